Background: an optimization exercise with open tools, aiming at small area and a short achievable clock period. Do not read the settings as production practice.
Only simulation tests tie the RTL to the original design; equivalence was not proved.
The runs stand in the order in which they began. Some may have run side by side, so a run need not build on the results above it, and the first need not be the original design.
Some runs may be left out. An edit can pass the tests and still lose a function that they never use.
Power figures rest on the tool's default switching activity, not on a simulated workload.

File: flow/design.v
package param_fifo_pkg;
    localparam int unsigned DEF_DATA_W    = 8;
    localparam int unsigned DEF_DEPTH     = 256;
    localparam int unsigned DEF_AF_MARGIN = 4;
    localparam int unsigned DEF_AE_LEVEL  = 4;
    localparam int unsigned FLAG_FULL   = 0;
    localparam int unsigned FLAG_EMPTY  = 1;
    localparam int unsigned FLAG_AFULL  = 2;
    localparam int unsigned FLAG_AEMPTY = 3;
    localparam int unsigned FLAG_W      = 4;
    function automatic integer clog2(input integer value);
        integer result;
        integer i;
        result = 0;
        for (i = 0; i < 32; i = i + 1) begin
            if ((32'd1 << i) < value) begin
                result = i + 1;
            end
        end
        clog2 = result;
    endfunction
endpackage
module fifo_mem
#(
    parameter int unsigned DATA_W = param_fifo_pkg::DEF_DATA_W,
    parameter int unsigned DEPTH  = param_fifo_pkg::DEF_DEPTH,
    localparam int unsigned AW    = param_fifo_pkg::clog2(DEPTH)
) (
    input  logic              clk,
    input  logic              rst,
    input  logic              wr_en_i,
    input  logic [AW-1:0]     wr_addr_i,
    input  logic [DATA_W-1:0] wr_data_i,
    input  logic              rd_en_i,
    input  logic [AW-1:0]     rd_addr_i,
    output logic [DATA_W-1:0] rd_data_o
);
    logic [DATA_W-1:0] mem_q [DEPTH];
    logic [DATA_W-1:0] rd_data_q;
    always_ff @(posedge clk) begin
        if (wr_en_i) begin
            mem_q[wr_addr_i] <= wr_data_i;
        end
    end
    always_ff @(posedge clk or posedge rst) begin
        if (rst) begin
            rd_data_q <= '0;
        end else if (rd_en_i) begin
            rd_data_q <= mem_q[rd_addr_i];
        end
    end
    assign rd_data_o = rd_data_q;
endmodule
module param_fifo
#(
    parameter int unsigned DATA_W   = param_fifo_pkg::DEF_DATA_W,
    parameter int unsigned DEPTH    = param_fifo_pkg::DEF_DEPTH,
    parameter int unsigned AF_LEVEL = DEPTH - param_fifo_pkg::DEF_AF_MARGIN,
    parameter int unsigned AE_LEVEL = param_fifo_pkg::DEF_AE_LEVEL,
    localparam int unsigned AW      = param_fifo_pkg::clog2(DEPTH),
    localparam int unsigned CW      = AW + 1
) (
    input  logic              clk,
    input  logic              rst,
    input  logic              clear,
    input  logic              wr_en,
    input  logic [DATA_W-1:0] wr_data,
    input  logic              rd_en,
    output logic [DATA_W-1:0] rd_data,
    output logic              rd_valid,
    output logic              full,
    output logic              empty,
    output logic              almost_full,
    output logic              almost_empty,
    output logic [CW-1:0]     count,
    output logic              overflow,
    output logic              underflow
);
    logic [AW-1:0]     wr_ptr_q, wr_ptr_d;
    logic [AW-1:0]     rd_ptr_q, rd_ptr_d;
    logic [CW-1:0]     count_q, count_d;
    logic              rd_valid_q, rd_valid_d;
    logic              wr_acc, rd_acc;
    logic [param_fifo_pkg::FLAG_W-1:0] flags;
    always_comb begin
        flags              = '0;
        flags[param_fifo_pkg::FLAG_FULL]   = (32'(count_q) == DEPTH);
        flags[param_fifo_pkg::FLAG_EMPTY]  = (count_q == '0);
        flags[param_fifo_pkg::FLAG_AFULL]  = (32'(count_q) >= AF_LEVEL);
        flags[param_fifo_pkg::FLAG_AEMPTY] = (32'(count_q) <= AE_LEVEL);
    end
    always_comb begin
        rd_acc = rd_en && !flags[param_fifo_pkg::FLAG_EMPTY] && !clear;
        wr_acc = wr_en && (!flags[param_fifo_pkg::FLAG_FULL] || rd_acc) && !clear;
    end
    always_comb begin
        wr_ptr_d   = wr_ptr_q;
        rd_ptr_d   = rd_ptr_q;
        count_d    = count_q;
        rd_valid_d = rd_acc;
        if (clear) begin
            wr_ptr_d   = '0;
            rd_ptr_d   = '0;
            count_d    = '0;
            rd_valid_d = 1'b0;
        end else begin
            if (wr_acc) wr_ptr_d = wr_ptr_q + AW'(1);
            if (rd_acc) rd_ptr_d = rd_ptr_q + AW'(1);
            case ({wr_acc, rd_acc})
                2'b10:   count_d = count_q + CW'(1);
                2'b01:   count_d = count_q - CW'(1);
                default: count_d = count_q;
            endcase
        end
    end
    always_ff @(posedge clk or posedge rst) begin
        if (rst) begin
            wr_ptr_q   <= '0;
            rd_ptr_q   <= '0;
            count_q    <= '0;
            rd_valid_q <= 1'b0;
        end else begin
            wr_ptr_q   <= wr_ptr_d;
            rd_ptr_q   <= rd_ptr_d;
            count_q    <= count_d;
            rd_valid_q <= rd_valid_d;
        end
    end
    fifo_mem #(
        .DATA_W (DATA_W),
        .DEPTH  (DEPTH)
    ) u_mem (
        .clk       (clk),
        .rst       (rst),
        .wr_en_i   (wr_acc),
        .wr_addr_i (wr_ptr_q),
        .wr_data_i (wr_data),
        .rd_en_i   (rd_acc),
        .rd_addr_i (rd_ptr_q),
        .rd_data_o (rd_data)
    );
    assign rd_valid     = rd_valid_q;
    assign count        = count_q;
    assign full         = flags[param_fifo_pkg::FLAG_FULL];
    assign empty        = flags[param_fifo_pkg::FLAG_EMPTY];
    assign almost_full  = flags[param_fifo_pkg::FLAG_AFULL];
    assign almost_empty = flags[param_fifo_pkg::FLAG_AEMPTY];
    logic overflow_q, overflow_d;
    logic underflow_q, underflow_d;
    always_comb begin
        overflow_d  = overflow_q;
        underflow_d = underflow_q;
        if (clear) begin
            overflow_d  = 1'b0;
            underflow_d = 1'b0;
        end else begin
            if (wr_en && !wr_acc)            overflow_d  = 1'b1;
            if (rd_en && flags[param_fifo_pkg::FLAG_EMPTY])  underflow_d = 1'b1;
        end
    end
    always_ff @(posedge clk or posedge rst) begin
        if (rst) begin
            overflow_q  <= 1'b0;
            underflow_q <= 1'b0;
        end else begin
            overflow_q  <= overflow_d;
            underflow_q <= underflow_d;
        end
    end
    assign overflow  = overflow_q;
    assign underflow = underflow_q;
endmodule
File: flow/run.sh
#!/bin/bash
# synth_recipe.tcl (not shown) runs the flow's synth.tcl, then flattens the netlist and writes it again
# the make line also repeats each setting of config.mk as NAME=value (left out here)
make -C /OpenROAD-flow-scripts/flow DESIGN_CONFIG=/design/flow/config.mk WORK_HOME=/design/flow/orfs CLKGATE_MAP_FILE= SYNTH_SCRIPT=/design/flow/synth_recipe.tcl finish
File: flow/config.mk
export PLATFORM = sky130hd
export DESIGN_NAME = param_fifo
export DESIGN_NICKNAME = param_fifo
export VERILOG_FILES = /design/flow/design.v
export SDC_FILE = /design/flow/constraint.sdc
export NUM_CORES = 4
export LEC_CHECK = 0
export CAP_MARGIN = 20
export CORE_MARGIN = 2
export CORE_UTILIZATION = 40
export SLEW_MARGIN = 20
File: flow/constraint.sdc
create_clock -name core_clock -period 5.0 [get_ports {clk}]
set_input_delay 1.0000 -clock core_clock [delete_from_list [all_inputs] [get_ports {clk}]]
set_output_delay 1.0000 -clock core_clock [all_outputs]
set_load 0.01 [all_outputs]
==> flow_metrics.tcl, run 1 <==
set metrics [dict create \
    place_congestion 0.886 \
    final-max-slew-violation-count 0 \
    worst-r2r-cell-count 7 \
    postCtsSetupBuffers 0 \
    postCtsResizedCells 0 \
    critical_path.reg2reg.startpoint "count_q[1]" \
    max_slew.worst_pin.slew_ps 1200 \
    path_cells "or3_1 -> nor4b_2 -> a21bo_2 -> or2_2 -> nor3b_1 -> nand2_1 -> nor2_1" \
    worstSetupStartpointType "register" \
    mappedNetlistArea_mm2 0.0816 \
    worst_hold_path.num_cells 2 \
    worst_ir_drop_vdd_mv 0.373 \
    die_ht_um 456 \
    drt.antenna.violating_nets 0 \
    grt_setup_unrepaired "false" \
    initial_core_util 0.403 \
    cts-htree-levels 4 \
    clkSlewWorstSetupHoldPaths_ps 60 \
    global_route_usage_over_all_layers 0.209 \
    vias 41000 \
    ctsLongestPathBuffers 3 \
    ys_types 72 \
    postSynthRegisterBits 2084 \
    io-pin-count 37 \
    netlist_top_cells_area "sky130_fd_sc_hd__edfxtp_1 (75%), sky130_fd_sc_hd__mux4_2 (13%), sky130_fd_sc_hd__mux2i_1 (2.6%)" \
    grt_remaining_overflow 0 \
    origin_of_the_worst_min_delay_path "underflow_q" \
    cts.hold.buffers_added 0 \
    synth_largest_area_cell "sky130_fd_sc_hd__edfxtp_1" \
    min_to "underflow_q" \
    die_w_um 456 \
    grt_start_max_net_pins 130 \
    route.final.wire_length_mm 219 \
    final.period_utilization 0.880 \
    worst-endpoint-required_ps 5430 \
    timing.hold.worst.class "reg -> reg" \
    root_buffer_selected_by_cts "sky130_fd_sc_hd__clkbuf_16" \
    syn_avg_cell_area_um2 20.9 \
    dieArea_mm2 0.208 \
    worst_setup_slack_for_register_to_register_paths_ps 600 \
    first_global_vias 40600 \
    worst-setup-path-type "reg -> reg" \
    yosys_most_used_dff "sky130_fd_sc_hd__edfxtp_1" \
    finalSetupViolations 0 \
    crit_path_max_fanout 16 \
    hold_viol 0 \
    drt_first_pass_iters 6 \
    critPathBufInv 0 \
    seq_area_frac_synth 0.765 \
    yosys_warnings 2 \
    std_cell_rows 165 \
    report.power.total_w 0.0426 \
    cts-buffers-inserted 208 \
    max-cap-violations 0 \
    critPathMaxStageDelay_ps 960 \
    finalWorstPathRequiredPeriod_ps 4400 \
    detailedPlacementHpwl_mm 134 \
    p_per_area_mw_per_mm2 457 \
    dpl_cell_area_mm2 0.0861 \
    grt_antenna_before_repair 8 \
    clock_tree_from_tritoncts "done" \
    synthMostInstantiatedCell "sky130_fd_sc_hd__edfxtp_1" \
    post_synth_edffs 2048 \
    timing.slew.headroom 0.196 \
    worst_skew_pair.late_latency_ps 850 \
    drcViolationCount 0 \
    critical-path-top-delay-family "simple AND/OR/NAND/NOR gates" \
    hold_slack_ps 506 \
    arrival_ps 4830 \
    core-area_mm2 0.203 \
    area_growth_pct 14.2 \
    final_layout_size_suffix_gt1_frac 0.248 \
    number_of_nets_in_the_layout 4162 \
    synthesis.instances 3903 \
    result_of_the_run "complete, no violations" \
    utilization 0.460 \
    cellLeakagePower_nw 28.8 \
    worstSetupEndpointType "register" \
    synthArstFlopShare 0.0173 \
    detail_route.vias_per_cell 5.87 \
    stdcell_area_mm2 0.0932 \
    grt_first_pass_wirelength_mm 312 \
    cts.sinks 2084 \
    final.setup_skew_ps 41.0 \
    yosys_top_cell_area_share 0.754 \
    portBuffers 36 \
    dr.first_iter.drc_count 5463 \
    synth.cells.most_frequent "sky130_fd_sc_hd__edfxtp_1 (2048), sky130_fd_sc_hd__mux4_2 (486), sky130_fd_sc_hd__nor2_1 (262)" \
    r2r-end "u_mem.mem_q[71][7]" \
    routed_wire_length_per_instance_um 31.4 \
    max_freq_ghz 0.227 \
    critical_path.slowest_cell "sky130_fd_sc_hd__nor3b_1" \
]
## how the worst max path moves through the flow
stage | start | endpoint | slack, ps | depth (start not counted)
floorplan | count_q[4] | count_q[8] | 1000 | 14
finish | count_q[1] | u_mem.mem_q[71][7] | 600 | 7
global placement | clear | u_mem.mem_q[109][0] | -7 | 7
CTS | count_q[1] | u_mem.mem_q[71][1] | 730 | 7
global route | count_q[1] | u_mem.mem_q[71][1] | 430 | 7
detailed placement | rd_en | u_mem.mem_q[71][4] | -50 | 7
## cell usage in the layout (no fill, tap or decap), drive strengths merged, types with 34 or more instances in the layout
master / Yosys / final
edfxtp: 2048 / 2048
mux4: 486 / 486
nor2: 262 / 262
clkbuf: 83 / 258
buf: 153 / 223
mux2i: 210 / 210
nand2: 123 / 123
clkinv: 2 / 89
nor3: 67 / 67
a21oi: 59 / 59
o21ai: 40 / 40
dfrtp: 36 / 36
o22ai: 35 / 35
a22oi: 34 / 34
## metrics by stage
step | std cells | TNS, ps | worst slack, ps
6_report | 6985 | 0 | 600
5_1_grt | 6983 | 0 | 433
4_1_cts | 6983 | 0 | 726
3_5_place_dp | 6598 | -852 | -53.9
3_3_place_gp | 6597 | -100 | -7.07
2_1_floorplan | 3903 | 0 | 999
## tightest hold or removal path, stage by stage, from the launching register on
cell and delay (ps):
sky130_fd_sc_hd__dfrtp_1 350, sky130_fd_sc_hd__a21oi_1 50, sky130_fd_sc_hd__nor2_1 70
## per-layer routing
metal	up-vias	wire length, um	track usage
li1	16700	-	-
met1	21900	91600	0.298
met2	2022	102000	0.323
met3	352	18800	0.0454
met4	6	6560	0.0620
met5	-	41	0
## area by class of cell
cell class | instances | area (um^2)
fillers | 16700 | 109000
flip-flops and latches | 2084 | 62400
clock inverters | 135 | 1650
inverters | 15 | 61.3
multi-input cells | 1568 | 17800
diodes | 2 | 5.00
well taps | 2672 | 3340
repair buffers | 259 | 2450
clock buffers | 250 | 5400
## state kept, by name, summed over array words and instances (netlist names)
name and count:
count_q 9, rd_valid_q 1, u_mem.rd_data_q 8, underflow_q 1, u_mem.mem_q 2048, rd_ptr_q 8
overflow_q 1, wr_ptr_q 8
## cell families (layout without fill, tap and decap cells)
| kind of cell | Yosys count | count (layout) | synth area share |
|---|---|---|---|
| buf+inv | 251 | 659 | 0.0171 |
| mux | 701 | 701 | 0.161 |
| fa+ha+maj | 13 | 13 | 0.00209 |
| other cells | 0 | 2 | 0 |
| simple gates | 543 | 543 | 0.0288 |
| xor+xnor | 21 | 21 | 0.00225 |
| compound gates | 290 | 290 | 0.0243 |
| flops | 2084 | 2084 | 0.765 |
## report_power, final
part | total, W | internal (W) | switching [W]
sequential | 0.0195 | 0.0193 | 0.000275
combinational | 0.00700 | 0.00318 | 0.00382
clock | 0.0160 | 0.00926 | 0.00678
total | 0.0426 | 0.0317 | 0.0109
==> inputs of run 2 (changes only) <==
==> flow/design.v (replaced) <==
package param_fifo_pkg;
    localparam int unsigned DEF_DATA_W    = 8;
    localparam int unsigned DEF_DEPTH     = 256;
    localparam int unsigned DEF_AF_MARGIN = 4;
    localparam int unsigned DEF_AE_LEVEL  = 4;
    localparam int unsigned FLAG_FULL   = 0;
    localparam int unsigned FLAG_EMPTY  = 1;
    localparam int unsigned FLAG_AFULL  = 2;
    localparam int unsigned FLAG_AEMPTY = 3;
    localparam int unsigned FLAG_W      = 4;
    function automatic integer clog2(input integer value);
        integer result;
        integer i;
        result = 0;
        for (i = 0; i < 32; i = i + 1) begin
            if ((32'd1 << i) < value) begin
                result = i + 1;
            end
        end
        clog2 = result;
    endfunction
endpackage
module fifo_mem
#(
    parameter int unsigned DATA_W = param_fifo_pkg::DEF_DATA_W,
    parameter int unsigned DEPTH  = param_fifo_pkg::DEF_DEPTH,
    localparam int unsigned AW    = param_fifo_pkg::clog2(DEPTH),
    localparam int unsigned NG    = (DEPTH + 2) / 3,
    localparam int unsigned LW    = AW / 2,
    localparam int unsigned HW    = AW - LW
) (
    input  logic              clk,
    input  logic              shift_i,
    input  logic [DATA_W-1:0] wr_data_i,
    input  logic [(1<<LW)-1:0] rd_lo_i,
    input  logic [(1<<HW)-1:0] rd_hi_i,
    output logic [DATA_W-1:0] rd_word_n_o
);
    logic [DATA_W-1:0] mem_q [DEPTH];
    logic [DATA_W-1:0] rot [3*NG];
    logic [3*NG-1:0]   sel;
    logic [NG-1:0]     grp_n [DATA_W];
    always_ff @(posedge clk) begin
        if (shift_i) begin
            mem_q[0] <= wr_data_i;
            for (int i = 1; i < DEPTH; i++) mem_q[i] <= mem_q[i-1];
        end
    end
    always_comb begin
        for (int j = 0; j < 3*NG; j++) begin
            rot[j] = (j < DEPTH) ? mem_q[(j + DEPTH - 1) % DEPTH] : '0;
            sel[j] = (j < DEPTH) && rd_hi_i[(j >> LW) % (1 << HW)] && rd_lo_i[j % (1 << LW)];
        end
    end
    for (genvar b = 0; b < DATA_W; b++) begin : g_bit
        for (genvar g = 0; g < NG; g++) begin : g_grp
            fifo_aoi3 u_aoi (
                .a0 (rot[3*g][b]),   .s0 (sel[3*g]),
                .a1 (rot[3*g+1][b]), .s1 (sel[3*g+1]),
                .a2 (rot[3*g+2][b]), .s2 (sel[3*g+2]),
                .y_n(grp_n[b][g])
            );
        end
        localparam int unsigned N2 = (NG + 3) / 4;
        localparam int unsigned N3 = (N2 + 1) / 2;
        localparam int unsigned N4 = (N3 + 3) / 4;
        logic [4*N2-1:0] l1_n;
        logic [N2-1:0]   l2;
        logic [2*N3-1:0] l2_p;
        logic [N3-1:0]   l3_n;
        logic [4*N4-1:0] l3_p;
        logic [N4-1:0]   l4;
        assign l1_n = {{(4*N2-NG){1'b1}}, grp_n[b]};
        assign l2_p = {{(2*N3-N2){1'b0}}, l2};
        assign l3_p = {{(4*N4-N3){1'b1}}, l3_n};
        for (genvar k = 0; k < N2; k++) begin : g_l2
            fifo_nand4 u_n (.a(l1_n[4*k]), .b(l1_n[4*k+1]), .c(l1_n[4*k+2]), .d(l1_n[4*k+3]), .y(l2[k]));
        end
        for (genvar k = 0; k < N3; k++) begin : g_l3
            fifo_nor2 u_n (.a(l2_p[2*k]), .b(l2_p[2*k+1]), .y(l3_n[k]));
        end
        for (genvar k = 0; k < N4; k++) begin : g_l4
            fifo_nand4 u_n (.a(l3_p[4*k]), .b(l3_p[4*k+1]), .c(l3_p[4*k+2]), .d(l3_p[4*k+3]), .y(l4[k]));
        end
        logic [2:0] l4_p;
        assign l4_p = {{(3-N4){1'b0}}, l4};
        fifo_nor3 u_fin (.a(l4_p[0]), .b(l4_p[1]), .c(l4_p[2]), .y(rd_word_n_o[b]));
    end
endmodule
module fifo_aoi3 (
    input  logic a0, s0, a1, s1, a2, s2,
    output logic y_n
);
    assign y_n = !((a0 && s0) || (a1 && s1) || (a2 && s2));
endmodule
module fifo_nand4 (
    input  logic a, b, c, d,
    output logic y
);
    assign y = !(a && b && c && d);
endmodule
module fifo_nor3 (
    input  logic a, b, c,
    output logic y
);
    assign y = !(a || b || c);
endmodule
module fifo_nor2 (
    input  logic a, b,
    output logic y
);
    assign y = !(a || b);
endmodule
module param_fifo
#(
    parameter int unsigned DATA_W   = param_fifo_pkg::DEF_DATA_W,
    parameter int unsigned DEPTH    = param_fifo_pkg::DEF_DEPTH,
    parameter int unsigned AF_LEVEL = DEPTH - param_fifo_pkg::DEF_AF_MARGIN,
    parameter int unsigned AE_LEVEL = param_fifo_pkg::DEF_AE_LEVEL,
    localparam int unsigned AW      = param_fifo_pkg::clog2(DEPTH),
    localparam int unsigned CW      = AW + 1,
    localparam int unsigned LW      = AW / 2,
    localparam int unsigned HW      = AW - LW
) (
    input  logic              clk,
    input  logic              rst,
    input  logic              clear,
    input  logic              wr_en,
    input  logic [DATA_W-1:0] wr_data,
    input  logic              rd_en,
    output logic [DATA_W-1:0] rd_data,
    output logic              rd_valid,
    output logic              full,
    output logic              empty,
    output logic              almost_full,
    output logic              almost_empty,
    output logic [CW-1:0]     count,
    output logic              overflow,
    output logic              underflow
);
    logic [CW-1:0]     count_q, count_d, count_inc, count_dec;
    logic [(1<<LW)-1:0] lo_q, lo_d;
    logic [(1<<HW)-1:0] hi_q, hi_d;
    logic              full_q, empty_q, afull_q, aempty_q;
    logic              rd_valid_q, overflow_q, underflow_q;
    logic [DATA_W-1:0] rd_data_q, rd_word_n;
    logic              wr_acc, rd_acc, shift, up, down;
    assign rd_acc = rd_en && !empty_q && !clear;
    assign wr_acc = wr_en && (!full_q || rd_acc) && !clear;
    assign shift  = wr_en && (!full_q || rd_en);
    assign up     = wr_acc && !rd_acc;
    assign down   = rd_acc && !wr_acc;
    assign count_inc = count_q + CW'(1);
    assign count_dec = count_q - CW'(1);
    always_comb begin
        count_d = count_q;
        if (clear)     count_d = '0;
        else if (up)   count_d = count_inc;
        else if (down) count_d = count_dec;
    end
    always_comb begin
        lo_d = lo_q;
        hi_d = hi_q;
        if (clear) begin
            lo_d = (1<<LW)'(1);
            hi_d = (1<<HW)'(1);
        end else if (up) begin
            lo_d = {lo_q[(1<<LW)-2:0], lo_q[(1<<LW)-1]};
            if (lo_q[(1<<LW)-1]) hi_d = {hi_q[(1<<HW)-2:0], hi_q[(1<<HW)-1]};
        end else if (down) begin
            lo_d = {lo_q[0], lo_q[(1<<LW)-1:1]};
            if (lo_q[0]) hi_d = {hi_q[0], hi_q[(1<<HW)-1:1]};
        end
    end
    always_ff @(posedge clk or posedge rst) begin
        if (rst) begin
            count_q     <= '0;
            lo_q        <= (1<<LW)'(1);
            hi_q        <= (1<<HW)'(1);
            full_q      <= 1'b0;
            empty_q     <= 1'b1;
            afull_q     <= 1'b0;
            aempty_q    <= 1'b1;
            rd_valid_q  <= 1'b0;
            overflow_q  <= 1'b0;
            underflow_q <= 1'b0;
        end else begin
            count_q     <= count_d;
            lo_q        <= lo_d;
            hi_q        <= hi_d;
            if (clear) begin
                full_q   <= 1'b0;
                empty_q  <= 1'b1;
                afull_q  <= 1'b0;
                aempty_q <= 1'b1;
            end else if (up) begin
                full_q   <= (32'(count_q) == DEPTH - 1);
                empty_q  <= 1'b0;
                afull_q  <= (32'(count_q) >= AF_LEVEL - 1);
                aempty_q <= (32'(count_q) <= AE_LEVEL - 1);
            end else if (down) begin
                full_q   <= 1'b0;
                empty_q  <= (32'(count_q) == 1);
                afull_q  <= (32'(count_q) >= AF_LEVEL + 1);
                aempty_q <= (32'(count_q) <= AE_LEVEL + 1);
            end
            rd_valid_q  <= rd_acc;
            overflow_q  <= !clear && (overflow_q || (wr_en && !wr_acc));
            underflow_q <= !clear && (underflow_q || (rd_en && empty_q));
        end
    end
    always_ff @(posedge clk or posedge rst) begin
        if (rst)         rd_data_q <= '0;
        else if (rd_acc) rd_data_q <= ~rd_word_n;
    end
    fifo_mem #(
        .DATA_W (DATA_W),
        .DEPTH  (DEPTH)
    ) u_mem (
        .clk       (clk),
        .shift_i   (shift),
        .wr_data_i (wr_data),
        .rd_lo_i   (lo_q),
        .rd_hi_i   (hi_q),
        .rd_word_n_o (rd_word_n)
    );
    assign rd_data      = rd_data_q;
    assign rd_valid     = rd_valid_q;
    assign count        = count_q;
    assign full         = full_q;
    assign empty        = empty_q;
    assign almost_full  = afull_q;
    assign almost_empty = aempty_q;
    assign overflow     = overflow_q;
    assign underflow    = underflow_q;
endmodule
--- a/flow/config.mk
+++ b/flow/config.mk
@@ -8,4 +8,11 @@
 export CAP_MARGIN = 20
+export CELL_PAD_IN_SITES_DETAIL_PLACEMENT = 1
+export CELL_PAD_IN_SITES_GLOBAL_PLACEMENT = 1
 export CORE_MARGIN = 2
 export CORE_UTILIZATION = 40
+export CTS_CLUSTER_DIAMETER = 100
+export CTS_CLUSTER_SIZE = 25
+export SETUP_SLACK_MARGIN = 2.6
 export SLEW_MARGIN = 20
+export SYNTH_HIERARCHICAL = 1
+export SYNTH_MINIMUM_KEEP_SIZE = 0
==> flow_metrics.tcl, run 2 <==
set metrics [dict create \
    clock_tree_from_tritoncts "done" \
    detailedPlacementHpwl_mm 122 \
    final.setup_skew_ps 49.1 \
    max_slew.worst_pin.slew_ps 742 \
    worst_skew_pair.late_latency_ps 750 \
    layout.cells.most_common_list "sky130_fd_sc_hd__edfxtp_1 (2048), sky130_fd_sc_hd__a222oi_1 (688), sky130_fd_sc_hd__nand4_1 (202), sky130_fd_sc_hd__and2_1 (113), sky130_fd_sc_hd__clkbuf_16 (102)" \
    synth_largest_area_cell "sky130_fd_sc_hd__edfxtp_1" \
    synth-adder-area-share 0.000668 \
    final.period_utilization 0.560 \
    die_w_um 437 \
    detail_route.vias_per_cell 6.27 \
    vias 40700 \
    root_buffer_selected_by_cts "sky130_fd_sc_hd__clkbuf_16" \
    layout.cells.most_common "sky130_fd_sc_hd__edfxtp_1" \
    synthesis.instances 3644 \
    largest_family_of_logic_cells_by_synthesized_area "compound AO/OA/AOI/OAI gates" \
    max_ffs_per_register 2048 \
    r2r-end "rd_data_q[6]" \
    muxShareOfSynthArea 0.00236 \
    routed-wl-met2_mm 91.3 \
    cellLeakagePower_nw 27.3 \
    max_freq_ghz 0.357 \
    post_synth_xor_area_fraction 0.000234 \
    syn_avg_cell_area_um2 20.6 \
    worst-endpoint-required_ps 5610 \
    seq_area_frac_synth 0.840 \
    grt_first_pass_wirelength_mm 285 \
    netlist_top_cells_area "sky130_fd_sc_hd__edfxtp_1 (82%), sky130_fd_sc_hd__a222oi_1 (9.2%), sky130_fd_sc_hd__and2_1 (2.1%)" \
    max-cap-violations 0 \
    final-max-slew-violation-count 0 \
    worst_hold_path.num_cells 0 \
    postLayoutSetupSlackWorst_ps 2200 \
    drt_first_pass_iters 11 \
    initial_core_util 0.403 \
    met1Wirelength_mm 83.5 \
    dp_worst_setup_slack_ps 1100 \
    grt_setup_unrepaired "true" \
    synthMostInstantiatedCell "sky130_fd_sc_hd__edfxtp_1" \
    ctsLongestPathBuffers 3 \
    utilization 0.451 \
    cts.sinks 2104 \
    origin_of_the_worst_min_delay_path "u_mem.mem_q[96][0]" \
    cts-htree-levels 3 \
    postSynthRegisterBits 2104 \
    path_cells "buf_4 -> and2_2 -> a222oi_1 -> nand4_1 -> nor2_2 -> nand4_1 -> nor3_2 -> o21ai_1" \
    fillCellCount 17200 \
    post_synth_and_or_nand_nor_area_fraction 0.0524 \
    dieArea_mm2 0.191 \
    synthArstFlopShare 0.0266 \
    routed_wire_length_per_instance_um 29.7 \
    synth_compound_gate_area_share 0.0980 \
    ys_types 52 \
    worst_setup_slack_for_register_to_register_paths_ps 2200 \
    critPathBufInv 1 \
    layout_top_registers "u_mem.mem_q: 2048 flops, hi_q: 16 flops, lo_q: 16 flops" \
    drt.antenna.violating_nets 0 \
    min_to "u_mem.mem_q[97][0]" \
    core-area_mm2 0.186 \
    maxUsedRoutingLayer "met5" \
    std_cell_rows 158 \
    grt_start_max_net_pins 103 \
    drcViolationCount 0 \
    crit_path_max_fanout 8 \
    yosys_warnings 13 \
    dr.first_iter.drc_count 6963 \
    finalSetupViolations 0 \
    critPathMaxStageDelay_ps 510 \
    worstSetupStartpointType "register" \
    clkSlewWorstSetupHoldPaths_ps 110 \
    first_global_vias 40400 \
    worstSetupEndpointType "register" \
    portBuffers 36 \
    setup_tns_ps 0 \
    critical_path.most_common_cell "sky130_fd_sc_hd__nand4_1" \
    yosys_top_cell_area_share 0.821 \
    die_ht_um 437 \
    critical-path-top-delay-family "simple AND/OR/NAND/NOR gates" \
    dpl_cell_area_mm2 0.0791 \
    io-pin-count 37 \
    place_congestion 0.824 \
    cts-buffers-inserted 95 \
    worst-r2r-cell-count 8 \
    timing.hold.worst.class "reg -> reg" \
    grt_antenna_before_repair 12 \
    final_layout_size_suffix_gt1_frac 0.149 \
    area_growth_pct 11.9 \
    route.final.wire_length_mm 193 \
    hold_viol 0 \
    worst_ir_drop_vdd_mv 0.289 \
    worst-setup-path-type "reg -> reg" \
    global_route_usage_over_all_layers 0.197 \
    route.met3.wl_mm 13.2 \
    result_of_the_run "complete, no violations" \
    post_synth_edffs 2048 \
    yosys_most_used_dff "sky130_fd_sc_hd__edfxtp_1" \
    number_of_nets_in_the_layout 3971 \
    registers.top_by_ff_count "u_mem.mem_q" \
    critical_path.reg2reg.startpoint "lo_q[6]" \
    finalWorstPathRequiredPeriod_ps 2800 \
    synth.cells.most_frequent "sky130_fd_sc_hd__edfxtp_1 (2048), sky130_fd_sc_hd__a222oi_1 (688), sky130_fd_sc_hd__and2_1 (256)" \
    arrival_ps 3410 \
    p_per_area_mw_per_mm2 382 \
    timing.slew.headroom 0.505 \
    grt_remaining_overflow 0 \
    critical_path.slowest_cell "sky130_fd_sc_hd__dfrtp_4" \
    mappedNetlistArea_mm2 0.0749 \
    stdcell_area_mm2 0.0839 \
]
==> run 2: final cells by class <==
cell class              count  area [um^2]  area share
inverters                   8         30.0    0.000358
well taps                2480         3100      0.0370
diodes                      5         12.5    0.000149
flip-flops and latches   2104        63000       0.752
multi-input cells        1531        12400       0.147
clock buffers             142         2680      0.0320
clock inverters             4         72.6    0.000865
repair buffers            214         2580      0.0307
==> run 2: cell families after synthesis <==
logic type	Yosys count
AOI/OAI and AO/OA	756
xor gates and xnor gates	2
adders and majority gates	4
buffers and inverters	65
DFF	2104
muxes	17
other	2
and+or+nand+nor	694
==> run 2: metal layers <==
layer,track usage,vias to the layer above
met2,0.310,1744
met5,0,-
met4,0.0466,2
met1,0.294,21700
li1,-,17000
met3,0.0245,191
==> run 2: where the power goes <==
| group | switching (W) | total, W | internal [W] |
|---|---|---|---|
| Sequential | 0.000707 | 0.0212 | 0.0205 |
| Combinational | 0.00112 | 0.00167 | 0.000550 |
| Clock | 0.00534 | 0.00911 | 0.00376 |
| Total | 0.00717 | 0.0320 | 0.0248 |
==> run 2: metrics by stage <==
stage	total power [W]	hold slack, ps	std cells
6_report	0.0320	420	6488
5_1_grt	0.0330	435	6485
4_1_cts	0.0323	421	6469
3_5_place_dp	0.0230	434	6240
3_3_place_gp	0.0229	428	6240
2_1_floorplan	0.0229	426	3698
==> run 2: per-module statistics from Yosys, one instance, submodules excluded, a selection <==
| module | copies in the design | flip-flops and latches | cells |
|---|---|---|---|
| fifo_aoi3 | 688 | 0 | 1 |
| fifo_nand4 | 200 | 0 | 1 |
| fifo_nor2 | 88 | 0 | 1 |
| fifo_nor3 | 8 | 0 | 1 |
| param_fifo | 1 | 56 | 322 |
==> run 2: worst register-to-register path, stage by stage (launching register included) <==
cell and delay (ps):
sky130_fd_sc_hd__dfrtp_4 510, sky130_fd_sc_hd__buf_4 240, sky130_fd_sc_hd__and2_2 280, sky130_fd_sc_hd__a222oi_1 500, sky130_fd_sc_hd__nand4_1 300, sky130_fd_sc_hd__nor2_2 240, sky130_fd_sc_hd__nand4_1 300, sky130_fd_sc_hd__nor3_2 210
sky130_fd_sc_hd__o21ai_1 80
==> run 2: worst max path at each step <==
| stage | startpoint | end | slack (ps) | cells past startpoint |
|---|---|---|---|---|
| after CTS | lo_q[7] | rd_data_q[5] | 2230 | 8 |
| after detailed placement | wr_en | u_mem.mem_q[87][2] | 1100 | 4 |
| after global routing | lo_q[2] | rd_data_q[0] | 2160 | 8 |
| final | lo_q[6] | rd_data_q[6] | 2200 | 8 |
| after global placement | wr_en | u_mem.mem_q[87][1] | 1140 | 4 |
| after floorplan | full_q | u_mem.mem_q[0][0] | -31180 | 1 |
==> run 2: repair_timing <==
action | CTS | global route
setup buffers | 82 | 11
endpoints found under the setup margin | 2039 | 44
pin swaps | 139 | 144
gates cloned | 1 | 3
hold buffers | 0 | 0
gates resized for setup | 415 | 124
==> inputs of run 3 (changes only) <==
==> flow/design.v (replaced) <==
package param_fifo_pkg;
    localparam int unsigned DEF_DATA_W    = 8;
    localparam int unsigned DEF_DEPTH     = 256;
    localparam int unsigned DEF_AF_MARGIN = 4;
    localparam int unsigned DEF_AE_LEVEL  = 4;
    localparam int unsigned FLAG_FULL   = 0;
    localparam int unsigned FLAG_EMPTY  = 1;
    localparam int unsigned FLAG_AFULL  = 2;
    localparam int unsigned FLAG_AEMPTY = 3;
    localparam int unsigned FLAG_W      = 4;
    function automatic integer clog2(input integer value);
        integer result;
        integer i;
        result = 0;
        for (i = 0; i < 32; i = i + 1) begin
            if ((32'd1 << i) < value) begin
                result = i + 1;
            end
        end
        clog2 = result;
    endfunction
endpackage
module fifo_mem
#(
    parameter int unsigned DATA_W = param_fifo_pkg::DEF_DATA_W,
    parameter int unsigned DEPTH  = param_fifo_pkg::DEF_DEPTH,
    localparam int unsigned AW    = param_fifo_pkg::clog2(DEPTH),
    localparam int unsigned LW    = AW / 2,
    localparam int unsigned HW    = AW - LW
) (
    input  logic               clk,
    input  logic               shift_i,
    input  logic [DATA_W-1:0]  wr_data_i,
    input  logic [(1<<LW)-1:0] rd_lo_i,
    input  logic [(1<<HW)-1:0] rd_hi_i,
    output logic [DATA_W-1:0]  rd_word_n_o
);
    localparam int unsigned NL = 1 << LW;       
    localparam int unsigned NH = 1 << HW;       
    localparam int unsigned NG = (NL + 2) / 3;  
    localparam int unsigned NM = (NG + 2) / 3;  
    logic [DATA_W-1:0] mem_q [DEPTH];
    logic [DATA_W-1:0] rot [NH*NL];
    always_ff @(posedge clk) begin
        if (shift_i) begin
            mem_q[0] <= wr_data_i;
            for (int i = 1; i < DEPTH; i++) mem_q[i] <= mem_q[i-1];
        end
    end
    always_comb begin
        for (int j = 0; j < NH*NL; j++)
            rot[j] = (j < DEPTH) ? mem_q[(j + DEPTH - 1) % DEPTH] : '0;
    end
    logic [3*NG-1:0] lo_p;
    assign lo_p = {{(3*NG-NL){1'b0}}, rd_lo_i};
    for (genvar b = 0; b < DATA_W; b++) begin : g_bit
        logic [NH-1:0] row_n;    
        for (genvar h = 0; h < NH; h++) begin : g_row
            logic [3*NG-1:0] d;
            logic [3*NM-1:0] grp_n;
            logic [NM-1:0]   grp;
            for (genvar l = 0; l < 3*NG; l++) begin : g_d
                if (l < NL) begin : g_e
                    assign d[l] = rot[h*NL + l][b];
                end else begin : g_z
                    assign d[l] = 1'b0;
                end
            end
            for (genvar g = 0; g < 3*NM; g++) begin : g_grp
                if (3*g + 3 <= NL) begin : g_a3
                    fifo_aoi3 u_aoi (
                        .a0 (d[3*g]),   .s0 (lo_p[3*g]),
                        .a1 (d[3*g+1]), .s1 (lo_p[3*g+1]),
                        .a2 (d[3*g+2]), .s2 (lo_p[3*g+2]),
                        .y_n(grp_n[g])
                    );
                end else if (3*g + 2 == NL) begin : g_a2
                    fifo_aoi2 u_aoi (
                        .a0 (d[3*g]),   .s0 (lo_p[3*g]),
                        .a1 (d[3*g+1]), .s1 (lo_p[3*g+1]),
                        .y_n(grp_n[g])
                    );
                end else if (3*g + 1 == NL) begin : g_a1
                    fifo_nand2 u_aoi (.a(d[3*g]), .b(lo_p[3*g]), .y(grp_n[g]));
                end else begin : g_o
                    assign grp_n[g] = 1'b1;
                end
            end
            for (genvar m = 0; m < NM; m++) begin : g_m
                fifo_nand3 u_m (.a(grp_n[3*m]), .b(grp_n[3*m+1]), .c(grp_n[3*m+2]), .y(grp[m]));
            end
            if (NM == 2) begin : g_two
                fifo_o21ai u_r (.a1(grp[0]), .a2(grp[1]), .b1(rd_hi_i[h]), .y(row_n[h]));
            end else begin : g_any
                assign row_n[h] = !((|grp) && rd_hi_i[h]);
            end
        end
        localparam int unsigned N2 = (NH + 3) / 4;
        logic [4*N2-1:0] row_p;
        logic [N2-1:0]   l2;
        assign row_p = {{(4*N2-NH){1'b1}}, row_n};
        for (genvar k = 0; k < N2; k++) begin : g_l2
            fifo_nand4 u_n (.a(row_p[4*k]), .b(row_p[4*k+1]), .c(row_p[4*k+2]), .d(row_p[4*k+3]), .y(l2[k]));
        end
        if (N2 == 4) begin : g_fin4
            fifo_nor4 u_fin (.a(l2[0]), .b(l2[1]), .c(l2[2]), .d(l2[3]), .y(rd_word_n_o[b]));
        end else begin : g_finx
            assign rd_word_n_o[b] = !(|l2);
        end
    end
endmodule
module fifo_aoi3 (
    input  logic a0, s0, a1, s1, a2, s2,
    output logic y_n
);
    assign y_n = !((a0 && s0) || (a1 && s1) || (a2 && s2));
endmodule
module fifo_aoi2 (
    input  logic a0, s0, a1, s1,
    output logic y_n
);
    assign y_n = !((a0 && s0) || (a1 && s1));
endmodule
module fifo_nand2 (
    input  logic a, b,
    output logic y
);
    assign y = !(a && b);
endmodule
module fifo_nand3 (
    input  logic a, b, c,
    output logic y
);
    assign y = !(a && b && c);
endmodule
module fifo_o21ai (
    input  logic a1, a2, b1,
    output logic y
);
    assign y = !((a1 || a2) && b1);
endmodule
module fifo_nand4 (
    input  logic a, b, c, d,
    output logic y
);
    assign y = !(a && b && c && d);
endmodule
module fifo_nor4 (
    input  logic a, b, c, d,
    output logic y
);
    assign y = !(a || b || c || d);
endmodule
module param_fifo
#(
    parameter int unsigned DATA_W   = param_fifo_pkg::DEF_DATA_W,
    parameter int unsigned DEPTH    = param_fifo_pkg::DEF_DEPTH,
    parameter int unsigned AF_LEVEL = DEPTH - param_fifo_pkg::DEF_AF_MARGIN,
    parameter int unsigned AE_LEVEL = param_fifo_pkg::DEF_AE_LEVEL,
    localparam int unsigned AW      = param_fifo_pkg::clog2(DEPTH),
    localparam int unsigned CW      = AW + 1,
    localparam int unsigned LW      = AW / 2,
    localparam int unsigned HW      = AW - LW
) (
    input  logic              clk,
    input  logic              rst,
    input  logic              clear,
    input  logic              wr_en,
    input  logic [DATA_W-1:0] wr_data,
    input  logic              rd_en,
    output logic [DATA_W-1:0] rd_data,
    output logic              rd_valid,
    output logic              full,
    output logic              empty,
    output logic              almost_full,
    output logic              almost_empty,
    output logic [CW-1:0]     count,
    output logic              overflow,
    output logic              underflow
);
    logic [CW-1:0]      count_q, count_d, count_inc, count_dec;
    logic [(1<<LW)-1:0] lo_q, lo_d, lo_cur;
    logic [(1<<HW)-1:0] hi_q, hi_d, hi_cur;
    logic               full_q, nempty_q, afull_q, naempty_q;
    logic               rd_valid_q, overflow_q, underflow_q;
    logic [DATA_W-1:0]  rd_data_q, rd_word_n;
    logic               wr_acc, rd_acc, shift, up, down;
    assign rd_acc = rd_en && nempty_q && !clear;
    assign wr_acc = wr_en && (!full_q || rd_acc) && !clear;
    assign shift  = wr_en && (!full_q || rd_en);
    assign up     = wr_acc && !rd_acc;
    assign down   = rd_acc && !wr_acc;
    assign count_inc = count_q + CW'(1);
    assign count_dec = count_q - CW'(1);
    always_comb begin
        count_d = count_q;
        if (clear)     count_d = '0;
        else if (up)   count_d = count_inc;
        else if (down) count_d = count_dec;
    end
    always_comb begin
        lo_cur = '0;
        hi_cur = '0;
        lo_cur[count_q[LW-1:0]]  = 1'b1;
        hi_cur[count_q[AW-1:LW]] = 1'b1;
        lo_d = lo_cur;
        hi_d = hi_cur;
        if (clear) begin
            lo_d = (1<<LW)'(1);
            hi_d = (1<<HW)'(1);
        end else if (up) begin
            lo_d = {lo_cur[(1<<LW)-2:0], lo_cur[(1<<LW)-1]};
            if (&count_q[LW-1:0]) hi_d = {hi_cur[(1<<HW)-2:0], hi_cur[(1<<HW)-1]};
        end else if (down) begin
            lo_d = {lo_cur[0], lo_cur[(1<<LW)-1:1]};
            if (count_q[LW-1:0] == '0) hi_d = {hi_cur[0], hi_cur[(1<<HW)-1:1]};
        end
    end
    always_ff @(posedge clk) begin
        lo_q <= lo_d;
        hi_q <= hi_d;
    end
    always_ff @(posedge clk or posedge rst) begin
        if (rst) begin
            count_q     <= '0;
            full_q      <= 1'b0;
            nempty_q    <= 1'b0;
            afull_q     <= 1'b0;
            naempty_q   <= 1'b0;
            rd_valid_q  <= 1'b0;
            overflow_q  <= 1'b0;
            underflow_q <= 1'b0;
        end else begin
            count_q     <= count_d;
            if (clear) begin
                full_q    <= 1'b0;
                nempty_q  <= 1'b0;
                afull_q   <= 1'b0;
                naempty_q <= 1'b0;
            end else if (up) begin
                full_q    <= (32'(count_q) == DEPTH - 1);
                nempty_q  <= 1'b1;
                afull_q   <= (32'(count_q) >= AF_LEVEL - 1);
                naempty_q <= (32'(count_q) > AE_LEVEL - 1);
            end else if (down) begin
                full_q    <= 1'b0;
                nempty_q  <= (32'(count_q) != 1);
                afull_q   <= (32'(count_q) >= AF_LEVEL + 1);
                naempty_q <= (32'(count_q) > AE_LEVEL + 1);
            end
            rd_valid_q  <= rd_acc;
            overflow_q  <= !clear && (overflow_q || (wr_en && !wr_acc));
            underflow_q <= !clear && (underflow_q || (rd_en && !nempty_q));
        end
    end
    always_ff @(posedge clk or posedge rst) begin
        if (rst)         rd_data_q <= '0;
        else if (rd_acc) rd_data_q <= ~rd_word_n;
    end
    fifo_mem #(
        .DATA_W (DATA_W),
        .DEPTH  (DEPTH)
    ) u_mem (
        .clk         (clk),
        .shift_i     (shift),
        .wr_data_i   (wr_data),
        .rd_lo_i     (lo_q),
        .rd_hi_i     (hi_q),
        .rd_word_n_o (rd_word_n)
    );
    assign rd_data      = rd_data_q;
    assign rd_valid     = rd_valid_q;
    assign count        = count_q;
    assign full         = full_q;
    assign empty        = !nempty_q;
    assign almost_full  = afull_q;
    assign almost_empty = !naempty_q;
    assign overflow     = overflow_q;
    assign underflow    = underflow_q;
endmodule
==> flow_metrics.tcl, run 3 <==
set metrics [dict create \
    ys_types 73 \
    synthMostInstantiatedCell "sky130_fd_sc_hd__edfxtp_1" \
    timing.slew.headroom 0.229 \
    post_synth_edffs 2048 \
    global_route_usage_over_all_layers 0.220 \
    cts.sinks 2104 \
    layout.cells.most_common_list "sky130_fd_sc_hd__edfxtp_1 (2048), sky130_fd_sc_hd__a222oi_1 (640), sky130_fd_sc_hd__nand3_1 (274), sky130_fd_sc_hd__nand2_1 (160), sky130_fd_sc_hd__buf_4 (109)" \
    drcViolationCount 0 \
    yosys_warnings 10 \
    final.setup_skew_ps 33.4 \
    number_of_nets_in_the_layout 3975 \
    p_per_area_mw_per_mm2 390 \
    die_ht_um 433 \
    yosys_most_used_dff "sky130_fd_sc_hd__edfxtp_1" \
    finalWorstPathRequiredPeriod_ps 2710 \
    worst_ir_drop_vdd_mv 0.281 \
    netlist_top_cells_area "sky130_fd_sc_hd__edfxtp_1 (83%), sky130_fd_sc_hd__a222oi_1 (8.7%), sky130_fd_sc_hd__nand3_1 (1.9%)" \
    muxShareOfSynthArea 0.000458 \
    std_cell_rows 157 \
    worstSetupStartpointType "register" \
    setup_tns_ps 0 \
    max-cap-violations 0 \
    max_ffs_per_register 2048 \
    synth.cells.most_frequent "sky130_fd_sc_hd__edfxtp_1 (2048), sky130_fd_sc_hd__a222oi_1 (640), sky130_fd_sc_hd__nand3_1 (279)" \
    core-area_mm2 0.183 \
    drt.antenna.violating_nets 0 \
    synth-adder-area-share 0.00170 \
    portBuffers 36 \
    cts-htree-levels 3 \
    die_w_um 433 \
    registers.top_by_ff_count "u_mem.mem_q" \
    final.period_utilization 0.541 \
    grt_antenna_before_repair 9 \
    worst-setup-path-type "reg -> reg" \
    final_layout_size_suffix_gt1_frac 0.119 \
    mappedNetlistArea_mm2 0.0737 \
    ctsLongestPathBuffers 3 \
    post_synth_and_or_nand_nor_area_fraction 0.0381 \
    arrival_ps 3310 \
    worst-endpoint-required_ps 5610 \
    dr.first_iter.drc_count 7956 \
    place_congestion 0.771 \
    detailedPlacementHpwl_mm 107 \
    drt_first_pass_iters 10 \
    first_global_vias 41300 \
    root_buffer_selected_by_cts "sky130_fd_sc_hd__clkbuf_16" \
    syn_avg_cell_area_um2 20.5 \
    grt_start_max_net_pins 137 \
    result_of_the_run "complete, no violations" \
    grt_remaining_overflow 0 \
    cellLeakagePower_nw 27.1 \
    grt_first_pass_wirelength_mm 303 \
    utilization 0.456 \
    synthesis.instances 3605 \
    cts-buffers-inserted 94 \
    layout_top_registers "u_mem.mem_q: 2048 flops, hi_q: 16 flops, lo_q: 16 flops" \
    clock_tree_from_tritoncts "done" \
    yosys_top_cell_area_share 0.834 \
    post_synth_xor_area_fraction 0.00131 \
    timing.hold.worst.class "reg -> reg" \
    detail_route.vias_per_cell 6.46 \
    layout.cells.most_common "sky130_fd_sc_hd__edfxtp_1" \
    finalSetupViolations 0 \
    synthArstFlopShare 0.0114 \
    routed_wire_length_per_instance_um 32.4 \
    route.final.wire_length_mm 210 \
    worst_skew_pair.late_latency_ps 750 \
    worstSetupEndpointType "register" \
    hold_slack_ps 443 \
    synth_largest_area_cell "sky130_fd_sc_hd__edfxtp_1" \
    dieArea_mm2 0.188 \
    synth_compound_gate_area_share 0.105 \
    final-max-slew-violation-count 0 \
    io-pin-count 37 \
    postSynthRegisterBits 2104 \
    max_freq_ghz 0.370 \
    area_growth_pct 13.1 \
    crit_path_max_fanout 55 \
    initial_core_util 0.403 \
    hold_viol 0 \
    max_slew.worst_pin.slew_ps 1160 \
    seq_area_frac_synth 0.851 \
    vias 41800 \
    grt_setup_unrepaired "true" \
    clkSlewWorstSetupHoldPaths_ps 100 \
    largest_family_of_logic_cells_by_synthesized_area "compound AO/OA/AOI/OAI gates" \
]
[run 3: cell types whose count changed in the layout (fill, tap and decap cells not counted), sizes merged, moves of 48 or more]
cell and change:
and2 -250, a222oi -48, conb -56, nor2 -88, nand2 +94, buf +54, nand4 -166, o21ai +120
nand3 +274
[run 3: worst max-delay path: stages (launching register included)]
cell	delay [ps]
sky130_fd_sc_hd__dfxtp_4	410
sky130_fd_sc_hd__buf_4	170
sky130_fd_sc_hd__buf_12	210
sky130_fd_sc_hd__a222oi_1	380
sky130_fd_sc_hd__nand3_1	180
sky130_fd_sc_hd__o21ai_2	170
sky130_fd_sc_hd__nand4_1	360
sky130_fd_sc_hd__nor4_4	500
sky130_fd_sc_hd__o21ai_0	150
[run 3: where the power goes]
| part | switching (W) | leakage, nW | total, W | internal (W) |
|---|---|---|---|---|
| clock | 0.00535 | 1.26 | 0.00890 | 0.00354 |
| combinational | 0.00166 | 5.25 | 0.00252 | 0.000863 |
| sequential | 0.000657 | 20.6 | 0.0211 | 0.0205 |
[run 3: path summary, 6_finish.rpt]
check                      slack [ps]  cells past startpoint                  end           startpoint
setup / recovery                 2290                      8         rd_data_q[5]             lo_q[11]
hold / removal                    440                      0  u_mem.mem_q[188][0]  u_mem.mem_q[187][0]
setup reg to reg                 2290                      8         rd_data_q[5]             lo_q[11]
hold reg to reg                   440                      0  u_mem.mem_q[188][0]  u_mem.mem_q[187][0]
max in group asynchronous        3930                      3           count_q[3]                  rst
min in group asynchronous         640                      3           rd_valid_q                  rst
[run 3: per-module statistics from Yosys, one instance, submodules excluded, excerpt]
module,times used,cells inside
param_fifo,1,365
fifo_nor4,8,1
fifo_aoi3,640,1
fifo_nand4,32,1
fifo_nand3,256,1
fifo_o21ai,128,1
fifo_nand2,128,1
[run 3: cell type report]
cell class / instances / area, um^2
antenna: 4 / 10.0
clock buffer: 132 / 2500
clock inverter: 10 / 120
fill: 17000 / 99700
inverter: 18 / 67.6
multi-input combinational: 1457 / 11000
sequential: 2104 / 62800
tap: 2464 / 3080
timing repair buffer: 277 / 3790
[run 3: metal layers]
layer | GRT usage | part of all wire | wire length, um | vias up
met4 | 0.0523 | 0.022 | 4660 | 2
met5 | 0 | 0.000095 | 20 | -
met3 | 0.0335 | 0.091 | 19100 | 210
met1 | 0.335 | 0.43 | 90700 | 22400
met2 | 0.332 | 0.45 | 95300 | 2180
li1 | - | - | - | 17000
[run 3: timing repair]
item | 4_1_cts | 5_1_grt
setup buffers | 96 | 8
gates resized for setup | 217 | 42
cloned | 15 | 2
pin swaps | 64 | 52
hold buffers | 0 | 0
endpoints found under the setup margin | 1779 | 180
[run 3: cells by family after synthesis]
| logic type | after synthesis |
|---|---|
| DFF | 2104 |
| AOI/OAI and AO/OA | 866 |
| and+or+nand+nor | 567 |
| buffers and inverters | 45 |
| xor gates and xnor gates | 11 |
| adders and majority gates | 10 |
| muxes | 2 |
[run 3: stage by stage]
step	std cells	setup slack [ps]	total power [W]	instance area, um^2
floorplan	3605	-11360	0.0229	73700
global placement	6199	1470	0.0236	78600
detailed placement	6199	1390	0.0236	78600
CTS	6452	2310	0.0327	83100
global route	6463	2300	0.0335	83400
finish	6466	2290	0.0325	83400
==> inputs of run 4 (changes only) <==
--- a/flow/design.v
+++ b/flow/design.v
@@ -181,2 +181,4 @@
     logic [CW-1:0]      count_q, count_d, count_inc, count_dec;
+    logic [CW-1:0]      ncnt_q, cnt;
+    logic               nfull_q, empty_q;
     logic [(1<<LW)-1:0] lo_q, lo_d, lo_cur;
@@ -187,11 +189,12 @@
     logic               wr_acc, rd_acc, shift, up, down;
-    assign rd_acc = rd_en && nempty_q && !clear;
-    assign wr_acc = wr_en && (!full_q || rd_acc) && !clear;
-    assign shift  = wr_en && (!full_q || rd_en);
+    assign rd_acc = rd_en && !empty_q && !clear;
+    assign wr_acc = wr_en && (nfull_q || rd_acc) && !clear;
+    assign shift  = wr_en && (nfull_q || rd_en);
     assign up     = wr_acc && !rd_acc;
     assign down   = rd_acc && !wr_acc;
-    assign count_inc = count_q + CW'(1);
-    assign count_dec = count_q - CW'(1);
+    assign cnt       = ~ncnt_q;
+    assign count_inc = cnt + CW'(1);
+    assign count_dec = cnt - CW'(1);
     always_comb begin
-        count_d = count_q;
+        count_d = cnt;
         if (clear)     count_d = '0;
@@ -203,4 +206,4 @@
         hi_cur = '0;
-        lo_cur[count_q[LW-1:0]]  = 1'b1;
-        hi_cur[count_q[AW-1:LW]] = 1'b1;
+        lo_cur[cnt[LW-1:0]]  = 1'b1;
+        hi_cur[cnt[AW-1:LW]] = 1'b1;
         lo_d = lo_cur;
@@ -212,6 +215,6 @@
             lo_d = {lo_cur[(1<<LW)-2:0], lo_cur[(1<<LW)-1]};
-            if (&count_q[LW-1:0]) hi_d = {hi_cur[(1<<HW)-2:0], hi_cur[(1<<HW)-1]};
+            if (&cnt[LW-1:0]) hi_d = {hi_cur[(1<<HW)-2:0], hi_cur[(1<<HW)-1]};
         end else if (down) begin
             lo_d = {lo_cur[0], lo_cur[(1<<LW)-1:1]};
-            if (count_q[LW-1:0] == '0) hi_d = {hi_cur[0], hi_cur[(1<<HW)-1:1]};
+            if (cnt[LW-1:0] == '0) hi_d = {hi_cur[0], hi_cur[(1<<HW)-1:1]};
         end
@@ -225,4 +228,7 @@
             count_q     <= '0;
+            ncnt_q      <= '1;
             full_q      <= 1'b0;
+            nfull_q     <= 1'b1;
             nempty_q    <= 1'b0;
+            empty_q     <= 1'b1;
             afull_q     <= 1'b0;
@@ -234,5 +240,8 @@
             count_q     <= count_d;
+            ncnt_q      <= ~count_d;
             if (clear) begin
                 full_q    <= 1'b0;
+                nfull_q   <= 1'b1;
                 nempty_q  <= 1'b0;
+                empty_q   <= 1'b1;
                 afull_q   <= 1'b0;
@@ -240,11 +249,15 @@
             end else if (up) begin
-                full_q    <= (32'(count_q) == DEPTH - 1);
+                full_q    <= (32'(cnt) == DEPTH - 1);
+                nfull_q   <= (32'(cnt) != DEPTH - 1);
                 nempty_q  <= 1'b1;
-                afull_q   <= (32'(count_q) >= AF_LEVEL - 1);
-                naempty_q <= (32'(count_q) > AE_LEVEL - 1);
+                empty_q   <= 1'b0;
+                afull_q   <= (32'(cnt) >= AF_LEVEL - 1);
+                naempty_q <= (32'(cnt) > AE_LEVEL - 1);
             end else if (down) begin
                 full_q    <= 1'b0;
-                nempty_q  <= (32'(count_q) != 1);
-                afull_q   <= (32'(count_q) >= AF_LEVEL + 1);
-                naempty_q <= (32'(count_q) > AE_LEVEL + 1);
+                nfull_q   <= 1'b1;
+                nempty_q  <= (32'(cnt) != 1);
+                empty_q   <= (32'(cnt) == 1);
+                afull_q   <= (32'(cnt) >= AF_LEVEL + 1);
+                naempty_q <= (32'(cnt) > AE_LEVEL + 1);
             end
@@ -252,3 +265,3 @@
             overflow_q  <= !clear && (overflow_q || (wr_en && !wr_acc));
-            underflow_q <= !clear && (underflow_q || (rd_en && !nempty_q));
+            underflow_q <= !clear && (underflow_q || (rd_en && empty_q));
         end
--- a/flow/config.mk
+++ b/flow/config.mk
@@ -14,3 +14,3 @@
 export CTS_CLUSTER_SIZE = 25
-export SETUP_SLACK_MARGIN = 2.6
+export SETUP_SLACK_MARGIN = 2.8
 export SLEW_MARGIN = 20
==> flow_metrics.tcl, run 4 <==
set metrics [dict create \
    result_of_the_run "complete, no violations" \
    muxShareOfSynthArea 0.000726 \
    root_buffer_selected_by_cts "sky130_fd_sc_hd__clkbuf_16" \
    worst-endpoint-required_ps 5620 \
    hold_slack_ps 435 \
    worst-setup-path-type "reg -> reg" \
    grtUsageMet2 0.347 \
    max-cap-violations 0 \
    clock_power_share 0.281 \
    final_layout_size_suffix_gt1_frac 0.117 \
    detailedPlacementHpwl_mm 101 \
    grt_antenna_before_repair 2 \
    pwr-share-seq 0.644 \
    first_global_vias 42000 \
    yosys_warnings 10 \
    cts.sinks 2115 \
    min_to "u_mem.mem_q[207][7]" \
    max_ffs_per_register 2048 \
    drcViolationCount 0 \
    synthMostInstantiatedCell "sky130_fd_sc_hd__edfxtp_1" \
    worst_ir_drop_vdd_mv 0.285 \
    number_of_nets_in_the_layout 4011 \
    worst-r2r-cell-count 7 \
    netSwitchingPower_w 0.00776 \
    io-pin-count 37 \
    clock_tree_from_tritoncts "done" \
    die_ht_um 435 \
    ys_types 73 \
    grt_first_pass_wirelength_mm 314 \
    arrival_ps 3140 \
    post_synth_and_or_nand_nor_area_fraction 0.0394 \
    synth-adder-area-share 0.00169 \
    dieArea_mm2 0.189 \
    synth.cells.most_frequent "sky130_fd_sc_hd__edfxtp_1 (2048), sky130_fd_sc_hd__a222oi_1 (640), sky130_fd_sc_hd__nand3_1 (275)" \
    initial_core_util 0.401 \
    layout_top_registers "u_mem.mem_q: 2048 flops, hi_q: 16 flops, lo_q: 16 flops" \
    final.setup_skew_ps 28.6 \
    setup_tns_ps 0 \
    critPathMaxStageDelay_ps 460 \
    post_synth_edffs 2048 \
    grt_remaining_overflow 0 \
    registers.top_by_ff_count "u_mem.mem_q" \
    dr.first_iter.drc_count 8852 \
    global_route_usage_over_all_layers 0.228 \
    cell_internal_pwr_w 0.0251 \
    worstSetupStartpointType "register" \
    origin_of_the_worst_min_delay_path "u_mem.mem_q[206][7]" \
    yosys_most_used_dff "sky130_fd_sc_hd__edfxtp_1" \
    vias 42700 \
    final.period_utilization 0.503 \
    drt.antenna.violating_nets 0 \
    finalSetupViolations 0 \
    detail_route.vias_per_cell 6.52 \
    post_synth_xor_area_fraction 0.00106 \
    netSwitchingFraction 0.236 \
    grt_start_max_net_pins 128 \
    p_per_area_mw_per_mm2 391 \
    netlist_top_cells_area "sky130_fd_sc_hd__edfxtp_1 (83%), sky130_fd_sc_hd__a222oi_1 (8.6%), sky130_fd_sc_hd__nand3_1 (1.9%)" \
    syn_avg_cell_area_um2 20.4 \
    r2r-end "rd_data_q[3]" \
    crit_path_max_fanout 60 \
    cts-buffers-inserted 96 \
    synth_largest_area_cell "sky130_fd_sc_hd__edfxtp_1" \
    postSynthRegisterBits 2115 \
    route.final.wire_length_mm 218 \
    yosys_top_cell_area_share 0.829 \
    synth_compound_gate_area_share 0.105 \
    worst_setup_slack_for_register_to_register_paths_ps 2490 \
    ctsLongestPathBuffers 3 \
    final-max-slew-violation-count 0 \
    cellLeakagePower_nw 27.4 \
    largest_family_of_logic_cells_by_synthesized_area "compound AO/OA/AOI/OAI gates" \
    critical_path.reg2reg.startpoint "lo_q[6]" \
    worstSetupEndpointType "register" \
    critical_path.slowest_cell "sky130_fd_sc_hd__dfxtp_4" \
    grt_util_met1 0.345 \
    finalWorstPathRequiredPeriod_ps 2510 \
    portBuffers 36 \
    place_congestion 0.742 \
    area_growth_pct 13.5 \
    path_cells "buf_12 -> a222oi_1 -> nand3_1 -> o21ai_1 -> nand4_1 -> nor4_2 -> a21oi_1" \
    max_slew.worst_pin.slew_ps 1240 \
    p_comb_frac 0.075 \
    grt_most_used_layer "met2" \
    die_w_um 435 \
    std_cell_rows 158 \
    cts-htree-levels 3 \
    worst_hold_path.num_cells 0 \
    layout.cells.most_common_list "sky130_fd_sc_hd__edfxtp_1 (2048), sky130_fd_sc_hd__a222oi_1 (640), sky130_fd_sc_hd__nand3_1 (274), sky130_fd_sc_hd__nand2_1 (159), sky130_fd_sc_hd__o21ai_1 (115)" \
    timing.slew.headroom 0.172 \
    drt_first_pass_iters 10 \
    mappedNetlistArea_mm2 0.0741 \
    synthesis.instances 3641 \
    cts.hold.buffers_added 0 \
    max_freq_ghz 0.398 \
    global_route.usage.met3 0.0312 \
    clkSlewWorstSetupHoldPaths_ps 100 \
    core-area_mm2 0.185 \
    grt_setup_unrepaired "true" \
    routed_wire_length_per_instance_um 33.3 \
    synthArstFlopShare 0.0165 \
    timing.hold.worst.class "reg -> reg" \
    layout.cells.most_common "sky130_fd_sc_hd__edfxtp_1" \
    hold_viol 0 \
    seq_area_frac_synth 0.850 \
    worst_skew_pair.late_latency_ps 770 \
]
-- run 4: changes by cell type in the layout (fill, tap and decap cells not counted), sizes merged, moves of 4 or more --
cell | previous run | this run
or2 | 2 | 6
o32ai | 5 | 1
a21oi | 16 | 35
clkbuf | 136 | 164
nand3 | 279 | 275
dfstp | 0 | 11
nor2 | 34 | 45
a31oi | 13 | 4
nor2b | 0 | 4
nor4 | 9 | 13
o21ai | 150 | 144
-- run 4: final cells by class --
cell class / instances / area, um^2
timing repair buffer: 274 / 3910
clock buffer: 162 / 2660
tap: 2480 / 3100
inverter: 15 / 56.3
antenna: 3 / 7.51
multi-input combinational: 1486 / 11200
clock inverter: 12 / 153
fill: 17100 / 101000
sequential: 2115 / 63100
-- run 4: worst max path at each step --
stage	depth (start not counted)	end	slack [ps]	startpoint
2_1_floorplan	1	u_mem.mem_q[0][0]	-11240	rd_en
3_3_place_gp	4	u_mem.mem_q[241][7]	1530	wr_en
3_5_place_dp	4	u_mem.mem_q[227][7]	1490	wr_en
4_1_cts	1	count[8]	2560	count_q[8]
5_1_grt	9	rd_data_q[5]	2390	lo_q[11]
6_report	7	rd_data_q[3]	2490	lo_q[6]
-- run 4: metal layers --
layer / part of all wire / vias to the layer above
li1: - / 17100
met1: 0.42 / 23000
met2: 0.46 / 2377
met3: 0.094 / 221
met4: 0.021 / 0
met5: 0 / -
-- run 4: worst max-delay path, delay by kind of cell, from the launching register on --
family / cells / cell delay, ps
and+or+nand+nor: 3 / 800
buffers and inverters: 1 / 290
AOI/OAI and AO/OA: 3 / 750
DFF: 1 / 460
-- run 4: power groups by stage --
stage          Clock, W  Sequential [W]  Combinational [W]
4_1_cts         0.00947          0.0212            0.00237
2_1_floorplan         0          0.0219            0.00102
6_report        0.00924          0.0212            0.00245
3_3_place_gp          0          0.0216            0.00186
3_5_place_dp          0          0.0217            0.00188
5_1_grt         0.00996          0.0213            0.00259
-- run 4: per-module statistics from Yosys, one instance, submodules excluded, a selection --
module      area (um^2)  flip-flops and latches  cells
fifo_nor4          12.5                       0      1
fifo_nand2         3.75                       0      1
fifo_aoi3          10.0                       0      1
param_fifo         3540                      67    401
fifo_nand3         5.00                       0      1
fifo_o21ai         5.00                       0      1
fifo_nand4         6.26                       0      1
-- run 4: what timing repair did --
item,in CTS,in global routing
hold endpoints to repair,0,0
pin swaps,56,45
cloned,17,3
setup buffers,100,14
resized for setup,220,50
endpoints found under the setup margin,2016,198
-- run 4: cell families (layout without fill, tap and decap cells) --
| family | after synthesis | after routing |
|---|---|---|
| flops | 2115 | 2115 |
| compound gates | 873 | 874 |
| simple gates | 587 | 588 |
| buf+inv | 42 | 463 |
| fa+ha+maj | 10 | 10 |
| xor+xnor | 9 | 9 |
| mux | 5 | 5 |
| other cells | 0 | 3 |
-- run 4: metrics by stage --
| step | std cells | instance area [um^2] | worst slack (ps) | power [W] | utilization |
|---|---|---|---|---|---|
| 2_1_floorplan | 3641 | 74200 | -11240 | 0.0229 | - |
| 6_report | 6547 | 84200 | 2490 | 0.0329 | 0.455 |
| 5_1_grt | 6544 | 84200 | 2390 | 0.0339 | 0.455 |
| 3_5_place_dp | 6236 | 78800 | 1490 | 0.0235 | 0.426 |
| 4_1_cts | 6527 | 83800 | 2560 | 0.0330 | 0.453 |
| 3_3_place_gp | 6236 | 78800 | 1530 | 0.0235 | 0.426 |
==> inputs of run 5 (changes only) <==
--- a/flow/design.v
+++ b/flow/design.v
@@ -33,3 +33,3 @@
     input  logic [DATA_W-1:0]  wr_data_i,
-    input  logic [(1<<LW)-1:0] rd_lo_i,
+    input  logic [2*(1<<LW)-1:0] rd_lo_i,
     input  logic [(1<<HW)-1:0] rd_hi_i,
@@ -53,5 +53,5 @@
     end
-    logic [3*NG-1:0] lo_p;
-    assign lo_p = {{(3*NG-NL){1'b0}}, rd_lo_i};
     for (genvar b = 0; b < DATA_W; b++) begin : g_bit
+        logic [3*NG-1:0] lo_p;
+        assign lo_p = {{(3*NG-NL){1'b0}}, rd_lo_i[((2*b) / DATA_W)*NL +: NL]};
         logic [NH-1:0] row_n;    
@@ -184,2 +184,3 @@
     logic [(1<<LW)-1:0] lo_q, lo_d, lo_cur;
+    logic [(1<<LW)-1:0] lo2_q, lo2_d, lo2_cur;
     logic [(1<<HW)-1:0] hi_q, hi_d, hi_cur;
@@ -221,5 +222,14 @@
     end
+    always_comb begin
+        lo2_cur = '0;
+        lo2_cur[count_q[LW-1:0]] = 1'b1;
+        lo2_d = lo2_cur;
+        if (clear)     lo2_d = (1<<LW)'(1);
+        else if (up)   lo2_d = {lo2_cur[(1<<LW)-2:0], lo2_cur[(1<<LW)-1]};
+        else if (down) lo2_d = {lo2_cur[0], lo2_cur[(1<<LW)-1:1]};
+    end
     always_ff @(posedge clk) begin
-        lo_q <= lo_d;
-        hi_q <= hi_d;
+        lo_q  <= lo_d;
+        lo2_q <= lo2_d;
+        hi_q  <= hi_d;
     end
@@ -279,3 +289,3 @@
         .wr_data_i   (wr_data),
-        .rd_lo_i     (lo_q),
+        .rd_lo_i     ({lo2_q, lo_q}),
         .rd_hi_i     (hi_q),
==> flow_metrics.tcl, run 5 <==
set metrics [dict create \
    route.final.wire_length_mm 223 \
    levels_on_crit_path 1 \
    arrival_ps 1370 \
    critPathCapture "rd_data[1]" \
    netlist_top_cells_area "sky130_fd_sc_hd__edfxtp_1 (82%), sky130_fd_sc_hd__a222oi_1 (8.5%), sky130_fd_sc_hd__nand3_1 (1.8%)" \
    post_synth_edffs 2048 \
    synth_largest_area_cell "sky130_fd_sc_hd__edfxtp_1" \
    grt_remaining_overflow 0 \
    clock_tree_from_tritoncts "done" \
    io-pin-count 37 \
    p_per_area_mw_per_mm2 394 \
    yosys_most_used_dff "sky130_fd_sc_hd__edfxtp_1" \
    ys_types 78 \
    global_route_usage_over_all_layers 0.227 \
    stdcell_area_mm2 0.0852 \
    drt_first_pass_iters 9 \
    final_layout_size_suffix_gt1_frac 0.140 \
    grt_antenna_before_repair 9 \
    vias 43400 \
    worst-setup-path-type "reg -> out" \
    finalWorstPathRequiredPeriod_ps 2370 \
    grt_first_pass_wirelength_mm 319 \
    dr.first_iter.drc_count 8526 \
    cts.sinks 2131 \
    critical-path-top-delay-family "flip-flops" \
    timing.slew.headroom 0.232 \
    yosys_warnings 10 \
    dpl_cell_area_mm2 0.0797 \
    report.power.total_w 0.0336 \
    postSynthRegisterBits 2131 \
    critPathMaxStageDelay_ps 480 \
    root_buffer_selected_by_cts "sky130_fd_sc_hd__clkbuf_16" \
    timing.critical_path.from "rd_data_q[1]" \
    syn_avg_cell_area_um2 20.1 \
    area_growth_pct 13.7 \
    drcViolationCount 0 \
    worst_setup_slack_for_register_to_register_paths_ps 2630 \
    worst-endpoint-required_ps 4000 \
    worstSetupStartpointType "register" \
    critPathBufInv 1 \
    seq_area_frac_synth 0.845 \
    setup_tns_ps 0 \
    mappedNetlistArea_mm2 0.0749 \
    ctsLongestPathBuffers 3 \
    layout.cells.most_common "sky130_fd_sc_hd__edfxtp_1" \
    hold_viol 0 \
    die_ht_um 437 \
    worst_ir_drop_vdd_mv 0.323 \
    layout.cells.most_common_list "sky130_fd_sc_hd__edfxtp_1 (2048), sky130_fd_sc_hd__a222oi_1 (640), sky130_fd_sc_hd__nand3_1 (268), sky130_fd_sc_hd__buf_4 (175), sky130_fd_sc_hd__nand2_1 (172)" \
    path_cells "buf_6" \
    clkSlewWorstSetupHoldPaths_ps 100 \
    final.setup_skew_ps 30.9 \
    std_cell_rows 158 \
    detailedPlacementHpwl_mm 109 \
    detail_route.vias_per_cell 6.48 \
    synthesis.instances 3735 \
    grt_start_max_net_pins 132 \
    core-area_mm2 0.186 \
    max_slew.worst_pin.slew_ps 1150 \
    registers.top_by_ff_count "u_mem.mem_q" \
    grt_setup_unrepaired "true" \
    worst_skew_pair.late_latency_ps 760 \
    crit_path_max_fanout 2 \
    critical_path.reg2reg.startpoint "lo2_q[3]" \
    result_of_the_run "complete, no violations" \
    synthMostInstantiatedCell "sky130_fd_sc_hd__edfxtp_1" \
    max-cap-violations 0 \
    routed_wire_length_per_instance_um 33.3 \
    max_freq_ghz 0.421 \
    utilization 0.459 \
    cts-buffers-inserted 95 \
    final.period_utilization 0.475 \
    finalSetupViolations 0 \
    timing.hold.worst.class "reg -> reg" \
    synth.cells.most_frequent "sky130_fd_sc_hd__edfxtp_1 (2048), sky130_fd_sc_hd__a222oi_1 (640), sky130_fd_sc_hd__nand3_1 (269)" \
    initial_core_util 0.403 \
    max_ffs_per_register 2048 \
    drt.antenna.violating_nets 0 \
    cellLeakagePower_nw 28.0 \
    dieArea_mm2 0.191 \
    synthArstFlopShare 0.0164 \
    cts-htree-levels 3 \
    number_of_nets_in_the_layout 4171 \
    critical_path.slowest_cell "sky130_fd_sc_hd__dfrtp_2" \
    portBuffers 36 \
    worstSetupEndpointType "output pin" \
    worst-r2r-cell-count 8 \
    die_w_um 437 \
    yosys_top_cell_area_share 0.821 \
    final-instance-count-excl-fill 6690 \
    dp.cells 6357 \
    final-max-slew-violation-count 0 \
    r2r-end "rd_data_q[4]" \
    first_global_vias 42900 \
    place_congestion 0.760 \
]
==> run 5: logic make-up after synthesis <==
family                   after synthesis  synth area share
AO/OA/AOI/OAI                        904             0.107
XOR/XNOR                               7          0.000818
adder cells (fa/ha/maj)               14           0.00234
buffers and inverters                 49           0.00314
flip-flops                          2131             0.845
multiplexers                           8           0.00120
AND/OR/NAND/NOR                      622            0.0407
==> run 5: modules after synthesis (local to each module, per instance), excerpt <==
module / flops+latches / cells inside / cell area [um^2]
fifo_aoi3: 0 / 1 / 10.0
fifo_nand2: 0 / 1 / 3.75
fifo_nand3: 0 / 1 / 5.00
fifo_nand4: 0 / 1 / 6.26
fifo_nor4: 0 / 1 / 12.5
fifo_o21ai: 0 / 1 / 5.00
param_fifo: 83 / 495 / 4340
==> run 5: worst min-delay path by stage <==
stage	depth (start not counted)	startpoint	slack (ps)	end
detailed placement	0	u_mem.mem_q[155][4]	430	u_mem.mem_q[156][4]
floorplan	0	u_mem.mem_q[101][0]	430	u_mem.mem_q[102][0]
CTS	0	u_mem.mem_q[224][3]	440	u_mem.mem_q[225][3]
global route	0	u_mem.mem_q[112][3]	460	u_mem.mem_q[113][3]
finish	0	u_mem.mem_q[224][3]	440	u_mem.mem_q[225][3]
global placement	0	u_mem.mem_q[114][2]	430	u_mem.mem_q[115][2]
==> run 5: routing by layer <==
metal | up-vias | wire length, um | GRT usage
li1 | 17600 | - | -
met1 | 23400 | 91800 | 0.325
met2 | 2149 | 107000 | 0.366
met3 | 263 | 17400 | 0.0331
met4 | 2 | 6120 | 0.0589
met5 | - | 18 | 0
==> run 5: power by group <==
part	internal, W	switching, W	leakage [nW]	total [W]
Combinational	0.00110	0.00190	5.82	0.00300
Clock	0.00372	0.00544	1.30	0.00916
Sequential	0.0207	0.000730	20.9	0.0214
Total	0.0255	0.00807	28.0	0.0336
==> run 5: final cells by class <==
| class | instances | area [um^2] |
|---|---|---|
| inverters | 14 | 56.3 |
| multi-input cells | 1558 | 11700 |
| clock buffers | 152 | 2630 |
| repair buffers | 344 | 4190 |
| fillers | 17300 | 101000 |
| well taps | 2480 | 3100 |
| diodes | 3 | 7.51 |
| clock inverters | 8 | 83.8 |
| flip-flops and latches | 2131 | 63500 |
==> run 5: what timing repair did <==
action | in CTS | in global routing
setup endpoints to repair | 2147 | 78
hold buffers | 0 | 0
setup buffers | 145 | 13
cloned | 10 | 2
resized for setup | 244 | 36
pin swaps | 81 | 41
==> run 5: per-stage QoR <==
stage	setup WS [ps]	hold slack (ps)
final	2630	440
after global routing	2530	457
after CTS	2540	441
after detailed placement	1360	433
after global placement	1400	428
after floorplan	-11240	426
==> inputs of run 6 (changes only) <==
--- a/flow/design.v
+++ b/flow/design.v
@@ -28,3 +28,4 @@
     localparam int unsigned LW    = AW / 2,
-    localparam int unsigned HW    = AW - LW
+    localparam int unsigned HW    = AW - LW,
+    localparam int unsigned NPART = ((1 << HW) + 7) / 8
 ) (
@@ -35,3 +36,3 @@
     input  logic [(1<<HW)-1:0] rd_hi_i,
-    output logic [DATA_W-1:0]  rd_word_n_o
+    output logic [DATA_W*NPART-1:0] rd_part_n_o
 );
@@ -98,5 +99,8 @@
         localparam int unsigned N2 = (NH + 3) / 4;
+        localparam int unsigned N3 = (N2 + 1) / 2;
         logic [4*N2-1:0] row_p;
         logic [N2-1:0]   l2;
+        logic [2*N3-1:0] l2_p;
         assign row_p = {{(4*N2-NH){1'b1}}, row_n};
+        assign l2_p  = {{(2*N3-N2){1'b0}}, l2};
         for (genvar k = 0; k < N2; k++) begin : g_l2
@@ -104,6 +108,4 @@
         end
-        if (N2 == 4) begin : g_fin4
-            fifo_nor4 u_fin (.a(l2[0]), .b(l2[1]), .c(l2[2]), .d(l2[3]), .y(rd_word_n_o[b]));
-        end else begin : g_finx
-            assign rd_word_n_o[b] = !(|l2);
+        for (genvar k = 0; k < N3; k++) begin : g_l3
+            fifo_nor2 u_n (.a(l2_p[2*k]), .b(l2_p[2*k+1]), .y(rd_part_n_o[b*NPART + k]));
         end
@@ -147,7 +149,7 @@
 endmodule
-module fifo_nor4 (
-    input  logic a, b, c, d,
+module fifo_nor2 (
+    input  logic a, b,
     output logic y
 );
-    assign y = !(a || b || c || d);
+    assign y = !(a || b);
 endmodule
@@ -188,3 +190,4 @@
     logic               rd_valid_q, overflow_q, underflow_q;
-    logic [DATA_W-1:0]  rd_data_q, rd_word_n;
+    logic [DATA_W-1:0]  rd_data_q, rd_word;
+    logic [DATA_W*(((1<<HW)+7)/8)-1:0] rd_part_n;
     logic               wr_acc, rd_acc, shift, up, down;
@@ -278,5 +281,8 @@
     end
+    always_comb begin
+        for (int b = 0; b < DATA_W; b++) rd_word[b] = !(&rd_part_n[b*(((1<<HW)+7)/8) +: ((1<<HW)+7)/8]);
+    end
     always_ff @(posedge clk or posedge rst) begin
         if (rst)         rd_data_q <= '0;
-        else if (rd_acc) rd_data_q <= ~rd_word_n;
+        else if (rd_acc) rd_data_q <= rd_word;
     end
@@ -291,3 +297,3 @@
         .rd_hi_i     (hi_q),
-        .rd_word_n_o (rd_word_n)
+        .rd_part_n_o (rd_part_n)
     );
==> flow_metrics.tcl, run 6 <==
set metrics [dict create \
    max_slew.worst_pin.slew_ps 1210 \
    max_freq_ghz 0.420 \
    grt_start_max_net_pins 117 \
    cts-buffers-inserted 95 \
    worst-endpoint-required_ps 4000 \
    final.setup_skew_ps 53.6 \
    routed_wire_length_per_instance_um 33.5 \
    max_ffs_per_register 2048 \
    registers.top_by_ff_count "u_mem.mem_q" \
    dp.cells 6340 \
    postSynthRegisterBits 2131 \
    hold_slack_ps 436 \
    max-cap-violations 0 \
    cts-htree-levels 3 \
    cellLeakagePower_nw 27.8 \
    syn_avg_cell_area_um2 20.0 \
    critPathMaxStageDelay_ps 480 \
    fillCellCount 17300 \
    drt.antenna.violating_nets 0 \
    yosys_top_cell_area_share 0.821 \
    path_cells "buf_6" \
    final_layout_size_suffix_gt1_frac 0.134 \
    area_growth_pct 13.9 \
    worst_setup_slack_for_register_to_register_paths_ps 2720 \
    core-area_mm2 0.186 \
    critical-path-top-delay-family "flip-flops" \
    place_congestion 0.769 \
    synth.cells.most_frequent "sky130_fd_sc_hd__edfxtp_1 (2048), sky130_fd_sc_hd__a222oi_1 (640), sky130_fd_sc_hd__nand3_1 (282)" \
    timing.slew.headroom 0.190 \
    worst_ir_drop_vdd_mv 0.249 \
    synthesis.instances 3743 \
    min_to "u_mem.mem_q[53][5]" \
    dp_worst_setup_slack_ps 1400 \
    timing.hold.worst.class "reg -> reg" \
    worst_hold_path.num_cells 0 \
    global_route_usage_over_all_layers 0.227 \
    final-max-slew-violation-count 0 \
    dieArea_mm2 0.191 \
    crit_path_max_fanout 2 \
    grt_remaining_overflow 0 \
    worstSetupEndpointType "output pin" \
    synthArstFlopShare 0.0164 \
    detail_route.vias_per_cell 6.52 \
    ctsLongestPathBuffers 3 \
    number_of_nets_in_the_layout 4170 \
    clock_tree_from_tritoncts "done" \
    grt_first_pass_wirelength_mm 316 \
    critPathBufInv 1 \
    layout.cells.most_common "sky130_fd_sc_hd__edfxtp_1" \
    detailedPlacementHpwl_mm 107 \
    met1Wirelength_mm 94.3 \
    synthMostInstantiatedCell "sky130_fd_sc_hd__edfxtp_1" \
    dr.first_iter.drc_count 9077 \
    final.period_utilization 0.476 \
    grt_setup_unrepaired "true" \
    layout.cells.most_common_list "sky130_fd_sc_hd__edfxtp_1 (2048), sky130_fd_sc_hd__a222oi_1 (640), sky130_fd_sc_hd__nand3_1 (282), sky130_fd_sc_hd__nand2_1 (172), sky130_fd_sc_hd__buf_4 (153)" \
    maxUsedRoutingLayer "met5" \
    cts.sinks 2131 \
    postLayoutSetupSlackWorst_ps 2620 \
    initial_core_util 0.403 \
    routed-wl-met2_mm 98.0 \
    route.final.wire_length_mm 224 \
    drcViolationCount 0 \
    utilization 0.459 \
    finalWorstPathRequiredPeriod_ps 2380 \
    io-pin-count 37 \
    portBuffers 36 \
    setup_tns_ps 0 \
    grt_antenna_before_repair 18 \
    die_w_um 437 \
    clkSlewWorstSetupHoldPaths_ps 120 \
    r2r-end "rd_data_q[1]" \
    first_global_vias 42500 \
    ys_types 71 \
    seq_area_frac_synth 0.845 \
    post_synth_edffs 2048 \
    critical_path.reg2reg.startpoint "lo_q[3]" \
    die_ht_um 437 \
    p_per_area_mw_per_mm2 393 \
    arrival_ps 1380 \
    hold_viol 0 \
    synth_largest_area_cell "sky130_fd_sc_hd__edfxtp_1" \
    vias 43700 \
    netlist_top_cells_area "sky130_fd_sc_hd__edfxtp_1 (82%), sky130_fd_sc_hd__a222oi_1 (8.5%), sky130_fd_sc_hd__nand3_1 (1.9%)" \
    std_cell_rows 158 \
    root_buffer_selected_by_cts "sky130_fd_sc_hd__clkbuf_16" \
    route.met3.wl_mm 26.1 \
    worstSetupStartpointType "register" \
    yosys_warnings 10 \
    drt_first_pass_iters 10 \
    finalSetupViolations 0 \
    mappedNetlistArea_mm2 0.0749 \
    yosys_most_used_dff "sky130_fd_sc_hd__edfxtp_1" \
    critical_path.slowest_cell "sky130_fd_sc_hd__dfrtp_2" \
    final-instance-count-excl-fill 6701 \
    worst-r2r-cell-count 7 \
    worst_skew_pair.late_latency_ps 770 \
    result_of_the_run "complete, no violations" \
    origin_of_the_worst_min_delay_path "u_mem.mem_q[52][5]" \
    worst-setup-path-type "reg -> out" \
]
[run 6: cell types whose count changed after synthesis, moves of 5 or more]
cell                      change
sky130_fd_sc_hd__nand3_1     +13
sky130_fd_sc_hd__o21ai_0     -17
sky130_fd_sc_hd__a31oi_1      +7
sky130_fd_sc_hd__nand4_1      -5
sky130_fd_sc_hd__or2_1        +6
sky130_fd_sc_hd__nor2_1       +9
sky130_fd_sc_hd__nor4_2       -8
[run 6: worst max path at each step]
stage / from / to / cells past startpoint / slack [ps]
detailed placement: wr_en / u_mem.mem_q[212][4] / 3 / 1400
global route: nempty_q / empty / 2 / 2590
CTS: rd_data_q[4] / rd_data[4] / 1 / 2550
global placement: wr_en / ncnt_q[3] / 6 / 1430
finish: rd_data_q[4] / rd_data[4] / 1 / 2620
floorplan: rd_en / u_mem.mem_q[0][0] / 1 / -11240
[run 6: final cells by class]
type | count | area (um^2) | area share
antenna | 5 | 12.5 | 0.000147
multi-input combinational | 1566 | 11700 | 0.137
inverter | 12 | 45.0 | 0.000528
sequential | 2131 | 63500 | 0.744
timing repair buffer | 337 | 4270 | 0.0500
clock buffer | 164 | 2700 | 0.0316
clock inverter | 6 | 58.8 | 0.000689
tap | 2480 | 3100 | 0.0364
[run 6: power breakdown]
group	internal [W]	total, W	switching (W)	leakage (nW)
registers	0.0207	0.0214	0.000739	20.8
clock network	0.00373	0.00919	0.00546	1.32
logic	0.00105	0.00293	0.00187	5.68
total	0.0255	0.0336	0.00807	27.8
[run 6: logic make-up after synthesis]
group / Yosys count / synth area share
AO/OA/AOI/OAI: 895 / 0.106
XOR/XNOR: 11 / 0.00129
adder cells (fa/ha/maj): 14 / 0.00234
buffers and inverters: 48 / 0.00276
flip-flops: 2131 / 0.845
multiplexers: 5 / 0.000718
AND/OR/NAND/NOR: 639 / 0.0411
[run 6: metrics by stage]
stage / area [um^2] / power [W]
after global routing: 85300 / 0.0346
after CTS: 84200 / 0.0336
after detailed placement: 79600 / 0.0242
after global placement: 79600 / 0.0241
after floorplan: 74900 / 0.0233
final: 85300 / 0.0336
[run 6: per-module statistics from Yosys (local to each module, per instance), a selection]
module	flip-flops and latches	area, um^2
param_fifo	83	4370
fifo_aoi3	0	10.0
fifo_nand4	0	6.26
fifo_nand3	0	5.00
fifo_o21ai	0	5.00
fifo_nand2	0	3.75
fifo_nor2	0	3.75
[run 6: routing by layer]
metal  track usage  vias up
li1              -    17600
met1         0.338    23300
met2         0.326     2551
met3        0.0623      220
met4        0.0661        2
met5       0.00907        -
[run 6: what timing repair did]
| action | 4_1_cts | 5_1_grt |
|---|---|---|
| cloned | 1 | 5 |
| resized for setup | 204 | 80 |
| setup buffers | 116 | 64 |
| endpoints found under the setup margin | 2109 | 60 |
| pin swaps | 11 | 87 |
| hold buffers | 0 | 0 |
==> inputs of run 7 (changes only) <==
--- a/flow/design.v
+++ b/flow/design.v
@@ -34,3 +34,3 @@
     input  logic [DATA_W-1:0]  wr_data_i,
-    input  logic [2*(1<<LW)-1:0] rd_lo_i,
+    input  logic [(1<<LW)-1:0] rd_lo_i,
     input  logic [(1<<HW)-1:0] rd_hi_i,
@@ -54,5 +54,5 @@
     end
+    logic [3*NG-1:0] lo_p;
+    assign lo_p = {{(3*NG-NL){1'b0}}, rd_lo_i};
     for (genvar b = 0; b < DATA_W; b++) begin : g_bit
-        logic [3*NG-1:0] lo_p;
-        assign lo_p = {{(3*NG-NL){1'b0}}, rd_lo_i[((2*b) / DATA_W)*NL +: NL]};
         logic [NH-1:0] row_n;    
@@ -186,3 +186,2 @@
     logic [(1<<LW)-1:0] lo_q, lo_d, lo_cur;
-    logic [(1<<LW)-1:0] lo2_q, lo2_d, lo2_cur;
     logic [(1<<HW)-1:0] hi_q, hi_d, hi_cur;
@@ -225,14 +224,5 @@
     end
-    always_comb begin
-        lo2_cur = '0;
-        lo2_cur[count_q[LW-1:0]] = 1'b1;
-        lo2_d = lo2_cur;
-        if (clear)     lo2_d = (1<<LW)'(1);
-        else if (up)   lo2_d = {lo2_cur[(1<<LW)-2:0], lo2_cur[(1<<LW)-1]};
-        else if (down) lo2_d = {lo2_cur[0], lo2_cur[(1<<LW)-1:1]};
-    end
     always_ff @(posedge clk) begin
-        lo_q  <= lo_d;
-        lo2_q <= lo2_d;
-        hi_q  <= hi_d;
+        lo_q <= lo_d;
+        hi_q <= hi_d;
     end
@@ -295,3 +285,3 @@
         .wr_data_i   (wr_data),
-        .rd_lo_i     ({lo2_q, lo_q}),
+        .rd_lo_i     (lo_q),
         .rd_hi_i     (hi_q),
==> flow_metrics.tcl, run 7 <==
set metrics [dict create \
    layout.cells.most_common_list "sky130_fd_sc_hd__edfxtp_1 (2048), sky130_fd_sc_hd__a222oi_1 (640), sky130_fd_sc_hd__nand3_1 (264), sky130_fd_sc_hd__nand2_1 (169), sky130_fd_sc_hd__o21ai_1 (120)" \
    p_per_area_mw_per_mm2 388 \
    std_cell_rows 157 \
    fillCellCount 17000 \
    core-area_mm2 0.183 \
    worstSetupEndpointType "register" \
    muxShareOfSynthArea 0.000998 \
    clock_tree_from_tritoncts "done" \
    detail_route.vias_per_cell 6.46 \
    max_slew.worst_pin.slew_ps 1160 \
    worst_setup_slack_for_register_to_register_paths_ps 2540 \
    post_synth_xor_area_fraction 0.000947 \
    die_ht_um 434 \
    synthArstFlopShare 0.0165 \
    dieArea_mm2 0.188 \
    drt.antenna.violating_nets 0 \
    layout_top_registers "u_mem.mem_q: 2048 flops, hi_q: 16 flops, lo_q: 16 flops" \
    registers.top_by_ff_count "u_mem.mem_q" \
    number_of_nets_in_the_layout 3992 \
    utilization 0.456 \
    final-instance-count-excl-fill 6484 \
    worst-endpoint-required_ps 5630 \
    worst_ir_drop_vdd_mv 0.286 \
    final.setup_skew_ps 45.7 \
    first_global_vias 41400 \
    detailedPlacementHpwl_mm 103 \
    result_of_the_run "complete, no violations" \
    post_synth_edffs 2048 \
    yosys_warnings 10 \
    routed_wire_length_per_instance_um 32.3 \
    crit_path_max_fanout 5 \
    root_buffer_selected_by_cts "sky130_fd_sc_hd__clkbuf_16" \
    critPathMaxStageDelay_ps 450 \
    io-pin-count 37 \
    postSynthRegisterBits 2115 \
    global_route_usage_over_all_layers 0.218 \
    cellLeakagePower_nw 27.3 \
    dp.cells 6221 \
    arrival_ps 3090 \
    critical_path.slowest_cell "sky130_fd_sc_hd__nand4_1" \
    area_growth_pct 13.1 \
    yosys_most_used_dff "sky130_fd_sc_hd__edfxtp_1" \
    grt_antenna_before_repair 8 \
    synthesis.instances 3620 \
    cts-htree-levels 3 \
    portBuffers 36 \
    worst_skew_pair.late_latency_ps 770 \
    seq_area_frac_synth 0.852 \
    grt_first_pass_wirelength_mm 302 \
    hold_viol 0 \
    dr.first_iter.drc_count 8176 \
    vias 41900 \
    grt_remaining_overflow 0 \
    cts.sinks 2115 \
    drcViolationCount 0 \
    finalWorstPathRequiredPeriod_ps 2460 \
    final_layout_size_suffix_gt1_frac 0.115 \
    syn_avg_cell_area_um2 20.4 \
    mappedNetlistArea_mm2 0.0740 \
    grt_setup_unrepaired "true" \
    layout.cells.most_common "sky130_fd_sc_hd__edfxtp_1" \
    synth.cells.most_frequent "sky130_fd_sc_hd__edfxtp_1 (2048), sky130_fd_sc_hd__a222oi_1 (640), sky130_fd_sc_hd__nand3_1 (264)" \
    ctsLongestPathBuffers 3 \
    final.period_utilization 0.493 \
    timing.slew.headroom 0.227 \
    grt_start_max_net_pins 144 \
    clkSlewWorstSetupHoldPaths_ps 100 \
    setup_tns_ps 0 \
    place_congestion 0.764 \
    worst-setup-path-type "reg -> reg" \
    timing.hold.worst.class "reg -> reg" \
    netlist_top_cells_area "sky130_fd_sc_hd__edfxtp_1 (83%), sky130_fd_sc_hd__a222oi_1 (8.7%), sky130_fd_sc_hd__nand3_1 (1.8%)" \
    synth_compound_gate_area_share 0.104 \
    final-max-slew-violation-count 0 \
    synth_largest_area_cell "sky130_fd_sc_hd__edfxtp_1" \
    initial_core_util 0.403 \
    max-cap-violations 0 \
    report.power.total_w 0.0324 \
    cts-buffers-inserted 95 \
    max_ffs_per_register 2048 \
    die_w_um 434 \
    max_freq_ghz 0.406 \
    route.final.wire_length_mm 210 \
    largest_family_of_logic_cells_by_synthesized_area "compound AO/OA/AOI/OAI gates" \
    path_cells "buf_12 -> buf_4 -> a222oi_1 -> nand3_1 -> o21ai_1 -> nand4_1 -> nor2_2 -> a31oi_1" \
    ys_types 63 \
    finalSetupViolations 0 \
    synthMostInstantiatedCell "sky130_fd_sc_hd__edfxtp_1" \
    drt_first_pass_iters 10 \
    worstSetupStartpointType "register" \
    yosys_top_cell_area_share 0.831 \
    synth-adder-area-share 0.00169 \
    post_synth_and_or_nand_nor_area_fraction 0.0382 \
    hold_slack_ps 434 \
    cts.hold.buffers_added 0 \
]
## run 7: cell count changes after synthesis, sizes merged, moves of 5 or more
cell	delta
and2	-7
o221ai	+10
nor3	-7
nor2	-9
nand3	-18
dfxtp	-16
a21oi	-23
o21ai	-6
buf	-8
a22o	-5
clkbuf	-5
## run 7: cell type report
| type | instances | area, um^2 | share of cell area |
|---|---|---|---|
| Clock buffer | 135 | 2590 | 0.0310 |
| Inverter | 14 | 57.6 | 0.000688 |
| Sequential cell | 2115 | 63100 | 0.755 |
| Clock inverter | 10 | 123 | 0.00147 |
| Antenna cell | 3 | 7.51 | 0.0000898 |
| Multi-Input combinational cell | 1469 | 11000 | 0.131 |
| Timing Repair Buffer | 274 | 3680 | 0.0440 |
| Tap cell | 2464 | 3080 | 0.0369 |
## run 7: where the power goes
group          internal, W  switching [W]  total (W)  leakage, nW
Clock              0.00366        0.00541    0.00908         1.31
Combinational     0.000747        0.00139    0.00214         5.25
Sequential          0.0206       0.000669     0.0212         20.7
## run 7: final timing paths
| check | start | endpoint | depth (start not counted) |
|---|---|---|---|
| max | lo_q[3] | rd_data_q[5] | 8 |
| min | u_mem.mem_q[245][1] | u_mem.mem_q[246][1] | 0 |
| max reg2reg | lo_q[3] | rd_data_q[5] | 8 |
| max in group asynchronous | rst | rd_data_q[3] | 2 |
| min in group asynchronous | rst | rd_valid_q | 2 |
| min reg2reg | u_mem.mem_q[245][1] | u_mem.mem_q[246][1] | 0 |
## run 7: per-module statistics from Yosys (local to each module, per instance), excerpt
module | flip-flops and latches | cells
fifo_nor2 | 0 | 1
param_fifo | 67 | 372
fifo_nand2 | 0 | 1
fifo_nand4 | 0 | 1
fifo_aoi3 | 0 | 1
fifo_nand3 | 0 | 1
## run 7: metrics by stage
| stage | cell area (um^2) | worst slack (ps) |
|---|---|---|
| after detailed placement | 78800 | 1440 |
| after floorplan | 74000 | -11240 |
| after global routing | 83600 | 2510 |
| final | 83600 | 2540 |
| after CTS | 83200 | 2510 |
| after global placement | 78800 | 1520 |
## run 7: worst max-delay path: cells and delay by family, from the launching register on
kind | cells | cell delay [ps]
AND/OR/NAND/NOR | 3 | 960
AO/OA/AOI/OAI | 3 | 630
flip-flops | 1 | 420
buffers and inverters | 2 | 300
## run 7: repair_timing
action                     in CTS  in global routing
setup buffers                  85                 14
setup endpoints to repair    2052                936
pin swaps                      49                 59
gates resized for setup       218                 31
cloned                         11                  5
## run 7: kinds of logic after synthesis
| family | Yosys count |
|---|---|
| XOR/XNOR | 8 |
| buffers and inverters | 37 |
| AND/OR/NAND/NOR | 589 |
| AO/OA/AOI/OAI | 854 |
| multiplexers | 7 |
| flip-flops | 2115 |
| adder cells (fa/ha/maj) | 10 |
## run 7: routing by layer
metal / wire (um) / track usage / vias to the layer above
met2: 97500 / 0.340 / 2138
met4: 5150 / 0.0574 / 0
met3: 18500 / 0.0305 / 209
li1: - / - / 17000
met1: 88500 / 0.324 / 22600
met5: 0 / 0 / -
==> inputs of run 8 (changes only) <==
--- a/flow/config.mk
+++ b/flow/config.mk
@@ -7,3 +7,3 @@
 export LEC_CHECK = 0
-export CAP_MARGIN = 20
+export CAP_MARGIN = 5
 export CELL_PAD_IN_SITES_DETAIL_PLACEMENT = 1
@@ -15,3 +15,3 @@
 export SETUP_SLACK_MARGIN = 2.8
-export SLEW_MARGIN = 20
+export SLEW_MARGIN = 5
 export SYNTH_HIERARCHICAL = 1
==> flow_metrics.tcl, run 8 <==
set metrics [dict create \
    levels_on_crit_path 8 \
    result_of_the_run "complete, no violations" \
    ctsLongestPathBuffers 3 \
    std_cell_rows 157 \
    timing.critical_path.from "lo_q[3]" \
    p_per_area_mw_per_mm2 388 \
    cts-htree-levels 3 \
    clkSlewWorstSetupHoldPaths_ps 100 \
    layout.cells.most_common_list "sky130_fd_sc_hd__edfxtp_1 (2048), sky130_fd_sc_hd__a222oi_1 (640), sky130_fd_sc_hd__nand3_1 (264), sky130_fd_sc_hd__nand2_1 (169), sky130_fd_sc_hd__o21ai_1 (121)" \
    arrival_ps 3090 \
    worst-endpoint-required_ps 5630 \
    post_synth_edffs 2048 \
    syn_avg_cell_area_um2 20.4 \
    finalWorstPathRequiredPeriod_ps 2460 \
    max_slew.worst_pin.slew_ps 1230 \
    cts.sinks 2115 \
    core-area_mm2 0.183 \
    ys_types 63 \
    io-pin-count 37 \
    finalSetupViolations 0 \
    routed_wire_length_per_instance_um 32.3 \
    seq_area_frac_synth 0.852 \
    grt_first_pass_wirelength_mm 302 \
    final.period_utilization 0.493 \
    cts.hold.buffers_added 0 \
    timing.slew.headroom 0.182 \
    grt_remaining_overflow 0 \
    detail_route.vias_per_cell 6.47 \
    critical_path.slowest_cell "sky130_fd_sc_hd__nand4_1" \
    first_global_vias 41400 \
    setup_tns_ps 0 \
    path_cells "buf_12 -> buf_4 -> a222oi_1 -> nand3_1 -> o21ai_1 -> nand4_1 -> nor2_2 -> a31oi_1" \
    yosys_top_cell_area_share 0.831 \
    cts-buffers-inserted 95 \
    dp.cells 6221 \
    final.setup_skew_ps 47.7 \
    area_growth_pct 13.2 \
    crit_path_max_fanout 6 \
    worst_skew_pair.late_latency_ps 770 \
    utilization 0.456 \
    drt.antenna.violating_nets 0 \
    initial_core_util 0.403 \
    final-instance-count-excl-fill 6487 \
    cellLeakagePower_nw 27.3 \
    r2r-end "rd_data_q[5]" \
    mappedNetlistArea_mm2 0.0740 \
    drcViolationCount 0 \
    route.final.wire_length_mm 210 \
    critPathMaxStageDelay_ps 460 \
    die_w_um 434 \
    multi_input_area_mm2 0.0110 \
    place_congestion 0.764 \
    worst_setup_slack_for_register_to_register_paths_ps 2540 \
    registers.top_by_ff_count "u_mem.mem_q" \
    dieArea_mm2 0.188 \
    timing.hold.worst.class "reg -> reg" \
    portBuffers 36 \
    vias 42000 \
    critical_path.reg2reg.startpoint "lo_q[3]" \
    final-max-slew-violation-count 0 \
    die_ht_um 434 \
    worstSetupEndpointType "register" \
    synthesis.instances 3620 \
    max-cap-violations 0 \
    final_layout_size_suffix_gt1_frac 0.115 \
    critPathCapture "rd_data_q[5]" \
    synthMostInstantiatedCell "sky130_fd_sc_hd__edfxtp_1" \
    netlist_top_cells_area "sky130_fd_sc_hd__edfxtp_1 (83%), sky130_fd_sc_hd__a222oi_1 (8.7%), sky130_fd_sc_hd__nand3_1 (1.8%)" \
    postSynthRegisterBits 2115 \
    worst-setup-path-type "reg -> reg" \
    yosys_most_used_dff "sky130_fd_sc_hd__edfxtp_1" \
    worst_ir_drop_vdd_mv 0.288 \
    report.power.total_w 0.0324 \
    worst-r2r-cell-count 8 \
    layout_top_registers "u_mem.mem_q: 2048 flops, hi_q: 16 flops, lo_q: 16 flops" \
    yosys_warnings 10 \
    synthArstFlopShare 0.0165 \
    drt_first_pass_iters 11 \
    max_ffs_per_register 2048 \
    sequential_cell_area_mm2 0.0631 \
    number_of_nets_in_the_layout 3995 \
    fillCellCount 17000 \
    grt_antenna_before_repair 9 \
    grt_start_max_net_pins 144 \
    root_buffer_selected_by_cts "sky130_fd_sc_hd__clkbuf_16" \
    critPathBufInv 2 \
    worstSetupStartpointType "register" \
    max_freq_ghz 0.406 \
    detailedPlacementHpwl_mm 103 \
    critical-path-top-delay-family "simple AND/OR/NAND/NOR gates" \
    synth_largest_area_cell "sky130_fd_sc_hd__edfxtp_1" \
    synth.cells.most_frequent "sky130_fd_sc_hd__edfxtp_1 (2048), sky130_fd_sc_hd__a222oi_1 (640), sky130_fd_sc_hd__nand3_1 (264)" \
    global_route_usage_over_all_layers 0.218 \
    clock_tree_from_tritoncts "done" \
    layout.cells.most_common "sky130_fd_sc_hd__edfxtp_1" \
    dr.first_iter.drc_count 8226 \
    grt_setup_unrepaired "true" \
    hold_viol 0 \
]
-- run 8: cell counts after synthesis --
Identical to the previous run, type by type.
-- run 8: report_power, final --
| part | internal [W] | total (W) | switching, W |
|---|---|---|---|
| Clock | 0.00366 | 0.00908 | 0.00542 |
| Combinational | 0.000750 | 0.00214 | 0.00139 |
| Sequential | 0.0206 | 0.0212 | 0.000669 |
| Total | 0.0250 | 0.0324 | 0.00748 |
-- run 8: how the worst min path moves through the flow --
stage | from | to | slack (ps) | depth (start not counted)
floorplan | u_mem.mem_q[101][0] | u_mem.mem_q[102][0] | 430 | 0
global placement | u_mem.mem_q[107][2] | u_mem.mem_q[108][2] | 430 | 0
detailed placement | u_mem.mem_q[159][7] | u_mem.mem_q[160][7] | 430 | 0
CTS | u_mem.mem_q[245][1] | u_mem.mem_q[246][1] | 440 | 0
global route | u_mem.mem_q[54][7] | u_mem.mem_q[55][7] | 450 | 0
finish | u_mem.mem_q[54][7] | u_mem.mem_q[55][7] | 440 | 0
-- run 8: per-module statistics from Yosys, one instance, submodules excluded, excerpt --
| module | area [um^2] | cells | flops+latches | times used |
|---|---|---|---|---|
| fifo_nor2 | 3.75 | 1 | 0 | 16 |
| fifo_nand3 | 5.00 | 1 | 0 | 256 |
| fifo_nand4 | 6.26 | 1 | 0 | 32 |
| fifo_aoi3 | 10.0 | 1 | 0 | 640 |
| fifo_nand2 | 3.75 | 1 | 0 | 128 |
| param_fifo | 3390 | 372 | 67 | 1 |
| fifo_o21ai | 5.00 | 1 | 0 | 128 |
-- run 8: layer usage --
layer,part of all wire,up-vias,global-route usage
li1,-,17000,-
met1,0.42,22500,0.324
met2,0.47,2211,0.339
met3,0.088,220,0.0307
met4,0.025,0,0.0583
met5,0,-,0
-- run 8: final cells by class --
type,count,share of cell area
diodes,3,0.0000897
clock buffers,135,0.0309
clock inverters,10,0.00147
inverters,14,0.000673
multi-input cells,1469,0.131
flip-flops and latches,2115,0.754
well taps,2464,0.0368
repair buffers,277,0.0448
-- run 8: cell families (layout without fill, tap and decap cells) --
group / after synthesis / in the layout / share of synthesized area
AOI/OAI and AO/OA: 854 / 855 / 0.104
xor gates and xnor gates: 8 / 8 / 0.000947
muxes: 7 / 7 / 0.000998
buffers and inverters: 37 / 436 / 0.00201
DFF: 2115 / 2115 / 0.852
adders and majority gates: 10 / 10 / 0.00169
other: 0 / 3 / 0
and+or+nand+nor: 589 / 589 / 0.0382
-- run 8: what timing repair did --
action,CTS,global route
resized for setup,218,29
setup endpoints to repair,2052,857
cloned,11,6
setup buffers,85,16
pin swaps,49,48
-- run 8: stage by stage --
step	setup WS, ps	hold slack (ps)	instance area, um^2
finish	2540	438	83700
global route	2520	454	83700
CTS	2510	438	83200
detailed placement	1440	434	78800
global placement	1520	428	78800
floorplan	-11240	426	74000
==> inputs of run 9 (changes only) <==
--- a/flow/design.v
+++ b/flow/design.v
@@ -34,3 +34,3 @@
     input  logic [DATA_W-1:0]  wr_data_i,
-    input  logic [(1<<LW)-1:0] rd_lo_i,
+    input  logic [2*(1<<LW)-1:0] rd_lo_i,
     input  logic [(1<<HW)-1:0] rd_hi_i,
@@ -54,5 +54,5 @@
     end
-    logic [3*NG-1:0] lo_p;
-    assign lo_p = {{(3*NG-NL){1'b0}}, rd_lo_i};
     for (genvar b = 0; b < DATA_W; b++) begin : g_bit
+        logic [3*NG-1:0] lo_p;
+        assign lo_p = {{(3*NG-NL){1'b0}}, rd_lo_i[((2*b) / DATA_W)*NL +: NL]};
         logic [NH-1:0] row_n;    
@@ -186,2 +186,3 @@
     logic [(1<<LW)-1:0] lo_q, lo_d, lo_cur;
+    logic [(1<<LW)-1:0] lo2_q, lo2_d, lo2_cur;
     logic [(1<<HW)-1:0] hi_q, hi_d, hi_cur;
@@ -224,5 +225,14 @@
     end
+    always_comb begin
+        lo2_cur = '0;
+        lo2_cur[count_q[LW-1:0]] = 1'b1;
+        lo2_d = lo2_cur;
+        if (clear)     lo2_d = (1<<LW)'(1);
+        else if (up)   lo2_d = {lo2_cur[(1<<LW)-2:0], lo2_cur[(1<<LW)-1]};
+        else if (down) lo2_d = {lo2_cur[0], lo2_cur[(1<<LW)-1:1]};
+    end
     always_ff @(posedge clk) begin
-        lo_q <= lo_d;
-        hi_q <= hi_d;
+        lo_q  <= lo_d;
+        lo2_q <= lo2_d;
+        hi_q  <= hi_d;
     end
@@ -285,3 +295,3 @@
         .wr_data_i   (wr_data),
-        .rd_lo_i     (lo_q),
+        .rd_lo_i     ({lo2_q, lo_q}),
         .rd_hi_i     (hi_q),
--- a/flow/config.mk
+++ b/flow/config.mk
@@ -7,3 +7,3 @@
 export LEC_CHECK = 0
-export CAP_MARGIN = 5
+export CAP_MARGIN = 20
 export CELL_PAD_IN_SITES_DETAIL_PLACEMENT = 1
@@ -14,4 +14,4 @@
 export CTS_CLUSTER_SIZE = 25
-export SETUP_SLACK_MARGIN = 2.8
-export SLEW_MARGIN = 5
+export SETUP_SLACK_MARGIN = 2.65
+export SLEW_MARGIN = 20
 export SYNTH_HIERARCHICAL = 1
==> flow_metrics.tcl, run 9 <==
set metrics [dict create \
    result_of_the_run "complete, no violations" \
    initial_core_util 0.403 \
    r2r-end "rd_data_q[7]" \
    place_congestion 0.769 \
    timing.hold.worst.class "reg -> reg" \
    critical_path.reg2reg.startpoint "lo2_q[3]" \
    final-instance-count-excl-fill 6611 \
    ctsLongestPathBuffers 3 \
    critical-path-top-delay-family "flip-flops" \
    grt_remaining_overflow 0 \
    hold_slack_ps 450 \
    dr.first_iter.drc_count 8731 \
    clock_tree_from_tritoncts "done" \
    vias 42900 \
    worst_ir_drop_vdd_mv 0.249 \
    p_per_area_mw_per_mm2 397 \
    grt_setup_unrepaired "true" \
    setup_tns_ps 0 \
    final-max-slew-violation-count 0 \
    detailedPlacementHpwl_mm 107 \
    hold_viol 0 \
    seq_area_frac_synth 0.845 \
    synthArstFlopShare 0.0164 \
    synth.cells.most_frequent "sky130_fd_sc_hd__edfxtp_1 (2048), sky130_fd_sc_hd__a222oi_1 (640), sky130_fd_sc_hd__nand3_1 (282)" \
    worst-endpoint-required_ps 4000 \
    worstSetupEndpointType "output pin" \
    root_buffer_selected_by_cts "sky130_fd_sc_hd__clkbuf_16" \
    cellLeakagePower_nw 27.2 \
    netSwitchingPower_w 0.00795 \
    ys_types 71 \
    timing.critical_path.from "rd_data_q[4]" \
    synthMostInstantiatedCell "sky130_fd_sc_hd__edfxtp_1" \
    std_cell_rows 158 \
    arrival_ps 1380 \
    critPathMaxStageDelay_ps 480 \
    synth_largest_area_cell "sky130_fd_sc_hd__edfxtp_1" \
    max_freq_ghz 0.420 \
    cts.hold.buffers_added 0 \
    dieArea_mm2 0.191 \
    post_synth_edffs 2048 \
    min_to "u_mem.mem_q[28][6]" \
    dp.cells 6340 \
    core-area_mm2 0.186 \
    yosys_top_cell_area_share 0.821 \
    p_comb_frac 0.077 \
    syn_avg_cell_area_um2 20.0 \
    yosys_most_used_dff "sky130_fd_sc_hd__edfxtp_1" \
    die_w_um 437 \
    registers.top_by_ff_count "u_mem.mem_q" \
    mappedNetlistArea_mm2 0.0749 \
    clkSlewWorstSetupHoldPaths_ps 110 \
    critPathBufInv 1 \
    grt_first_pass_wirelength_mm 306 \
    final.setup_skew_ps 37.6 \
    finalWorstPathRequiredPeriod_ps 2380 \
    timing.slew.headroom 0.216 \
    cts.sinks 2131 \
    cell_internal_pwr_w 0.0253 \
    global_route_usage_over_all_layers 0.217 \
    layout.cells.most_common_list "sky130_fd_sc_hd__edfxtp_1 (2048), sky130_fd_sc_hd__a222oi_1 (640), sky130_fd_sc_hd__nand3_1 (282), sky130_fd_sc_hd__nand2_1 (173), sky130_fd_sc_hd__o21ai_1 (133)" \
    max_ffs_per_register 2048 \
    crit_path_max_fanout 2 \
    cts-buffers-inserted 95 \
    max_slew.worst_pin.slew_ps 1170 \
    worst_setup_slack_for_register_to_register_paths_ps 2620 \
    routed_wire_length_per_instance_um 32.9 \
    netlist_top_cells_area "sky130_fd_sc_hd__edfxtp_1 (82%), sky130_fd_sc_hd__a222oi_1 (8.5%), sky130_fd_sc_hd__nand3_1 (1.9%)" \
    pwr-share-seq 0.647 \
    finalSetupViolations 0 \
    origin_of_the_worst_min_delay_path "u_mem.mem_q[27][6]" \
    postSynthRegisterBits 2131 \
    grt_antenna_before_repair 20 \
    drcViolationCount 0 \
    detail_route.vias_per_cell 6.48 \
    die_ht_um 437 \
    utilization 0.451 \
    worstSetupStartpointType "register" \
    postLayoutSetupSlackWorst_ps 2620 \
    clock_power_share 0.276 \
    grt_start_max_net_pins 117 \
    worst_hold_path.num_cells 0 \
    area_growth_pct 11.9 \
    route.final.wire_length_mm 217 \
    final_layout_size_suffix_gt1_frac 0.104 \
    final.period_utilization 0.476 \
    drt_first_pass_iters 9 \
    dp_worst_setup_slack_ps 1400 \
    synthesis.instances 3743 \
    first_global_vias 41900 \
    path_cells "buf_6" \
    levels_on_crit_path 1 \
    worst-r2r-cell-count 7 \
    layout.cells.most_common "sky130_fd_sc_hd__edfxtp_1" \
    portBuffers 36 \
    io-pin-count 37 \
    cts-htree-levels 3 \
    worst-setup-path-type "reg -> out" \
    yosys_warnings 10 \
    critical_path.slowest_cell "sky130_fd_sc_hd__dfrtp_2" \
    drt.antenna.violating_nets 0 \
    max-cap-violations 0 \
    number_of_nets_in_the_layout 4075 \
    netSwitchingFraction 0.239 \
    worst_skew_pair.late_latency_ps 760 \
]
[run 9: per-module statistics from Yosys (local to each module, per instance), excerpt]
module,cells inside,copies in the design
param_fifo,495,1
fifo_aoi3,1,640
fifo_nand4,1,32
fifo_nand3,1,256
fifo_o21ai,1,128
fifo_nand2,1,128
fifo_nor2,1,16
[run 9: kinds of logic after synthesis]
family	synth area share
DFF	0.845
AOI/OAI and AO/OA	0.106
and+or+nand+nor	0.0411
buffers and inverters	0.00276
adders and majority gates	0.00234
xor gates and xnor gates	0.00129
muxes	0.000718
[run 9: how the worst max path moves through the flow]
stage                          end  slack, ps
6_report                rd_data[4]       2620
5_1_grt               rd_data_q[1]       2540
4_1_cts                 rd_data[4]       2550
3_5_place_dp   u_mem.mem_q[212][4]       1400
3_3_place_gp             ncnt_q[3]       1430
2_1_floorplan    u_mem.mem_q[0][0]     -11240
[run 9: layer usage]
| layer | vias up | share of wire | global-route usage |
|---|---|---|---|
| met5 | - | 0.0010 | 0.00806 |
| met4 | 2 | 0.022 | 0.0574 |
| met3 | 205 | 0.11 | 0.0494 |
| met2 | 2406 | 0.44 | 0.314 |
| met1 | 22900 | 0.43 | 0.330 |
| li1 | 17400 | - | - |
[run 9: cell type report]
class	instances	area, um^2
inverter	12	45.0
tap	2480	3100
clock inverter	6	58.8
clock buffer	164	2700
sequential	2131	63500
antenna	10	25.0
multi-input combinational	1565	11500
timing repair buffer	243	2940
fill	17400	102000
[run 9: stage by stage]
step / total power, W / instance area (um^2)
after floorplan: 0.0233 / 74900
after global placement: 0.0241 / 79600
after detailed placement: 0.0242 / 79600
after CTS: 0.0334 / 83100
after global routing: 0.0344 / 83800
final: 0.0333 / 83900
[run 9: what timing repair did]
action                      CTS  global route
setup endpoints to repair  1860            53
resized for setup           169            29
cloned                        1             0
setup buffers                42            48
pin swaps                     2            10
[run 9: power by group through the flow]
stage | Clock (W) | Sequential (W) | Combinational (W)
floorplan | 0 | 0.0221 | 0.00120
global placement | 0 | 0.0220 | 0.00210
detailed placement | 0 | 0.0220 | 0.00213
CTS | 0.00945 | 0.0216 | 0.00238
global route | 0.00996 | 0.0216 | 0.00276
finish | 0.00919 | 0.0215 | 0.00258
==> inputs of run 10 (changes only) <==
--- a/flow/config.mk
+++ b/flow/config.mk
@@ -14,3 +14,3 @@
 export CTS_CLUSTER_SIZE = 25
-export SETUP_SLACK_MARGIN = 2.65
+export SETUP_SLACK_MARGIN = 2.7
 export SLEW_MARGIN = 20
==> flow_metrics.tcl, run 10 <==
set metrics [dict create \
    result_of_the_run "complete, no violations" \
    r2r-end "rd_data_q[0]" \
    drt.antenna.violating_nets 0 \
    routed_wire_length_per_instance_um 33.1 \
    ys_types 71 \
    vias 43100 \
    detail_route.vias_per_cell 6.47 \
    yosys_warnings 10 \
    layout.cells.most_common_list "sky130_fd_sc_hd__edfxtp_1 (2048), sky130_fd_sc_hd__a222oi_1 (640), sky130_fd_sc_hd__nand3_1 (282), sky130_fd_sc_hd__nand2_1 (172), sky130_fd_sc_hd__buf_4 (139)" \
    core-area_mm2 0.186 \
    registers.top_by_ff_count "u_mem.mem_q" \
    grt_remaining_overflow 0 \
    syn_avg_cell_area_um2 20.0 \
    finalWorstPathRequiredPeriod_ps 2390 \
    arrival_ps 1390 \
    fillCellCount 17300 \
    max-cap-violations 0 \
    worst-setup-path-type "reg -> out" \
    cellLeakagePower_nw 27.4 \
    postSynthRegisterBits 2131 \
    path_cells "buf_6" \
    cts.sinks 2131 \
    min_to "u_mem.mem_q[221][0]" \
    layout.cells.most_common "sky130_fd_sc_hd__edfxtp_1" \
    worst-endpoint-required_ps 4000 \
    yosys_top_cell_area_share 0.821 \
    max_slew.worst_pin.slew_ps 1210 \
    worst_setup_slack_for_register_to_register_paths_ps 2720 \
    detailedPlacementHpwl_mm 107 \
    drt_first_pass_iters 9 \
    final-instance-count-excl-fill 6654 \
    finalSetupViolations 0 \
    worstSetupEndpointType "output pin" \
    clock_tree_from_tritoncts "done" \
    grt_first_pass_wirelength_mm 311 \
    critical-path-top-delay-family "flip-flops" \
    dr.first_iter.drc_count 8960 \
    synthArstFlopShare 0.0164 \
    levels_on_crit_path 1 \
    clkSlewWorstSetupHoldPaths_ps 100 \
    cell_internal_pwr_w 0.0254 \
    first_global_vias 42100 \
    critical_path.slowest_cell "sky130_fd_sc_hd__dfrtp_2" \
    global_route_usage_over_all_layers 0.222 \
    worst_hold_path.num_cells 0 \
    initial_core_util 0.403 \
    drcViolationCount 0 \
    grt_antenna_before_repair 17 \
    critPathBufInv 1 \
    hold_viol 0 \
    p_per_area_mw_per_mm2 396 \
    origin_of_the_worst_min_delay_path "u_mem.mem_q[220][0]" \
    timing.slew.headroom 0.193 \
    die_ht_um 437 \
    pwr-share-seq 0.644 \
    netSwitchingPower_w 0.00801 \
    clock_power_share 0.275 \
    final.period_utilization 0.478 \
    timing.hold.worst.class "reg -> reg" \
    seq_area_frac_synth 0.845 \
    max_freq_ghz 0.418 \
    critical_path.reg2reg.startpoint "lo_q[0]" \
    grt_setup_unrepaired "true" \
    grt_start_max_net_pins 117 \
    portBuffers 36 \
    p_comb_frac 0.081 \
    route.final.wire_length_mm 220 \
    yosys_most_used_dff "sky130_fd_sc_hd__edfxtp_1" \
    synthMostInstantiatedCell "sky130_fd_sc_hd__edfxtp_1" \
    max_ffs_per_register 2048 \
    setup_tns_ps 0 \
    crit_path_max_fanout 2 \
    dieArea_mm2 0.191 \
    final.setup_skew_ps 41.1 \
    root_buffer_selected_by_cts "sky130_fd_sc_hd__clkbuf_16" \
    cts-buffers-inserted 95 \
    final-max-slew-violation-count 0 \
    netSwitchingFraction 0.240 \
    dp.cells 6340 \
    mappedNetlistArea_mm2 0.0749 \
    worst-r2r-cell-count 7 \
    critPathMaxStageDelay_ps 480 \
    post_synth_edffs 2048 \
    std_cell_rows 158 \
    number_of_nets_in_the_layout 4117 \
    worst_ir_drop_vdd_mv 0.250 \
    worst_skew_pair.late_latency_ps 770 \
    io-pin-count 37 \
    die_w_um 437 \
    netlist_top_cells_area "sky130_fd_sc_hd__edfxtp_1 (82%), sky130_fd_sc_hd__a222oi_1 (8.5%), sky130_fd_sc_hd__nand3_1 (1.9%)" \
    place_congestion 0.769 \
    ctsLongestPathBuffers 3 \
    synth.cells.most_frequent "sky130_fd_sc_hd__edfxtp_1 (2048), sky130_fd_sc_hd__a222oi_1 (640), sky130_fd_sc_hd__nand3_1 (282)" \
    cts-htree-levels 3 \
    final_layout_size_suffix_gt1_frac 0.117 \
    worstSetupStartpointType "register" \
    synthesis.instances 3743 \
    area_growth_pct 12.6 \
    synth_largest_area_cell "sky130_fd_sc_hd__edfxtp_1" \
]
==> run 10: cell counts after synthesis <==
Identical to the previous run, type by type.
==> run 10: stage by stage <==
stage	cell area, um^2	worst slack [ps]	total power (W)	utilization	hold slack [ps]
after floorplan	74900	-11240	0.0233	-	426
after global placement	79600	1430	0.0241	0.428	428
after detailed placement	79600	1400	0.0242	0.428	433
after CTS	83500	2550	0.0335	0.449	445
after global routing	84400	2550	0.0345	0.454	457
final	84400	2610	0.0334	0.454	446
==> run 10: Yosys stat by module (local to each module, per instance), excerpt <==
module / cells inside / cell area [um^2] / flops+latches / times used
param_fifo: 495 / 4370 / 83 / 1
fifo_aoi3: 1 / 10.0 / 0 / 640
fifo_nand4: 1 / 6.26 / 0 / 32
fifo_nand3: 1 / 5.00 / 0 / 256
fifo_o21ai: 1 / 5.00 / 0 / 128
fifo_nand2: 1 / 3.75 / 0 / 128
fifo_nor2: 1 / 3.75 / 0 / 16
==> run 10: how the worst max path moves through the flow <==
stage / startpoint / slack, ps / end
floorplan: rd_en / -11240 / u_mem.mem_q[0][0]
global placement: wr_en / 1430 / ncnt_q[3]
detailed placement: wr_en / 1400 / u_mem.mem_q[212][4]
CTS: rd_data_q[4] / 2550 / rd_data[4]
global route: lo_q[10] / 2550 / rd_data_q[1]
finish: rd_data_q[4] / 2610 / rd_data[4]
==> run 10: cell families after synthesis <==
family                   share of synthesized area
AND/OR/NAND/NOR                             0.0411
adder cells (fa/ha/maj)                    0.00234
multiplexers                              0.000718
XOR/XNOR                                   0.00129
buffers and inverters                      0.00276
flip-flops                                   0.845
AO/OA/AOI/OAI                                0.106
==> run 10: power groups by stage <==
stage,clock network [W],registers (W),logic (W)
2_1_floorplan,0,0.0221,0.00120
3_3_place_gp,0,0.0220,0.00210
3_5_place_dp,0,0.0220,0.00213
4_1_cts,0.00945,0.0215,0.00251
5_1_grt,0.00997,0.0216,0.00288
6_report,0.00920,0.0215,0.00271
==> run 10: cell type report <==
class,instances,area (um^2),area share
timing repair buffer,284,3420,0.0405
sequential,2131,63500,0.752
antenna,11,27.5,0.000326
inverter,12,45.0,0.000534
clock inverter,6,58.8,0.000697
clock buffer,164,2700,0.0320
tap,2480,3100,0.0368
multi-input combinational,1566,11600,0.137
==> run 10: what timing repair did <==
item,in CTS,in global routing
endpoints found under the setup margin,1991,56
setup buffers,64,67
gates resized for setup,175,47
gates cloned,1,1
hold buffers,0,0
pin swaps,6,32
==> run 10: routing by layer <==
layer,vias up,GRT usage,part of all wire
met2,2456,0.322,0.44
met4,8,0.0563,0.023
met1,22900,0.334,0.42
met5,-,0.0141,0.0018
met3,221,0.0549,0.11
li1,17500,-,-
==> inputs of run 11 (changes only) <==
--- a/flow/config.mk
+++ b/flow/config.mk
@@ -7,3 +7,3 @@
 export LEC_CHECK = 0
-export CAP_MARGIN = 20
+export CAP_MARGIN = 5
 export CELL_PAD_IN_SITES_DETAIL_PLACEMENT = 1
@@ -14,4 +14,4 @@
 export CTS_CLUSTER_SIZE = 25
-export SETUP_SLACK_MARGIN = 2.7
-export SLEW_MARGIN = 20
+export SETUP_SLACK_MARGIN = 2.8
+export SLEW_MARGIN = 5
 export SYNTH_HIERARCHICAL = 1
==> flow_metrics.tcl, run 11 <==
set metrics [dict create \
    result_of_the_run "complete, no violations" \
    worst-setup-path-type "reg -> out" \
    critPathMaxStageDelay_ps 480 \
    routed_wire_length_per_instance_um 33.4 \
    crit_path_max_fanout 2 \
    worstSetupEndpointType "output pin" \
    max_freq_ghz 0.419 \
    core-area_mm2 0.186 \
    final_layout_size_suffix_gt1_frac 0.134 \
    timing.hold.worst.class "reg -> reg" \
    dr.first_iter.drc_count 8819 \
    worstSetupStartpointType "register" \
    hold_slack_ps 447 \
    worst_ir_drop_vdd_mv 0.249 \
    global_route_usage_over_all_layers 0.227 \
    worst-r2r-cell-count 8 \
    finalSetupViolations 0 \
    finalWorstPathRequiredPeriod_ps 2390 \
    vias 43700 \
    synthMostInstantiatedCell "sky130_fd_sc_hd__edfxtp_1" \
    arrival_ps 1390 \
    final.setup_skew_ps 44.5 \
    netlist_top_cells_area "sky130_fd_sc_hd__edfxtp_1 (82%), sky130_fd_sc_hd__a222oi_1 (8.5%), sky130_fd_sc_hd__nand3_1 (1.9%)" \
    max-cap-violations 0 \
    registers.top_by_ff_count "u_mem.mem_q" \
    syn_avg_cell_area_um2 20.0 \
    clock_tree_from_tritoncts "done" \
    dieArea_mm2 0.191 \
    seq_area_frac_synth 0.845 \
    route.final.wire_length_mm 224 \
    critical_path.slowest_cell "sky130_fd_sc_hd__dfrtp_2" \
    worst_skew_pair.late_latency_ps 770 \
    synthArstFlopShare 0.0164 \
    layout.cells.most_common "sky130_fd_sc_hd__edfxtp_1" \
    drt_first_pass_iters 10 \
    grt_setup_unrepaired "true" \
    mappedNetlistArea_mm2 0.0749 \
    layout.cells.most_common_list "sky130_fd_sc_hd__edfxtp_1 (2048), sky130_fd_sc_hd__a222oi_1 (640), sky130_fd_sc_hd__nand3_1 (282), sky130_fd_sc_hd__nand2_1 (172), sky130_fd_sc_hd__buf_4 (155)" \
    drt.antenna.violating_nets 0 \
    die_ht_um 437 \
    worst-endpoint-required_ps 4000 \
    place_congestion 0.769 \
    yosys_most_used_dff "sky130_fd_sc_hd__edfxtp_1" \
    post_synth_edffs 2048 \
    root_buffer_selected_by_cts "sky130_fd_sc_hd__clkbuf_16" \
    area_growth_pct 14.0 \
    yosys_warnings 10 \
    dpl_cell_area_mm2 0.0796 \
    detailedPlacementHpwl_mm 107 \
    final-max-slew-violation-count 0 \
    p_per_area_mw_per_mm2 393 \
    grt_remaining_overflow 0 \
    synth.cells.most_frequent "sky130_fd_sc_hd__edfxtp_1 (2048), sky130_fd_sc_hd__a222oi_1 (640), sky130_fd_sc_hd__nand3_1 (282)" \
    path_cells "buf_6" \
    postLayoutSetupSlackWorst_ps 2610 \
    detail_route.vias_per_cell 6.51 \
    grt_first_pass_wirelength_mm 316 \
    ctsLongestPathBuffers 3 \
    critical-path-top-delay-family "flip-flops" \
    cts.hold.buffers_added 0 \
    worst_hold_path.num_cells 0 \
    critPathBufInv 1 \
    initial_core_util 0.403 \
    ys_types 71 \
    hold_viol 0 \
    synthesis.instances 3743 \
    grt_start_max_net_pins 117 \
    max_ffs_per_register 2048 \
    synth_largest_area_cell "sky130_fd_sc_hd__edfxtp_1" \
    cts.sinks 2131 \
    clkSlewWorstSetupHoldPaths_ps 110 \
    max_slew.worst_pin.slew_ps 1220 \
    cts-buffers-inserted 95 \
    stdcell_area_mm2 0.0854 \
    portBuffers 36 \
    utilization 0.460 \
    setup_tns_ps 0 \
    timing.slew.headroom 0.188 \
    io-pin-count 37 \
    cellLeakagePower_nw 27.9 \
    dp_worst_setup_slack_ps 1400 \
    std_cell_rows 158 \
    postSynthRegisterBits 2131 \
    cts-htree-levels 3 \
    die_w_um 437 \
    levels_on_crit_path 1 \
    first_global_vias 42500 \
    drcViolationCount 0 \
    number_of_nets_in_the_layout 4174 \
    final.period_utilization 0.477 \
    yosys_top_cell_area_share 0.821 \
    grt_antenna_before_repair 15 \
]
-- run 11: stage by stage --
stage	power (W)	std cells
after global placement	0.0241	6340
after detailed placement	0.0242	6340
after global routing	0.0347	6702
after CTS	0.0336	6627
after floorplan	0.0233	3743
final	0.0336	6711
-- run 11: path summary, 6_finish.rpt --
kind,to,slack [ps],from
max reg2reg,rd_data_q[6],2760,lo2_q[9]
min in group asynchronous,rd_data_q[0],760,rst
min reg2reg,u_mem.mem_q[53][5],450,u_mem.mem_q[52][5]
max,rd_data[4],2610,rd_data_q[4]
min,u_mem.mem_q[53][5],450,u_mem.mem_q[52][5]
max in group asynchronous,afull_q,3560,rst
-- run 11: worst register-to-register path: stages (launching register included) --
cell	delay, ps
sky130_fd_sc_hd__dfxtp_4	400
sky130_fd_sc_hd__buf_12	150
sky130_fd_sc_hd__buf_12	210
sky130_fd_sc_hd__a222oi_1	360
sky130_fd_sc_hd__nand3_1	170
sky130_fd_sc_hd__o21ai_1	240
sky130_fd_sc_hd__nand4_1	250
sky130_fd_sc_hd__nor2_1	190
sky130_fd_sc_hd__a31oi_1	100
-- run 11: kinds of logic (layout without fill, tap and decap cells) --
family                   after synthesis  in the layout  synth area share
flip-flops                          2131           2131             0.845
multiplexers                           5              5          0.000718
other                                  0             11                 0
AO/OA/AOI/OAI                        895            896             0.106
XOR/XNOR                              11             11           0.00129
buffers and inverters                 48            523           0.00276
adder cells (fa/ha/maj)               14             14           0.00234
AND/OR/NAND/NOR                      639            640            0.0411
-- run 11: per-layer routing --
| metal | vias to the layer above | global-route usage | part of all wire |
|---|---|---|---|
| met3 | 204 | 0.0623 | 0.11 |
| met5 | - | 0.00907 | 0.00038 |
| li1 | 17600 | - | - |
| met4 | 2 | 0.0661 | 0.024 |
| met2 | 2491 | 0.326 | 0.44 |
| met1 | 23400 | 0.338 | 0.42 |
-- run 11: cell type report --
class	count	area, um^2
well taps	2480	3100
clock buffers	164	2700
inverters	12	45.0
multi-input cells	1566	11700
flip-flops and latches	2131	63500
repair buffers	341	4330
diodes	11	27.5
clock inverters	6	58.8
fillers	17300	100000
-- run 11: power breakdown --
group          switching [W]  leakage [nW]  internal, W  total (W)
clock                0.00548          1.32      0.00373    0.00921
combinational        0.00188          5.71      0.00107    0.00295
sequential          0.000731          20.8       0.0207     0.0214
total                0.00809          27.9       0.0255     0.0336
-- run 11: what timing repair did --
action,CTS,global route
pin swaps,11,86
gates cloned,1,6
setup buffers,116,67
resized for setup,204,75
endpoints found under the setup margin,2109,60
-- run 11: Yosys stat by module, one instance, submodules excluded, a selection --
module / flip-flops and latches / copies in the design / area, um^2 / cells
param_fifo: 83 / 1 / 4370 / 495
fifo_aoi3: 0 / 640 / 10.0 / 1
fifo_nand4: 0 / 32 / 6.26 / 1
fifo_nand3: 0 / 256 / 5.00 / 1
fifo_o21ai: 0 / 128 / 5.00 / 1
fifo_nand2: 0 / 128 / 3.75 / 1
fifo_nor2: 0 / 16 / 3.75 / 1

-- what the ideal ports hide --
No port has a modelled driver above. Below, the same layouts with a new extraction and two added sets of constraints. Step 1 sets driving cells, clkbuf_16 on the clock port and buf_2 on the other inputs (assumed; they add their load-dependent delay and slew). Step 2 moves the port delays by t, midway between the first and last clock arrival at a register: inputs arrive t later, outputs are due t later. That takes back most of the time a late clock gives input paths. Slacks: ideal ports / drivers / drivers and shift; pairs: ideal ports / drivers.
run | t, ns | setup slack, ns | hold slack, ns | pins driven straight from the clock port
run 1 | 0.909 | 0.600 / 0.600 / -0.218 | 0.506 / 0.506 / 0.506 | 1
run 2 | 0.815 | 2.199 / 2.199 / 1.904 | 0.420 / 0.420 / 0.420 | 1
run 3 | 0.822 | 2.294 / 2.294 / 1.835 | 0.443 / 0.443 / 0.443 | 1
run 4 | 0.838 | 2.486 / 2.486 / 2.139 | 0.435 / 0.435 / 0.435 | 1
run 5 | 0.830 | 2.626 / 2.542 / 2.050 | 0.440 / 0.440 / 0.440 | 1
run 6 | 0.830 | 2.619 / 2.538 / 2.090 | 0.436 / 0.436 / 0.436 | 1
run 7 | 0.833 | 2.537 / 2.499 / 2.029 | 0.434 / 0.434 / 0.434 | 1
run 8 | 0.830 | 2.535 / 2.504 / 2.034 | 0.438 / 0.438 / 0.438 | 1
run 9 | 0.825 | 2.618 / 2.538 / 1.920 | 0.450 / 0.450 / 0.450 | 1
run 10 | 0.827 | 2.609 / 2.531 / 1.963 | 0.446 / 0.446 / 0.446 | 1
run 11 | 0.830 | 2.614 / 2.535 / 2.035 | 0.447 / 0.447 / 0.447 | 1
With both steps, setup timing fails in run 1, where it was met with ideal ports. For run 1, which loses most, drivers alone change the setup slack by 0.000 ns; drivers and shift together by -0.818 ns.
